This is an optimization exercise on Yosys and OpenROAD, whose aim is small area, a short achievable clock period and few clock cycles per item, not a production implementation. Function was checked by simulation only, so behaviour that the tests miss may differ from the original. Runs are listed by start time; runs that overlapped did not see each other's results, and the first one shown may already differ from the original design. The series may have gaps, and a smaller design here may also do less where the tests do not look.

==> flow/run.sh <==
#!/bin/bash
# synth_recipe.tcl (not shown) runs the flow's synth.tcl, then flattens the netlist and writes it again
# the make line also repeats each setting of config.mk as NAME=value (left out here)
make -C /OpenROAD-flow-scripts/flow DESIGN_CONFIG=/design/flow/config.mk WORK_HOME=/design/flow/orfs CLKGATE_MAP_FILE= SYNTH_SCRIPT=/design/flow/synth_recipe.tcl finish
==> flow/constraint.sdc <==
create_clock -name core_clock -period 5.0 [get_ports {clk}]
set_input_delay 1.0000 -clock core_clock [delete_from_list [all_inputs] [get_ports {clk}]]
set_output_delay 1.0000 -clock core_clock [all_outputs]
set_load 0.01 [all_outputs]
==> flow/config.mk <==
export PLATFORM = sky130hd
export DESIGN_NAME = sorted_interval_table
export DESIGN_NICKNAME = sorted_interval_table
export VERILOG_FILES = /design/flow/design.v
export SDC_FILE = /design/flow/constraint.sdc
export NUM_CORES = 4
export LEC_CHECK = 0
export CAP_MARGIN = 20
export CORE_MARGIN = 2
export CORE_UTILIZATION = 40
export SLEW_MARGIN = 20
==> flow/design.v <==
package sit_pkg;
	localparam int CAPACITY = 32;
	localparam int IDX_W    = $clog2(CAPACITY);
	localparam int CNT_W    = $clog2(CAPACITY + 1);
	localparam int CMP_W    = CNT_W + 1;
	localparam int TIME_W     = 11;
	localparam int ROOM_W     = 8;
	localparam int KIND_W     = 2;
	localparam int STATUS_W   = 3;
	localparam int OUT_IDX_W  = 5;
	localparam int CFG_W      = 11;
	localparam int CFG_ADDR_W = 1;
	localparam int ENTRY_W   = 2 * TIME_W + ROOM_W;
	localparam int RES_W     = STATUS_W + OUT_IDX_W + TIME_W + ROOM_W;
	localparam int S_TDATA_W = ((ENTRY_W + 7) / 8) * 8;
	localparam int M_TDATA_W = ((RES_W + 7) / 8) * 8;
	localparam logic [TIME_W-1:0] DAY_BEGIN_RST = TIME_W'(0);
	localparam logic [TIME_W-1:0] DAY_END_RST   = TIME_W'(1440);
	localparam logic [CFG_ADDR_W-1:0] REG_DAY_BEGIN = CFG_ADDR_W'(0);
	localparam logic [CFG_ADDR_W-1:0] REG_DAY_END   = CFG_ADDR_W'(1);
	typedef enum logic [KIND_W-1:0] {
		KIND_INSERT = 2'd0,
		KIND_REMOVE = 2'd1,
		KIND_FIND   = 2'd2
	} kind_t;
	typedef enum logic [STATUS_W-1:0] {
		STAT_OK       = 3'd0,
		STAT_RANGE    = 3'd1,
		STAT_FULL     = 3'd2,
		STAT_EMPTY    = 3'd3,
		STAT_NOTFOUND = 3'd4
	} status_t;
	typedef struct packed {
		logic [ROOM_W-1:0] room;
		logic [TIME_W-1:0] fin;
		logic [TIME_W-1:0] bgn;
	} entry_t;
	typedef struct packed {
		logic [ROOM_W-1:0]    room;
		logic [TIME_W-1:0]    fin;
		logic [OUT_IDX_W-1:0] idx;
		status_t              status;
	} result_t;
endpackage
module sit_ram #(
	parameter int WIDTH = 8,
	parameter int DEPTH = 32
) (
	input  logic                     clk,
	input  logic                     we,
	input  logic [$clog2(DEPTH)-1:0] waddr,
	input  logic [WIDTH-1:0]         wdata,
	input  logic [$clog2(DEPTH)-1:0] raddr,
	output logic [WIDTH-1:0]         rdata
);
	logic [WIDTH-1:0] mem [DEPTH];
	always_ff @(posedge clk) begin
		if (we) begin
			mem[waddr] <= wdata;
		end
		rdata <= mem[raddr];
	end
endmodule
import sit_pkg::*;
module sorted_interval_table (
	input  logic                  clk,
	input  logic                  arst_n,
	input  logic                  cfg_we,
	input  logic [sit_pkg::CFG_ADDR_W-1:0] cfg_addr,
	input  logic [sit_pkg::CFG_W-1:0]      cfg_wdata,
	input  logic                  s_tvalid,
	output logic                  s_tready,
	input  logic [sit_pkg::S_TDATA_W-1:0]  s_tdata,    
	input  logic [sit_pkg::KIND_W-1:0]     s_tuser,    
	output logic                  m_tvalid,
	input  logic                  m_tready,
	output logic [sit_pkg::M_TDATA_W-1:0]  m_tdata     
);
	typedef enum logic [2:0] {
		S_IDLE,
		S_INS_SHIFT,
		S_INS_PUT,
		S_SRCH,
		S_SRCH_CMP,
		S_DEL_SHIFT,
		S_DONE
	} state_t;
	state_t            state_q;
	logic [TIME_W-1:0] day_begin_q;
	logic [TIME_W-1:0] day_end_q;
	logic [CNT_W-1:0]  cnt_q;
	logic [KIND_W-1:0] kind_q;
	sit_pkg::entry_t            new_q;
	logic [IDX_W-1:0]  pos_q;
	logic [CNT_W-1:0]  lo_q;
	logic [CNT_W-1:0]  hix_q;     
	logic [IDX_W-1:0]  mid_q;
	sit_pkg::result_t           res_q;
	sit_pkg::result_t           out_q;
	logic              out_valid_q;
	logic             ram_we;
	logic [IDX_W-1:0] ram_waddr;
	logic [IDX_W-1:0] ram_raddr;
	sit_pkg::entry_t           ram_wdata;
	logic [ENTRY_W-1:0] ram_rdata;
	sit_pkg::entry_t           rd_e;
	sit_pkg::entry_t           in_e;
	logic             accept;
	logic             bad_ins;
	logic             full;
	logic             ins_more;
	logic             srch_open;
	logic [CNT_W-1:0] half;
	logic [IDX_W-1:0] mid_idx;
	logic             out_free;
	assign in_e      = sit_pkg::entry_t'(s_tdata[ENTRY_W-1:0]);
	assign rd_e      = sit_pkg::entry_t'(ram_rdata);
	assign s_tready  = (state_q == S_IDLE);
	assign accept    = s_tvalid && s_tready;
	assign bad_ins   = (in_e.bgn < day_begin_q) || (in_e.fin > day_end_q)
		|| (in_e.bgn >= in_e.fin);
	assign full      = (cnt_q == CNT_W'(CAPACITY));
	assign ins_more  = (rd_e.bgn > new_q.bgn);
	assign srch_open = (lo_q < hix_q);
	assign half      = CNT_W'(hix_q - lo_q - CNT_W'(1)) >> 1;
	assign mid_idx   = IDX_W'(lo_q + half);
	assign out_free  = !out_valid_q || m_tready;
	assign m_tvalid = out_valid_q;
	assign m_tdata  = M_TDATA_W'(out_q);
	sit_ram #(
		.WIDTH(ENTRY_W),
		.DEPTH(CAPACITY)
	) u_entries (
		.clk  (clk),
		.we   (ram_we),
		.waddr(ram_waddr),
		.wdata(ram_wdata),
		.raddr(ram_raddr),
		.rdata(ram_rdata)
	);
	always_comb begin
		ram_we    = 1'b0;
		ram_waddr = pos_q;
		ram_wdata = rd_e;
		ram_raddr = mid_idx;
		unique case (state_q)
			S_IDLE: begin
				ram_raddr = IDX_W'(cnt_q - CNT_W'(1));
			end
			S_INS_SHIFT: begin
				ram_we    = 1'b1;
				ram_raddr = pos_q - IDX_W'(2);
				if (!ins_more) begin
					ram_wdata = new_q;
				end
			end
			S_INS_PUT: begin
				ram_we    = 1'b1;
				ram_wdata = new_q;
			end
			S_SRCH: begin
				ram_raddr = mid_idx;
			end
			S_SRCH_CMP: begin
				ram_raddr = mid_q + IDX_W'(1);
			end
			S_DEL_SHIFT: begin
				ram_we    = 1'b1;
				ram_raddr = pos_q + IDX_W'(2);
			end
			S_DONE: begin
				ram_raddr = mid_idx;
			end
			default: begin
				ram_we = 1'b0;
			end
		endcase
	end
	always_ff @(posedge clk or negedge arst_n) begin
		if (!arst_n) begin
			state_q     <= S_IDLE;
			day_begin_q <= DAY_BEGIN_RST;
			day_end_q   <= DAY_END_RST;
			cnt_q       <= '0;
			out_valid_q <= 1'b0;
		end else begin
			if (cfg_we) begin
				unique case (cfg_addr)
					REG_DAY_BEGIN: day_begin_q <= cfg_wdata;
					REG_DAY_END:   day_end_q   <= cfg_wdata;
					default:       day_end_q   <= day_end_q;
				endcase
			end
			if ((state_q == S_DONE) && out_free) begin
				out_valid_q <= 1'b1;
			end else if (m_tready) begin
				out_valid_q <= 1'b0;
			end
			unique case (state_q)
				S_IDLE: begin
					if (accept) begin
						new_q  <= in_e;
						kind_q <= s_tuser;
						res_q  <= '0;
						lo_q   <= '0;
						hix_q  <= cnt_q;
						case (s_tuser)
							KIND_INSERT: begin
								if (bad_ins) begin
									res_q.status <= STAT_RANGE;
									state_q      <= S_DONE;
								end else if (full) begin
									res_q.status <= STAT_FULL;
									state_q      <= S_DONE;
								end else if (cnt_q == '0) begin
									pos_q   <= '0;
									state_q <= S_INS_PUT;
								end else begin
									pos_q   <= IDX_W'(cnt_q);
									state_q <= S_INS_SHIFT;
								end
							end
							KIND_REMOVE: begin
								if (cnt_q == '0) begin
									res_q.status <= STAT_EMPTY;
									state_q      <= S_DONE;
								end else begin
									state_q <= S_SRCH;
								end
							end
							KIND_FIND: begin
								state_q <= S_SRCH;
							end
							default: begin
								res_q.status <= STAT_RANGE;
								state_q      <= S_DONE;
							end
						endcase
					end
				end
				S_INS_SHIFT: begin
					if (ins_more) begin
						pos_q <= pos_q - IDX_W'(1);
						if (pos_q == IDX_W'(1)) begin
							state_q <= S_INS_PUT;
						end
					end else begin
						cnt_q   <= cnt_q + CNT_W'(1);
						state_q <= S_DONE;
					end
				end
				S_INS_PUT: begin
					cnt_q   <= cnt_q + CNT_W'(1);
					state_q <= S_DONE;
				end
				S_SRCH: begin
					if (srch_open) begin
						mid_q   <= mid_idx;
						state_q <= S_SRCH_CMP;
					end else begin
						res_q.status <= STAT_NOTFOUND;
						state_q      <= S_DONE;
					end
				end
				S_SRCH_CMP: begin
					if (rd_e.bgn == new_q.bgn) begin
						if (kind_q == KIND_FIND) begin
							res_q.idx  <= OUT_IDX_W'(mid_q);
							res_q.fin  <= rd_e.fin;
							res_q.room <= rd_e.room;
							state_q    <= S_DONE;
						end else begin
							pos_q <= mid_q;
							if ((CMP_W'(mid_q) + CMP_W'(1)) < CMP_W'(cnt_q)) begin
								state_q <= S_DEL_SHIFT;
							end else begin
								cnt_q   <= cnt_q - CNT_W'(1);
								state_q <= S_DONE;
							end
						end
					end else if (new_q.bgn > rd_e.bgn) begin
						lo_q    <= CNT_W'(CMP_W'(mid_q) + CMP_W'(1));
						state_q <= S_SRCH;
					end else begin
						hix_q   <= CNT_W'(mid_q);
						state_q <= S_SRCH;
					end
				end
				S_DEL_SHIFT: begin
					pos_q <= pos_q + IDX_W'(1);
					if (!((CMP_W'(pos_q) + CMP_W'(2)) < CMP_W'(cnt_q))) begin
						cnt_q   <= cnt_q - CNT_W'(1);
						state_q <= S_DONE;
					end
				end
				S_DONE: begin
					if (out_free) begin
						out_q   <= res_q;
						state_q <= S_IDLE;
					end
				end
				default: begin
					state_q <= S_IDLE;
				end
			endcase
		end
	end
endmodule
==> run_results.csv, run 1 <==
group,metric,value,unit
placed_design,placed_cell_area,50370,um^2
clocking,cts.clk_slew.worst_paths,0.06,ns
layout,area_delta_synth_final,14.89,%
sta,rsz0062_at_grt,"false",
sta,setup_violations,0,
sta,drv_slew,0,
layout,utilization,46.37,%
clocking,postCtsSetupRepairBufs,0,
setup_path,worst_r2r_endpoint,"u_entries.rdata[12]",
synthesis,synth-edff-count,1068,
global_routing,globalRouteTotalUtil,20.15,%
layout,final_common_cell,"edfxtp_1",
sta,fmax,0.2404,GHz
synthesis,async_flop_share,2.832,%
setup_path,startpoint_type,"register",
clocking,worstSkewPairLatency,0.71,ns
global_routing,antenna_found_initial,0,
floorplan,die_x,346.7,um
clocking,cts_hold_buf,0,
synthesis,ys_ff_latch,1130,
clocking,cts-resized-gates,0,
global_routing,grt_pass1_vias,26360,
synthesis,synth-main-ff-cell,"edfxtp_1",
layout,most-common-layout-cells,"edfxtp_1 (1068), nand2_1 (427), mux2i_1 (244), a21oi_1 (209), clkbuf_16 (113)",
sta,hold_viol,0,
clocking,cts.sinks,1130,
layout,nNetsFinal,3355,
setup_path,crit_arrival,4.77,ns
setup_path,cp_slowest_cell,"mux4_2",
global_routing,grt_pass1_wl,180.8,mm
global_routing,grt_max_degree,93,
routing,routed-via-count,27340,
setup_path,crit_fanout,31,
clocking,cts_buffers,112,
floorplan,die-area,120200,um^2
sta,finClkSkew,0.03159,ns
placed_design,dp_hpwl,70.73,mm
clocking,clockBufferDepth,3,
placed_design,gp_congestion,0.8872,
sta,tns,0,ns
floorplan,rows,125,
floorplan,floorplan.initialDensity,40.36,%
synthesis,synth.distinct_cells,75,
floorplan,io_pins,85,
global_routing,gr-total-overflow,0,
layout,drive_gt1_share,13.03,%
routing,drcViolationCount,0,
setup_path,endpoint_kind,"register",
floorplan,coreArea,116400,um^2
routing,first_pass_iters,5,
routing,drtAntennaViolNets,0,
routing,wl_per_cell,25.35,um
setup_path,crit_chain,"nand2b_1, fa_1, inv_1, ha_1, inv_1, fa_1, o21ai_4, or2_4, buf_12, mux4_2, nand2_1, o31ai_1, mux2i_1",
synthesis,syn_area,46970,um^2
synthesis,synth_cells,3123,
synthesis,syn_avg_cell_area,15.04,um^2
routing,routed_via_density,5.648,
sta,worst_slew_pin_slew,1.057,ns
setup_path,cp.required,5.61,ns
status,status,"no timing/DRC/antenna violations",
placed_design,io_buffers,77,
sta,period_share,83.19,%
sta,relSlewSlack,29.52,%
setup_path,r2r-start,"lo_q[0]",
clocking,tritoncts,"built",
routing,drt_iter0_drc,2673,
clocking,root_buffer,"clkbuf_16",
sta,fin_crit,4.159,ns
setup_path,worst-r2r-setup-slack,0.84,ns
setup_path,worstSetupPathType,"reg2reg",
synthesis,synth.yosys.warnings,2,
layout,design_area,53960,um^2
setup_path,ff2ff_path_depth,13,
routing,drt_wl_total,122.7,mm
job,drv_cap,0,
clocking,htreeDepth,3,
worst_hold_path,hold_class,"in2async",
synthesis,ys_seq_area_share,71.28,%
floorplan,die_h,346.7,um
setup_path,slowest_delay,0.55,ns
[cell type report]
class	count	area, um^2
clock inverters	62	524.3
multi-input cells	1713	12520
flip-flops and latches	1130	33480
clock buffers	150	3067
diodes	1	2.502
fillers	10010	62400
inverters	79	296.5
well taps	1524	1907
repair buffers	182	2167
[routing by layer]
metal | routed length, um | GRT usage [%] | vias to the layer above
met1 | 53060 | 27.85 | 13960
met4 | 3034 | 5.652 | 0
met3 | 6989 | 2.577 | 182
li1 | - | - | 12280
met2 | 59660 | 33.54 | 921
met5 | 0 | 0 | -
[critical path, delay by kind of cell, from the launching register on]
kind	cells	cell delay [ns]
flops	1	0.39
simple gates	3	0.82
compound gates	2	0.39
mux	2	0.76
buf+inv	3	0.44
fa+ha+maj	3	1.21
[flip-flops by register name (all words and copies together) (netlist names), 6 cells and up]
signal           count
u_entries.mem      960
new_q               30
u_entries.rdata     30
out_q               27
res_q               27
day_begin_q         11
day_end_q           11
cnt_q                6
hix_q                6
lo_q                 6
[worst max-delay path by stage]
stage	slack, ns	to	start	cells past startpoint
after floorplan	1.48	pos_q[0]	s_tdata[15]	9
after global placement	0.68	pos_q[2]	s_tdata[15]	11
after detailed placement	0.76	pos_q[2]	s_tdata[15]	11
after CTS	0.85	u_entries.rdata[12]	lo_q[0]	13
after global routing	0.61	u_entries.rdata[11]	lo_q[1]	14
final	0.84	u_entries.rdata[12]	lo_q[0]	13
[synthesized netlist by cell type, types with 47 or more instances]
library cell / number / area (um^2)
edfxtp_1: 1068 / 32070
nand2_1: 427 / 1603
mux2i_1: 244 / 2442
a21oi_1: 211 / 1056
clkbuf_1: 93 / 349.1
a221oi_1: 91 / 797.0
ha_1: 83 / 1039
nand3_1: 80 / 400.4
inv_1: 79 / 296.5
buf_2: 63 / 315.3
nor2_1: 63 / 236.5
a221o_1: 61 / 610.6
mux2_2: 47 / 529.3
[cells by family after synthesis]
logic type                 Yosys count  share of synthesized area (%)
DFF                               1130                          71.28
and+or+nand+nor                    669                          6.106
AOI/OAI and AO/OA                  609                          9.252
muxes                              321                          7.766
buffers and inverters              284                          2.821
adders and majority gates           86                          2.339
xor gates and xnor gates            23                         0.4289
other                                1                       0.007984
[per-stage QoR]
step	hold slack, ns	setup WS (ns)	std cells
floorplan	0.4003	1.480	3127
global placement	0.4017	0.6822	4628
detailed placement	0.4045	0.7566	4628
CTS	0.2651	0.8543	4840
global route	0.2890	0.6110	4840
finish	0.2770	0.8407	4841
Testbench counts, summed over its fixed seeds: cycles 70,846, items 4,800.
Power of run 1 is not shown: the default activity estimate is doubtful for this run.
==> inputs of run 2 (changes only) <==
==> flow/design.v (replaced) <==
package sit_pkg;
	localparam int CAPACITY = 32;
	localparam int IDX_W    = $clog2(CAPACITY);
	localparam int CNT_W    = $clog2(CAPACITY + 1);
	localparam int CMP_W    = CNT_W + 1;
	localparam int TIME_W     = 11;
	localparam int ROOM_W     = 8;
	localparam int KIND_W     = 2;
	localparam int STATUS_W   = 3;
	localparam int OUT_IDX_W  = 5;
	localparam int CFG_W      = 11;
	localparam int CFG_ADDR_W = 1;
	localparam int ENTRY_W   = 2 * TIME_W + ROOM_W;
	localparam int RES_W     = STATUS_W + OUT_IDX_W + TIME_W + ROOM_W;
	localparam int S_TDATA_W = ((ENTRY_W + 7) / 8) * 8;
	localparam int M_TDATA_W = ((RES_W + 7) / 8) * 8;
	localparam logic [TIME_W-1:0] DAY_BEGIN_RST = TIME_W'(0);
	localparam logic [TIME_W-1:0] DAY_END_RST   = TIME_W'(1440);
	localparam logic [CFG_ADDR_W-1:0] REG_DAY_BEGIN = CFG_ADDR_W'(0);
	localparam logic [CFG_ADDR_W-1:0] REG_DAY_END   = CFG_ADDR_W'(1);
	typedef enum logic [KIND_W-1:0] {
		KIND_INSERT = 2'd0,
		KIND_REMOVE = 2'd1,
		KIND_FIND   = 2'd2
	} kind_t;
	typedef enum logic [STATUS_W-1:0] {
		STAT_OK       = 3'd0,
		STAT_RANGE    = 3'd1,
		STAT_FULL     = 3'd2,
		STAT_EMPTY    = 3'd3,
		STAT_NOTFOUND = 3'd4
	} status_t;
	typedef struct packed {
		logic [ROOM_W-1:0] room;
		logic [TIME_W-1:0] fin;
		logic [TIME_W-1:0] bgn;
	} entry_t;
	typedef struct packed {
		logic [ROOM_W-1:0]    room;
		logic [TIME_W-1:0]    fin;
		logic [OUT_IDX_W-1:0] idx;
		status_t              status;
	} result_t;
endpackage
module sit_ram #(
	parameter int WIDTH = 8,
	parameter int DEPTH = 32
) (
	input  logic                     clk,
	input  logic                     we,
	input  logic [$clog2(DEPTH)-1:0] waddr,
	input  logic [WIDTH-1:0]         wdata,
	input  logic [$clog2(DEPTH)-1:0] raddr,
	output logic [WIDTH-1:0]         rdata
);
	logic [WIDTH-1:0] mem [DEPTH];
	always_ff @(posedge clk) begin
		if (we) begin
			mem[waddr] <= wdata;
		end
		rdata <= mem[raddr];
	end
endmodule
import sit_pkg::*;
module sorted_interval_table (
	input  logic                  clk,
	input  logic                  arst_n,
	input  logic                  cfg_we,
	input  logic [sit_pkg::CFG_ADDR_W-1:0] cfg_addr,
	input  logic [sit_pkg::CFG_W-1:0]      cfg_wdata,
	input  logic                  s_tvalid,
	output logic                  s_tready,
	input  logic [sit_pkg::S_TDATA_W-1:0]  s_tdata,    
	input  logic [sit_pkg::KIND_W-1:0]     s_tuser,    
	output logic                  m_tvalid,
	input  logic                  m_tready,
	output logic [sit_pkg::M_TDATA_W-1:0]  m_tdata     
);
	logic [TIME_W-1:0]   day_begin_q;
	logic [TIME_W-1:0]   day_end_q;
	logic [CAPACITY-1:0] vld_q;
	logic [TIME_W-1:0]   bgn_q  [CAPACITY];
	logic [TIME_W-1:0]   fin_q  [CAPACITY];
	logic [ROOM_W-1:0]   room_q [CAPACITY];
	logic                s1_v_q;
	logic [STATUS_W-1:0] s1_status_q;
	logic                s1_fok_q;
	logic [TIME_W-1:0]   s1_fin_q;
	logic [ROOM_W-1:0]   s1_room_q;
	logic [CAPACITY-1:0] s1_lt_q;
	logic                out_v_q;
	logic [STATUS_W-1:0] out_status_q;
	logic [OUT_IDX_W-1:0] out_idx_q;
	logic [TIME_W-1:0]   out_fin_q;
	logic [ROOM_W-1:0]   out_room_q;
	sit_pkg::entry_t     in_e;
	logic                adv;
	logic                accept;
	logic                is_ins;
	logic                is_rm;
	logic                is_find;
	logic                bad_ins;
	logic                full;
	logic                empty;
	logic                found;
	logic [CAPACITY-1:0] eq;
	logic [CAPACITY-1:0] lt;
	logic [CAPACITY-1:0] free_pre;    
	logic [CAPACITY-1:0] first_free;
	logic [STATUS_W-1:0] status;
	logic [TIME_W-1:0]   rd_fin;
	logic [ROOM_W-1:0]   rd_room;
	logic [OUT_IDX_W:0]  idx;
	assign in_e    = sit_pkg::entry_t'(s_tdata[ENTRY_W-1:0]);
	assign adv     = !out_v_q || m_tready;
	assign s_tready = adv;
	assign accept  = s_tvalid && adv;
	assign is_ins  = (s_tuser == KIND_INSERT);
	assign is_rm   = (s_tuser == KIND_REMOVE);
	assign is_find = (s_tuser == KIND_FIND);
	assign bad_ins = (in_e.bgn < day_begin_q) || (in_e.fin > day_end_q)
		|| (in_e.bgn >= in_e.fin);
	assign full    = &vld_q;
	assign empty   = !(|vld_q);
	always_comb begin
		for (int i = 0; i < CAPACITY; i++) begin
			eq[i] = vld_q[i] && (bgn_q[i] == in_e.bgn);
			lt[i] = vld_q[i] && (bgn_q[i] < in_e.bgn);
		end
	end
	assign found = |eq;
	always_comb begin
		free_pre[0] = 1'b1;
		for (int i = 1; i < CAPACITY; i++) begin
			free_pre[i] = free_pre[i-1] && vld_q[i-1];
		end
		first_free = free_pre & ~vld_q;
	end
	always_comb begin
		rd_fin  = '0;
		rd_room = '0;
		for (int i = 0; i < CAPACITY; i++) begin
			rd_fin  = rd_fin  | (fin_q[i]  & {TIME_W{eq[i]}});
			rd_room = rd_room | (room_q[i] & {ROOM_W{eq[i]}});
		end
	end
	always_comb begin
		unique case (s_tuser)
			KIND_INSERT: status = bad_ins ? STAT_RANGE : (full ? STAT_FULL : STAT_OK);
			KIND_REMOVE: status = empty ? STAT_EMPTY : (found ? STAT_OK : STAT_NOTFOUND);
			KIND_FIND:   status = found ? STAT_OK : STAT_NOTFOUND;
			default:     status = STAT_RANGE;
		endcase
	end
	always_ff @(posedge clk) begin
		for (int i = 0; i < CAPACITY; i++) begin
			if (!vld_q[i]) begin
				bgn_q[i]  <= in_e.bgn;
				fin_q[i]  <= in_e.fin;
				room_q[i] <= in_e.room;
			end
		end
	end
	always_ff @(posedge clk or negedge arst_n) begin
		if (!arst_n) begin
			day_begin_q <= DAY_BEGIN_RST;
			day_end_q   <= DAY_END_RST;
			vld_q       <= '0;
			s1_v_q      <= 1'b0;
			out_v_q     <= 1'b0;
		end else begin
			if (cfg_we) begin
				if (cfg_addr == REG_DAY_BEGIN) begin
					day_begin_q <= cfg_wdata;
				end else begin
					day_end_q <= cfg_wdata;
				end
			end
			if (accept) begin
				if (is_ins && !bad_ins) begin
					vld_q <= vld_q | first_free;
				end else if (is_rm) begin
					vld_q <= vld_q & ~eq;
				end
			end
			if (adv) begin
				s1_v_q  <= s_tvalid;
				out_v_q <= s1_v_q;
			end
		end
	end
	always_ff @(posedge clk) begin
		if (adv) begin
			s1_status_q <= status;
			s1_fok_q    <= is_find && found;
			s1_fin_q    <= is_find ? rd_fin : '0;
			s1_room_q   <= is_find ? rd_room : '0;
			s1_lt_q     <= lt;
		end
	end
	logic [1:0] pc1 [16];
	logic [2:0] pc2 [8];
	logic [3:0] pc3 [4];
	logic [4:0] pc4 [2];
	always_comb begin
		for (int i = 0; i < 16; i++) pc1[i] = {1'b0, s1_lt_q[2*i]} + {1'b0, s1_lt_q[2*i+1]};
		for (int i = 0; i < 8; i++)  pc2[i] = {1'b0, pc1[2*i]} + {1'b0, pc1[2*i+1]};
		for (int i = 0; i < 4; i++)  pc3[i] = {1'b0, pc2[2*i]} + {1'b0, pc2[2*i+1]};
		for (int i = 0; i < 2; i++)  pc4[i] = {1'b0, pc3[2*i]} + {1'b0, pc3[2*i+1]};
		idx = {1'b0, pc4[0]} + {1'b0, pc4[1]};
	end
	always_ff @(posedge clk) begin
		if (adv) begin
			out_status_q <= s1_status_q;
			out_idx_q    <= s1_fok_q ? idx[OUT_IDX_W-1:0] : '0;
			out_fin_q    <= s1_fin_q;
			out_room_q   <= s1_room_q;
		end
	end
	assign m_tvalid = out_v_q;
	assign m_tdata  = M_TDATA_W'({out_room_q, out_fin_q, out_idx_q, out_status_q});
endmodule
==> run_results.csv, run 2 <==
group,metric,value,unit
job,drv_cap,0,
sta,fmax,0.2073,GHz
synthesis,yosysMostFrequentCell,"edfxtp_1",
setup_path,crit_arrival,5.27,ns
global_routing,antenna_found_initial,7,
routing,drcViolationCount,0,
floorplan,die_x,346.7,um
synthesis,async_flop_share,5.100,%
placed_design,place_inst,4655,
routing,wl_per_cell,29.35,um
synthesis,ys_seq_area_share,69.59,%
sta,hold_viol,0,
sta,tns,0,ns
layout,most-common-layout-cells,"edfxtp_1 (1042), ha_1 (391), buf_4 (131), inv_1 (125), o21ai_0 (121)",
layout,final_common_cell,"edfxtp_1",
sta,fin_crit,4.824,ns
routing,routed-via-count,28870,
synthesis,syn_avg_cell_area,15.82,um^2
synthesis,ys_ff_latch,1098,
layout,nNetsFinal,3709,
global_routing,grt_max_degree,41,
setup_path,worstSetupPathType,"reg2reg",
floorplan,die-area,120200,um^2
clocking,cts.sinks,1098,
layout,area_delta_synth_final,16.21,%
floorplan,rows,125,
routing,routed_via_density,5.932,
sta,period_share,96.47,%
placed_design,gp_congestion,0.8448,
synthesis,synth-edff-count,1042,
status,status,"no timing/DRC/antenna violations",
setup_path,cp.required,5.44,ns
sta,setup_violations,0,
clocking,htreeDepth,3,
setup_path,crit_fanout,2,
sta,whs,0.2089,ns
sta,drv_slew,0,
floorplan,coreArea,116400,um^2
placed_design,dp_hpwl,82.48,mm
global_routing,grt_pass1_vias,28180,
placed_design,pre_cts_ws,0.04450,ns
global_routing,globalRouteTotalUtil,23.51,%
routing,first_pass_iters,7,
sta,layout_setup_ws,0.1764,ns
setup_path,endpoint_kind,"register",
clocking,worstSkewPairLatency,0.71,ns
layout,drive_gt1_share,12.47,%
floorplan,floorplan.initialDensity,40.38,%
layout,top_regs,"bgn_q (352), fin_q (352), room_q (256)",
clocking,root_buffer,"clkbuf_16",
sta,relSlewSlack,21.54,%
sta,rsz0062_at_grt,"false",
synthesis,syn_area,46980,um^2
worst_hold_path,hold_class,"in2async",
clocking,cts.clk_slew.worst_paths,0.06,ns
synthesis,synth.distinct_cells,57,
synthesis,synth_area_leaders,"edfxtp_1 (67%), ha_1 (10%), dfrtp_1 (2.8%)",
placed_design,io_buffers,77,
global_routing,grt_pass1_wl,201.6,mm
synthesis,synth_commonest_cells,"edfxtp_1 (1042), ha_1 (391), inv_1 (167), o21ai_0 (121), a221oi_1 (114)",
floorplan,die_h,346.7,um
synthesis,synth_top_cell_by_area,"edfxtp_1",
synthesis,synth-main-ff-cell,"edfxtp_1",
layout,fin_cells,4867,
synthesis,synth_cells,2969,
global_routing,gr-total-overflow,0,
routing,drt_wl_total,142.8,mm
clocking,clockBufferDepth,3,
synthesis,synth_top_cell_area_share,66.60,%
routing,drtAntennaViolNets,0,
sta,finClkSkew,0.03042,ns
synthesis,synth.yosys.warnings,8,
routing,drt_iter0_drc,3404,
clocking,tritoncts,"built",
clocking,cts_hold_buf,0,
sta,worst_slew_pin_slew,1.175,ns
clocking,cts_buffers,110,
setup_path,startpoint_type,"register",
floorplan,io_pins,85,
## run 2: cell types whose count changed after synthesis, moves of 87 or more
cell	before	now
a21oi_1	211	108
a22o_1	2	112
ha_1	83	391
inv_1	79	167
mux2i_1	244	0
nand2_1	427	95
o21ai_0	34	121
## run 2: layout make-up
type	instances	area, um^2
Multi-Input combinational cell	1629	13410
Fill cell	10070	61760
Sequential cell	1098	32700
Inverter	167	626.9
Antenna cell	6	15.01
Clock inverter	65	710.7
Timing Repair Buffer	237	2285
Clock buffer	141	2953
Tap cell	1524	1907
## run 2: critical path, cell delays in order (launching register included)
cell and delay, ns:
edfxtp_1 0.39, fa_1 0.55, inv_1 0.05, fa_1 0.59
fa_1 0.46, fa_1 0.45, fa_1 0.51, fa_1 0.41
inv_1 0.07, ha_1 0.16, inv_1 0.06, fa_2 0.35
inv_1 0.06, a21o_1 0.12, a21oi_2 0.06, xnor2_1 0.11
and2_1 0.15
## run 2: worst paths after layout
kind,startpoint,end,depth (start not counted),slack (ns)
worst max-delay path,s1_lt_q[0],out_idx_q[4],16,0.18
worst min-delay path,arst_n,day_begin_q[2],1,0.21
worst max register to register,s1_lt_q[0],out_idx_q[4],16,0.18
worst min register to register,s1_fin_q[7],out_fin_q[7],0,0.42
max in group asynchronous,arst_n,vld_q[19],2,3.82
min in group core_clock,s1_fin_q[7],out_fin_q[7],0,0.42
## run 2: repair_timing
item | in CTS | in global routing
endpoints found under the hold margin | 0 | 0
resized for setup | 0 | 2
setup buffers | 0 | 0
endpoints found under the setup margin | 0 | 1
## run 2: kinds of logic after synthesis
logic type	share of synthesized area, %
AOI/OAI and AO/OA	11.04
xor gates and xnor gates	0.05594
buffers and inverters	2.011
other	0.007982
DFF	69.59
and+or+nand+nor	5.563
muxes	0.2876
adders and majority gates	11.44
## run 2: metal layers
metal / GRT usage [%] / wire length (um) / part of all wire (%)
met1: 30.81 / 56890 / 40
met4: 8.855 / 5109 / 3.6
met3: 4.693 / 13120 / 9.2
met2: 38.67 / 67700 / 47
met5: 0 / 36 / 0.025
## run 2: through the flow
step                      util (%)  instance area, um^2
final                        46.92                54600
after global routing         46.91                54590
after CTS                    46.91                54580
after detailed placement     43.76                50920
after global placement       43.76                50920
after floorplan                  -                47000
Testbench counts for the RTL of run 2, summed over its fixed seeds: cycles 4,816, items 4,800.
Power of run 2 is not shown: the default activity estimate is doubtful for this run.
==> inputs of run 3 (changes only) <==
--- a/flow/design.v
+++ b/flow/design.v
@@ -86,7 +86,13 @@
 	logic [STATUS_W-1:0] s1_status_q;
 	logic                s1_fok_q;
-	logic [TIME_W-1:0]   s1_fin_q;
-	logic [ROOM_W-1:0]   s1_room_q;
+	logic [CAPACITY-1:0] s1_eq_q;      
 	logic [CAPACITY-1:0] s1_lt_q;
+	logic                s2_v_q;
+	logic [STATUS_W-1:0] s2_status_q;
+	logic                s2_fok_q;
+	logic [TIME_W-1:0]   s2_fin_q;
+	logic [ROOM_W-1:0]   s2_room_q;
+	logic [15:0]         s2_pc_q;      
+	logic [15:0]         pc8;
 	logic                out_v_q;
 	logic [STATUS_W-1:0] out_status_q;
@@ -141,6 +147,6 @@
 		rd_room = '0;
 		for (int i = 0; i < CAPACITY; i++) begin
-			rd_fin  = rd_fin  | (fin_q[i]  & {TIME_W{eq[i]}});
-			rd_room = rd_room | (room_q[i] & {ROOM_W{eq[i]}});
+			rd_fin  = rd_fin  | (fin_q[i]  & {TIME_W{s1_eq_q[i]}});
+			rd_room = rd_room | (room_q[i] & {ROOM_W{s1_eq_q[i]}});
 		end
 	end
@@ -168,4 +174,5 @@
 			vld_q       <= '0;
 			s1_v_q      <= 1'b0;
+			s2_v_q      <= 1'b0;
 			out_v_q     <= 1'b0;
 		end else begin
@@ -186,5 +193,6 @@
 			if (adv) begin
 				s1_v_q  <= s_tvalid;
-				out_v_q <= s1_v_q;
+				s2_v_q  <= s1_v_q;
+				out_v_q <= s2_v_q;
 			end
 		end
@@ -194,26 +202,111 @@
 			s1_status_q <= status;
 			s1_fok_q    <= is_find && found;
-			s1_fin_q    <= is_find ? rd_fin : '0;
-			s1_room_q   <= is_find ? rd_room : '0;
+			s1_eq_q     <= is_find ? eq : '0;
 			s1_lt_q     <= lt;
 		end
 	end
-	logic [1:0] pc1 [16];
-	logic [2:0] pc2 [8];
-	logic [3:0] pc3 [4];
-	logic [4:0] pc4 [2];
-	always_comb begin
-		for (int i = 0; i < 16; i++) pc1[i] = {1'b0, s1_lt_q[2*i]} + {1'b0, s1_lt_q[2*i+1]};
-		for (int i = 0; i < 8; i++)  pc2[i] = {1'b0, pc1[2*i]} + {1'b0, pc1[2*i+1]};
-		for (int i = 0; i < 4; i++)  pc3[i] = {1'b0, pc2[2*i]} + {1'b0, pc2[2*i+1]};
-		for (int i = 0; i < 2; i++)  pc4[i] = {1'b0, pc3[2*i]} + {1'b0, pc3[2*i+1]};
-		idx = {1'b0, pc4[0]} + {1'b0, pc4[1]};
+	logic q0_s0, q0_c1, q0_s2, q0_c3, q0_s4, q0_c5, q0_s6, q0_c7, q0_s8, q0_c9, q0_s10, q0_c11, q0_s12, q0_c13, q1_s14, q1_c15, q1_s16, q1_c17, q1_s18, q1_c19, q1_s20, q1_c21, q1_s22, q1_c23, q1_s24, q1_c25, q1_s26, q1_c27, q2_s28, q2_c29, q2_s30, q2_c31, q2_s32, q2_c33, q2_s34, q2_c35, q2_s36, q2_c37, q2_s38, q2_c39, q2_s40, q2_c41, q3_s42, q3_c43, q3_s44, q3_c45, q3_s46, q3_c47, q3_s48, q3_c49, q3_s50, q3_c51, q3_s52, q3_c53, q3_s54, q3_c55, r_s56, r_c57, r_s58, r_c59, r_s60, r_c61, r_s62, r_c63, r_s64, r_c65, r_s66, r_c67, r_s68, r_c69, r_s70, r_c71, r_s72, r_c73, r_s74, r_c75, r_s76, r_c77, r_s78, r_c79;
+	always_comb begin
+		q0_s0 = s1_lt_q[0] ^ s1_lt_q[1] ^ s1_lt_q[2];
+		q0_c1 = (s1_lt_q[0] & s1_lt_q[1]) | (s1_lt_q[0] & s1_lt_q[2]) | (s1_lt_q[1] & s1_lt_q[2]);
+		q0_s2 = s1_lt_q[3] ^ s1_lt_q[4] ^ s1_lt_q[5];
+		q0_c3 = (s1_lt_q[3] & s1_lt_q[4]) | (s1_lt_q[3] & s1_lt_q[5]) | (s1_lt_q[4] & s1_lt_q[5]);
+		q0_s4 = q0_s0 ^ q0_s2 ^ s1_lt_q[6];
+		q0_c5 = (q0_s0 & q0_s2) | (q0_s0 & s1_lt_q[6]) | (q0_s2 & s1_lt_q[6]);
+		q0_s6 = q0_c5 ^ q0_c1 ^ q0_c3;
+		q0_c7 = (q0_c5 & q0_c1) | (q0_c5 & q0_c3) | (q0_c1 & q0_c3);
+		q0_s8 = q0_s4 ^ s1_lt_q[7];
+		q0_c9 = q0_s4 & s1_lt_q[7];
+		q0_s10 = q0_s6 ^ q0_c9;
+		q0_c11 = q0_s6 & q0_c9;
+		q0_s12 = q0_c7 ^ q0_c11;
+		q0_c13 = q0_c7 & q0_c11;
+		pc8[3:0] = {q0_c13, q0_s12, q0_s10, q0_s8};
+		q1_s14 = s1_lt_q[8] ^ s1_lt_q[9] ^ s1_lt_q[10];
+		q1_c15 = (s1_lt_q[8] & s1_lt_q[9]) | (s1_lt_q[8] & s1_lt_q[10]) | (s1_lt_q[9] & s1_lt_q[10]);
+		q1_s16 = s1_lt_q[11] ^ s1_lt_q[12] ^ s1_lt_q[13];
+		q1_c17 = (s1_lt_q[11] & s1_lt_q[12]) | (s1_lt_q[11] & s1_lt_q[13]) | (s1_lt_q[12] & s1_lt_q[13]);
+		q1_s18 = q1_s14 ^ q1_s16 ^ s1_lt_q[14];
+		q1_c19 = (q1_s14 & q1_s16) | (q1_s14 & s1_lt_q[14]) | (q1_s16 & s1_lt_q[14]);
+		q1_s20 = q1_c19 ^ q1_c15 ^ q1_c17;
+		q1_c21 = (q1_c19 & q1_c15) | (q1_c19 & q1_c17) | (q1_c15 & q1_c17);
+		q1_s22 = q1_s18 ^ s1_lt_q[15];
+		q1_c23 = q1_s18 & s1_lt_q[15];
+		q1_s24 = q1_s20 ^ q1_c23;
+		q1_c25 = q1_s20 & q1_c23;
+		q1_s26 = q1_c21 ^ q1_c25;
+		q1_c27 = q1_c21 & q1_c25;
+		pc8[7:4] = {q1_c27, q1_s26, q1_s24, q1_s22};
+		q2_s28 = s1_lt_q[16] ^ s1_lt_q[17] ^ s1_lt_q[18];
+		q2_c29 = (s1_lt_q[16] & s1_lt_q[17]) | (s1_lt_q[16] & s1_lt_q[18]) | (s1_lt_q[17] & s1_lt_q[18]);
+		q2_s30 = s1_lt_q[19] ^ s1_lt_q[20] ^ s1_lt_q[21];
+		q2_c31 = (s1_lt_q[19] & s1_lt_q[20]) | (s1_lt_q[19] & s1_lt_q[21]) | (s1_lt_q[20] & s1_lt_q[21]);
+		q2_s32 = q2_s28 ^ q2_s30 ^ s1_lt_q[22];
+		q2_c33 = (q2_s28 & q2_s30) | (q2_s28 & s1_lt_q[22]) | (q2_s30 & s1_lt_q[22]);
+		q2_s34 = q2_c33 ^ q2_c29 ^ q2_c31;
+		q2_c35 = (q2_c33 & q2_c29) | (q2_c33 & q2_c31) | (q2_c29 & q2_c31);
+		q2_s36 = q2_s32 ^ s1_lt_q[23];
+		q2_c37 = q2_s32 & s1_lt_q[23];
+		q2_s38 = q2_s34 ^ q2_c37;
+		q2_c39 = q2_s34 & q2_c37;
+		q2_s40 = q2_c35 ^ q2_c39;
+		q2_c41 = q2_c35 & q2_c39;
+		pc8[11:8] = {q2_c41, q2_s40, q2_s38, q2_s36};
+		q3_s42 = s1_lt_q[24] ^ s1_lt_q[25] ^ s1_lt_q[26];
+		q3_c43 = (s1_lt_q[24] & s1_lt_q[25]) | (s1_lt_q[24] & s1_lt_q[26]) | (s1_lt_q[25] & s1_lt_q[26]);
+		q3_s44 = s1_lt_q[27] ^ s1_lt_q[28] ^ s1_lt_q[29];
+		q3_c45 = (s1_lt_q[27] & s1_lt_q[28]) | (s1_lt_q[27] & s1_lt_q[29]) | (s1_lt_q[28] & s1_lt_q[29]);
+		q3_s46 = q3_s42 ^ q3_s44 ^ s1_lt_q[30];
+		q3_c47 = (q3_s42 & q3_s44) | (q3_s42 & s1_lt_q[30]) | (q3_s44 & s1_lt_q[30]);
+		q3_s48 = q3_c47 ^ q3_c43 ^ q3_c45;
+		q3_c49 = (q3_c47 & q3_c43) | (q3_c47 & q3_c45) | (q3_c43 & q3_c45);
+		q3_s50 = q3_s46 ^ s1_lt_q[31];
+		q3_c51 = q3_s46 & s1_lt_q[31];
+		q3_s52 = q3_s48 ^ q3_c51;
+		q3_c53 = q3_s48 & q3_c51;
+		q3_s54 = q3_c49 ^ q3_c53;
+		q3_c55 = q3_c49 & q3_c53;
+		pc8[15:12] = {q3_c55, q3_s54, q3_s52, q3_s50};
+		r_s56 = s2_pc_q[0] ^ s2_pc_q[4] ^ s2_pc_q[8];
+		r_c57 = (s2_pc_q[0] & s2_pc_q[4]) | (s2_pc_q[0] & s2_pc_q[8]) | (s2_pc_q[4] & s2_pc_q[8]);
+		r_s58 = s2_pc_q[1] ^ s2_pc_q[5] ^ s2_pc_q[9];
+		r_c59 = (s2_pc_q[1] & s2_pc_q[5]) | (s2_pc_q[1] & s2_pc_q[9]) | (s2_pc_q[5] & s2_pc_q[9]);
+		r_s60 = s2_pc_q[2] ^ s2_pc_q[6] ^ s2_pc_q[10];
+		r_c61 = (s2_pc_q[2] & s2_pc_q[6]) | (s2_pc_q[2] & s2_pc_q[10]) | (s2_pc_q[6] & s2_pc_q[10]);
+		r_s62 = s2_pc_q[3] ^ s2_pc_q[7] ^ s2_pc_q[11];
+		r_c63 = (s2_pc_q[3] & s2_pc_q[7]) | (s2_pc_q[3] & s2_pc_q[11]) | (s2_pc_q[7] & s2_pc_q[11]);
+		r_s64 = r_c57 ^ r_s58 ^ s2_pc_q[13];
+		r_c65 = (r_c57 & r_s58) | (r_c57 & s2_pc_q[13]) | (r_s58 & s2_pc_q[13]);
+		r_s66 = r_c59 ^ r_s60 ^ s2_pc_q[14];
+		r_c67 = (r_c59 & r_s60) | (r_c59 & s2_pc_q[14]) | (r_s60 & s2_pc_q[14]);
+		r_s68 = r_c61 ^ r_s62 ^ s2_pc_q[15];
+		r_c69 = (r_c61 & r_s62) | (r_c61 & s2_pc_q[15]) | (r_s62 & s2_pc_q[15]);
+		r_s70 = r_s56 ^ s2_pc_q[12];
+		r_c71 = r_s56 & s2_pc_q[12];
+		r_s72 = r_s64 ^ r_c71;
+		r_c73 = r_s64 & r_c71;
+		r_s74 = r_c65 ^ r_s66 ^ r_c73;
+		r_c75 = (r_c65 & r_s66) | (r_c65 & r_c73) | (r_s66 & r_c73);
+		r_s76 = r_c67 ^ r_s68 ^ r_c75;
+		r_c77 = (r_c67 & r_s68) | (r_c67 & r_c75) | (r_s68 & r_c75);
+		r_s78 = r_c69 ^ r_c63 ^ r_c77;
+		r_c79 = (r_c69 & r_c63) | (r_c69 & r_c77) | (r_c63 & r_c77);
+		idx = {r_c79, r_s78, r_s76, r_s74, r_s72, r_s70};
 	end
 	always_ff @(posedge clk) begin
 		if (adv) begin
-			out_status_q <= s1_status_q;
-			out_idx_q    <= s1_fok_q ? idx[OUT_IDX_W-1:0] : '0;
-			out_fin_q    <= s1_fin_q;
-			out_room_q   <= s1_room_q;
+			s2_status_q <= s1_status_q;
+			s2_fok_q    <= s1_fok_q;
+			s2_fin_q    <= rd_fin;
+			s2_room_q   <= rd_room;
+			s2_pc_q     <= pc8;
+		end
+	end
+	always_ff @(posedge clk) begin
+		if (adv) begin
+			out_status_q <= s2_status_q;
+			out_idx_q    <= s2_fok_q ? idx[OUT_IDX_W-1:0] : '0;
+			out_fin_q    <= s2_fin_q;
+			out_room_q   <= s2_room_q;
 		end
 	end
--- a/flow/config.mk
+++ b/flow/config.mk
@@ -8,4 +8,5 @@
 export CAP_MARGIN = 20
 export CORE_MARGIN = 2
-export CORE_UTILIZATION = 40
+export CORE_UTILIZATION = 60
+export SETUP_SLACK_MARGIN = 2.7
 export SLEW_MARGIN = 20
==> run_results.csv, run 3 <==
group,metric,value,unit
status,status,"no timing/DRC/antenna violations",
sta,layout_setup_ws,2.120,ns
synthesis,synth_top_cell_area_share,67.51,%
setup_path,startpoint_type,"input port",
synthesis,yosysMostFrequentCell,"edfxtp_1",
sta,relSlewSlack,30.75,%
floorplan,die_x,288.8,um
setup_path,cp.required,4.00,ns
synthesis,synthXorXnorAreaFrac,0.03600,%
layout,nNetsFinal,3987,
sta,setup_violations,0,
placed_design,io_buffers,77,
setup_path,crit_family,"buffers and inverters",
synthesis,synth_top_cell_by_area,"edfxtp_1",
sta,worst_slew_pin_slew,1.036,ns
layout,most-common-layout-cells,"edfxtp_1 (1094), ha_1 (257), a22oi_1 (229), buf_4 (187), ha_4 (139)",
routing,routed_via_density,6.896,
clocking,cts_hold_buf,0,
setup_path,worst-r2r-setup-slack,2.14,ns
setup_path,endpoint,"s_tready",
sta,hold_viol,0,
synthesis,ys_seq_area_share,70.45,%
floorplan,die-area,83390,um^2
placed_design,place_inst,4269,
routing,wl_per_cell,34.31,um
global_routing,grt_pass1_vias,31650,
sta,tns,0,ns
placed_design,dp_hpwl,83.74,mm
sta,finClkSkew,0.04129,ns
setup_path,crit_fanout,2,
layout,drive_gt1_share,24.63,%
floorplan,die_h,288.8,um
layout,multi_input_area,16270,um^2
synthesis,syn_avg_cell_area,15.79,um^2
sta,rsz0062_at_grt,"true",
setup_path,crit_cells,4,
job,drv_cap,0,
routing,drcViolationCount,0,
floorplan,rows,104,
global_routing,grt_max_degree,83,
synthesis,synth_commonest_cells,"edfxtp_1 (1094), ha_1 (398), a22oi_1 (234), inv_1 (180), nand2_1 (116)",
synthesis,synth_compound_area_share,9.817,%
routing,first_pass_iters,6,
clocking,cts.sinks,1151,
setup_path,ff2ff_path_depth,8,
setup_path,endpoint_kind,"output pin",
setup_path,slowest_delay,0.34,ns
setup_path,crit_start,"m_tready",
layout,fin_cells,4667,
clocking,clockBufferDepth,3,
layout,fillers,4811,
setup_path,worstSetupPathType,"in2out",
clocking,cts.clk_slew.worst_paths,0.06,ns
layout,top_regs,"bgn_q (352), fin_q (352), room_q (256)",
setup_path,crit_chain,"buf_6, nor2b_4, clkinvlp_4, buf_6",
worst_hold_path,hold_path_startpoint,"s2_fin_q[3]",
layout,final_common_cell,"edfxtp_1",
setup_path,crit_arrival,1.88,ns
global_routing,globalRouteTotalUtil,38.31,%
sta,fin_crit,2.880,ns
sta,fmax,0.3472,GHz
global_routing,grt_pass1_wl,222.6,mm
worst_hold_path,hold_class,"reg2reg",
synthesis,synth_comb_area_leader,"adder cells",
floorplan,coreArea,80420,um^2
setup_path,crit_path_frequent_cell,"buf_6",
synthesis,synth_mux_area_share,0.2777,%
synthesis,synth.yosys.warnings,4,
routing,routed-via-count,32190,
sta,drv_slew,0,
floorplan,io_pins,85,
routing,drt_wl_total,160.1,mm
synthesis,synth_cells,3082,
setup_path,worst_r2r_endpoint,"out_idx_q[3]",
layout,area_delta_synth_final,24.91,%
clocking,cts_buffers,111,
synthesis,synth-main-ff-cell,"edfxtp_1",
clocking,htreeDepth,3,
placed_design,pre_cts_ws,0.7713,ns
synthesis,ys_ff_latch,1151,
clocking,worstSkewPairLatency,0.71,ns
clocking,root_buffer,"clkbuf_16",
synthesis,synthSimpleGateAreaFrac,6.068,%
routing,drtAntennaViolNets,0,
synthesis,synthAdderAreaFrac,11.26,%
sta,period_share,57.61,%
synthesis,synth-edff-count,1094,
synthesis,async_flop_share,4.952,%
setup_path,path_buf_inv,3,
synthesis,syn_area,48660,um^2
layout,seqCellArea,34290,um^2
global_routing,antenna_found_initial,9,
clocking,tritoncts,"built",
setup_path,r2r-start,"s2_pc_q[9]",
setup_path,cp_slowest_cell,"clkinvlp_4",
routing,drt_iter0_drc,4471,
placed_design,gp_congestion,0.9139,
global_routing,gr-total-overflow,0,
floorplan,floorplan.initialDensity,60.51,%
synthesis,synth_area_leaders,"edfxtp_1 (68%), ha_1 (10%), a22oi_1 (3.6%)",
synthesis,synth.distinct_cells,64,
-- run 3: changes by cell type after synthesis, sizes merged, moves of 44 or more --
cell,delta
o21a,+44
a22oi,+153
nor2,+50
a221oi,-75
edfxtp,+52
a22o,-73
a21oi,-47
-- run 3: worst reg2reg max path, cell delays in order (launching register included) --
cell and delay [ns]:
edfxtp_1 0.42, fa_1 0.49, fa_1 0.53, ha_2 0.18
inv_2 0.03, fa_2 0.33, inv_2 0.07, fa_2 0.42
and2_4 0.16
-- run 3: layout make-up --
type                    instances  area share (%)
diodes                          1        0.004117
clock buffers                 150           4.978
clock inverters                56           1.068
inverters                     182           1.215
multi-input cells            1672           26.77
flip-flops and latches       1151           56.41
well taps                    1060           2.182
repair buffers                395           7.372
-- run 3: layer usage --
layer / up-vias / global-route usage, % / wire (um)
li1: 13210 / - / -
met2: 2257 / 58.89 / 72210
met3: 464 / 10.55 / 21790
met4: 6 / 14.30 / 7033
met5: - / 0 / 38
met1: 16250 / 52.76 / 59040
-- run 3: what timing repair did --
item | 4_1_cts | 5_1_grt
setup buffers | 140 | 29
setup endpoints to repair | 199 | 96
pin swaps | 119 | 79
hold endpoints to repair | 0 | 0
resized for setup | 517 | 161
cloned | 21 | 1
-- run 3: cell families (layout without fill, tap and decap cells) --
kind of cell / Yosys count / count (layout)
flip-flops: 1151 / 1151
AO/OA/AOI/OAI: 669 / 669
AND/OR/NAND/NOR: 560 / 561
adder cells (fa/ha/maj): 423 / 423
buffers and inverters: 264 / 783
multiplexers: 12 / 12
XOR/XNOR: 2 / 2
other: 1 / 6
-- run 3: how the worst min path moves through the flow --
stage                    end  slack, ns  depth (start not counted)
4_1_cts         out_fin_q[3]       0.42                          0
6_report        out_fin_q[3]       0.42                          0
5_1_grt        out_room_q[0]       0.43                          0
3_5_place_dp    out_fin_q[3]       0.40                          0
2_1_floorplan   out_fin_q[0]       0.40                          0
3_3_place_gp   out_room_q[7]       0.40                          0
-- run 3: per-stage QoR --
step | hold WS, ns | utilization, % | instance area, um^2
floorplan | 0.4003 | - | 49520
global placement | 0.4012 | 64.94 | 52220
detailed placement | 0.4045 | 64.94 | 52220
CTS | 0.4172 | 74.14 | 59620
global route | 0.4292 | 75.58 | 60780
finish | 0.4160 | 75.58 | 60780
Testbench counts for the RTL of run 3, summed over its fixed seeds: cycles 4,824, items 4,800.
Power of run 3 is not shown: the default activity estimate is doubtful for this run.
==> inputs of run 4 (changes only) <==
--- a/flow/design.v
+++ b/flow/design.v
@@ -84,6 +84,8 @@
 	logic [ROOM_W-1:0]   room_q [CAPACITY];
 	logic                s1_v_q;
-	logic [STATUS_W-1:0] s1_status_q;
-	logic                s1_fok_q;
+	logic [KIND_W-1:0]   s1_kind_q;
+	logic                s1_bad_q;     
+	logic                s1_full_q;
+	logic                s1_empty_q;
 	logic [CAPACITY-1:0] s1_eq_q;      
 	logic [CAPACITY-1:0] s1_lt_q;
@@ -110,4 +112,5 @@
 	logic                empty;
 	logic                found;
+	logic                s1_find;
 	logic [CAPACITY-1:0] eq;
 	logic [CAPACITY-1:0] lt;
@@ -135,5 +138,4 @@
 		end
 	end
-	assign found = |eq;
 	always_comb begin
 		free_pre[0] = 1'b1;
@@ -150,9 +152,13 @@
 			rd_room = rd_room | (room_q[i] & {ROOM_W{s1_eq_q[i]}});
 		end
+		rd_fin  = rd_fin  & {TIME_W{s1_find}};
+		rd_room = rd_room & {ROOM_W{s1_find}};
 	end
+	assign found   = |s1_eq_q;
+	assign s1_find = (s1_kind_q == KIND_FIND);
 	always_comb begin
-		unique case (s_tuser)
-			KIND_INSERT: status = bad_ins ? STAT_RANGE : (full ? STAT_FULL : STAT_OK);
-			KIND_REMOVE: status = empty ? STAT_EMPTY : (found ? STAT_OK : STAT_NOTFOUND);
+		unique case (s1_kind_q)
+			KIND_INSERT: status = s1_bad_q ? STAT_RANGE : (s1_full_q ? STAT_FULL : STAT_OK);
+			KIND_REMOVE: status = s1_empty_q ? STAT_EMPTY : (found ? STAT_OK : STAT_NOTFOUND);
 			KIND_FIND:   status = found ? STAT_OK : STAT_NOTFOUND;
 			default:     status = STAT_RANGE;
@@ -200,11 +206,13 @@
 	always_ff @(posedge clk) begin
 		if (adv) begin
-			s1_status_q <= status;
-			s1_fok_q    <= is_find && found;
-			s1_eq_q     <= is_find ? eq : '0;
+			s1_kind_q   <= s_tuser;
+			s1_bad_q    <= bad_ins;
+			s1_full_q   <= full;
+			s1_empty_q  <= empty;
+			s1_eq_q     <= eq;
 			s1_lt_q     <= lt;
 		end
 	end
-	logic q0_s0, q0_c1, q0_s2, q0_c3, q0_s4, q0_c5, q0_s6, q0_c7, q0_s8, q0_c9, q0_s10, q0_c11, q0_s12, q0_c13, q1_s14, q1_c15, q1_s16, q1_c17, q1_s18, q1_c19, q1_s20, q1_c21, q1_s22, q1_c23, q1_s24, q1_c25, q1_s26, q1_c27, q2_s28, q2_c29, q2_s30, q2_c31, q2_s32, q2_c33, q2_s34, q2_c35, q2_s36, q2_c37, q2_s38, q2_c39, q2_s40, q2_c41, q3_s42, q3_c43, q3_s44, q3_c45, q3_s46, q3_c47, q3_s48, q3_c49, q3_s50, q3_c51, q3_s52, q3_c53, q3_s54, q3_c55, r_s56, r_c57, r_s58, r_c59, r_s60, r_c61, r_s62, r_c63, r_s64, r_c65, r_s66, r_c67, r_s68, r_c69, r_s70, r_c71, r_s72, r_c73, r_s74, r_c75, r_s76, r_c77, r_s78, r_c79;
+	logic q0_s0, q0_c1, q0_s2, q0_c3, q0_s4, q0_c5, q0_s6, q0_c7, q0_s8, q0_c9, q0_s10, q0_c11, q0_s12, q0_c13, q1_s14, q1_c15, q1_s16, q1_c17, q1_s18, q1_c19, q1_s20, q1_c21, q1_s22, q1_c23, q1_s24, q1_c25, q1_s26, q1_c27, q2_s28, q2_c29, q2_s30, q2_c31, q2_s32, q2_c33, q2_s34, q2_c35, q2_s36, q2_c37, q2_s38, q2_c39, q2_s40, q2_c41, q3_s42, q3_c43, q3_s44, q3_c45, q3_s46, q3_c47, q3_s48, q3_c49, q3_s50, q3_c51, q3_s52, q3_c53, q3_s54, q3_c55, ra_g0, ra_p0, ra_g1, ra_p1, ra_g2, ra_p2, ra_g3, ra_p3, ra_g4, ra_p4, ra_s0, ra_s1, ra_s2, ra_s3, ra_s4, rb_g0, rb_p0, rb_g1, rb_p1, rb_g2, rb_p2, rb_g3, rb_p3, rb_g4, rb_p4, rb_s0, rb_s1, rb_s2, rb_s3, rb_s4, rc_g0, rc_p0, rc_g1, rc_p1, rc_g2, rc_p2, rc_g3, rc_p3, rc_g4, rc_p4, rc_g5, rc_p5, rc_s0, rc_s1, rc_s2, rc_s3, rc_s4, rc_s5;
 	always_comb begin
 		q0_s0 = s1_lt_q[0] ^ s1_lt_q[1] ^ s1_lt_q[2];
@@ -268,34 +276,58 @@
 		q3_c55 = q3_c49 & q3_c53;
 		pc8[15:12] = {q3_c55, q3_s54, q3_s52, q3_s50};
-		r_s56 = s2_pc_q[0] ^ s2_pc_q[4] ^ s2_pc_q[8];
-		r_c57 = (s2_pc_q[0] & s2_pc_q[4]) | (s2_pc_q[0] & s2_pc_q[8]) | (s2_pc_q[4] & s2_pc_q[8]);
-		r_s58 = s2_pc_q[1] ^ s2_pc_q[5] ^ s2_pc_q[9];
-		r_c59 = (s2_pc_q[1] & s2_pc_q[5]) | (s2_pc_q[1] & s2_pc_q[9]) | (s2_pc_q[5] & s2_pc_q[9]);
-		r_s60 = s2_pc_q[2] ^ s2_pc_q[6] ^ s2_pc_q[10];
-		r_c61 = (s2_pc_q[2] & s2_pc_q[6]) | (s2_pc_q[2] & s2_pc_q[10]) | (s2_pc_q[6] & s2_pc_q[10]);
-		r_s62 = s2_pc_q[3] ^ s2_pc_q[7] ^ s2_pc_q[11];
-		r_c63 = (s2_pc_q[3] & s2_pc_q[7]) | (s2_pc_q[3] & s2_pc_q[11]) | (s2_pc_q[7] & s2_pc_q[11]);
-		r_s64 = r_c57 ^ r_s58 ^ s2_pc_q[13];
-		r_c65 = (r_c57 & r_s58) | (r_c57 & s2_pc_q[13]) | (r_s58 & s2_pc_q[13]);
-		r_s66 = r_c59 ^ r_s60 ^ s2_pc_q[14];
-		r_c67 = (r_c59 & r_s60) | (r_c59 & s2_pc_q[14]) | (r_s60 & s2_pc_q[14]);
-		r_s68 = r_c61 ^ r_s62 ^ s2_pc_q[15];
-		r_c69 = (r_c61 & r_s62) | (r_c61 & s2_pc_q[15]) | (r_s62 & s2_pc_q[15]);
-		r_s70 = r_s56 ^ s2_pc_q[12];
-		r_c71 = r_s56 & s2_pc_q[12];
-		r_s72 = r_s64 ^ r_c71;
-		r_c73 = r_s64 & r_c71;
-		r_s74 = r_c65 ^ r_s66 ^ r_c73;
-		r_c75 = (r_c65 & r_s66) | (r_c65 & r_c73) | (r_s66 & r_c73);
-		r_s76 = r_c67 ^ r_s68 ^ r_c75;
-		r_c77 = (r_c67 & r_s68) | (r_c67 & r_c75) | (r_s68 & r_c75);
-		r_s78 = r_c69 ^ r_c63 ^ r_c77;
-		r_c79 = (r_c69 & r_c63) | (r_c69 & r_c77) | (r_c63 & r_c77);
-		idx = {r_c79, r_s78, r_s76, r_s74, r_s72, r_s70};
+		ra_g0 = s2_pc_q[0] & s2_pc_q[4];
+		ra_p0 = s2_pc_q[0] ^ s2_pc_q[4];
+		ra_g1 = s2_pc_q[1] & s2_pc_q[5];
+		ra_p1 = s2_pc_q[1] ^ s2_pc_q[5];
+		ra_g2 = s2_pc_q[2] & s2_pc_q[6];
+		ra_p2 = s2_pc_q[2] ^ s2_pc_q[6];
+		ra_g3 = s2_pc_q[3] & s2_pc_q[7];
+		ra_p3 = s2_pc_q[3] ^ s2_pc_q[7];
+		ra_g4 = 1'b0 & 1'b0;
+		ra_p4 = 1'b0 ^ 1'b0;
+		ra_s0 = ra_p0;
+		ra_s1 = ra_p1 ^ ((ra_g0));
+		ra_s2 = ra_p2 ^ ((ra_g0 & ra_p1) | (ra_g1));
+		ra_s3 = ra_p3 ^ ((ra_g0 & ra_p1 & ra_p2) | (ra_g1 & ra_p2) | (ra_g2));
+		ra_s4 = ra_p4 ^ ((ra_g0 & ra_p1 & ra_p2 & ra_p3) | (ra_g1 & ra_p2 & ra_p3) | (ra_g2 & ra_p3) | (ra_g3));
+		rb_g0 = s2_pc_q[8] & s2_pc_q[12];
+		rb_p0 = s2_pc_q[8] ^ s2_pc_q[12];
+		rb_g1 = s2_pc_q[9] & s2_pc_q[13];
+		rb_p1 = s2_pc_q[9] ^ s2_pc_q[13];
+		rb_g2 = s2_pc_q[10] & s2_pc_q[14];
+		rb_p2 = s2_pc_q[10] ^ s2_pc_q[14];
+		rb_g3 = s2_pc_q[11] & s2_pc_q[15];
+		rb_p3 = s2_pc_q[11] ^ s2_pc_q[15];
+		rb_g4 = 1'b0 & 1'b0;
+		rb_p4 = 1'b0 ^ 1'b0;
+		rb_s0 = rb_p0;
+		rb_s1 = rb_p1 ^ ((rb_g0));
+		rb_s2 = rb_p2 ^ ((rb_g0 & rb_p1) | (rb_g1));
+		rb_s3 = rb_p3 ^ ((rb_g0 & rb_p1 & rb_p2) | (rb_g1 & rb_p2) | (rb_g2));
+		rb_s4 = rb_p4 ^ ((rb_g0 & rb_p1 & rb_p2 & rb_p3) | (rb_g1 & rb_p2 & rb_p3) | (rb_g2 & rb_p3) | (rb_g3));
+		rc_g0 = ra_s0 & rb_s0;
+		rc_p0 = ra_s0 ^ rb_s0;
+		rc_g1 = ra_s1 & rb_s1;
+		rc_p1 = ra_s1 ^ rb_s1;
+		rc_g2 = ra_s2 & rb_s2;
+		rc_p2 = ra_s2 ^ rb_s2;
+		rc_g3 = ra_s3 & rb_s3;
+		rc_p3 = ra_s3 ^ rb_s3;
+		rc_g4 = ra_s4 & rb_s4;
+		rc_p4 = ra_s4 ^ rb_s4;
+		rc_g5 = 1'b0 & 1'b0;
+		rc_p5 = 1'b0 ^ 1'b0;
+		rc_s0 = rc_p0;
+		rc_s1 = rc_p1 ^ ((rc_g0));
+		rc_s2 = rc_p2 ^ ((rc_g0 & rc_p1) | (rc_g1));
+		rc_s3 = rc_p3 ^ ((rc_g0 & rc_p1 & rc_p2) | (rc_g1 & rc_p2) | (rc_g2));
+		rc_s4 = rc_p4 ^ ((rc_g0 & rc_p1 & rc_p2 & rc_p3) | (rc_g1 & rc_p2 & rc_p3) | (rc_g2 & rc_p3) | (rc_g3));
+		rc_s5 = rc_p5 ^ ((rc_g0 & rc_p1 & rc_p2 & rc_p3 & rc_p4) | (rc_g1 & rc_p2 & rc_p3 & rc_p4) | (rc_g2 & rc_p3 & rc_p4) | (rc_g3 & rc_p4) | (rc_g4));
+		idx = {rc_s5, rc_s4, rc_s3, rc_s2, rc_s1, rc_s0};
 	end
 	always_ff @(posedge clk) begin
 		if (adv) begin
-			s2_status_q <= s1_status_q;
-			s2_fok_q    <= s1_fok_q;
+			s2_status_q <= status;
+			s2_fok_q    <= s1_find && found;
 			s2_fin_q    <= rd_fin;
 			s2_room_q   <= rd_room;
--- a/flow/config.mk
+++ b/flow/config.mk
@@ -9,4 +9,6 @@
 export CORE_MARGIN = 2
 export CORE_UTILIZATION = 60
-export SETUP_SLACK_MARGIN = 2.7
+export CTS_CLUSTER_DIAMETER = 100
+export CTS_CLUSTER_SIZE = 20
+export SETUP_SLACK_MARGIN = 2.6
 export SLEW_MARGIN = 20
==> run_results.csv, run 4 <==
group,metric,value,unit
placed_design,dp_hpwl,84.08,mm
setup_path,worst-r2r-setup-slack,2.31,ns
synthesis,synth_cells,3111,
synthesis,syn_area,49090,um^2
clocking,cts_hold_buf,0,
setup_path,endpoint_kind,"register",
layout,fillers,5445,
synthesis,syn_avg_cell_area,15.78,um^2
synthesis,yosysMostFrequentCell,"edfxtp_1",
synthesis,synth_area_leaders,"edfxtp_1 (67%), ha_1 (10%), dfrtp_1 (2.7%)",
layout,most-common-layout-cells,"edfxtp_1 (1095), ha_1 (361), a22oi_1 (152), nand4_1 (130), buf_4 (125)",
routing,drt_iter0_drc,4131,
clocking,cts.sinks,1152,
synthesis,synth.distinct_cells,62,
synthesis,ys_ff_latch,1152,
floorplan,die_h,290.0,um
job,drv_cap,0,
routing,drtAntennaViolNets,0,
sta,drv_slew,0,
synthesis,synth_top_cell_by_area,"edfxtp_1",
synthesis,synth_top_cell_area_share,66.98,%
floorplan,coreArea,80810,um^2
setup_path,r2r-start,"s1_lt_q[19]",
routing,drcViolationCount,0,
sta,finClkSkew,0.03427,ns
synthesis,async_flop_share,4.948,%
clocking,htreeDepth,3,
layout,top_regs,"bgn_q (352), fin_q (352), room_q (256)",
setup_path,ff2ff_path_depth,7,
setup_path,worstSetupPathType,"reg2reg",
floorplan,io_pins,85,
layout,nNetsFinal,3807,
routing,routed-via-count,30740,
sta,fmax,0.3718,GHz
clocking,root_buffer,"clkbuf_16",
floorplan,rows,104,
sta,hold_viol,0,
sta,rsz0062_at_grt,"true",
sta,relSlewSlack,29.44,%
sta,fin_crit,2.690,ns
setup_path,crit_fanout,1,
sta,setup_violations,0,
layout,drive_gt1_share,12.64,%
sta,period_share,53.80,%
clocking,worstSkewPairLatency,0.66,ns
floorplan,floorplan.initialDensity,60.75,%
global_routing,grt_pass1_wl,210.6,mm
routing,wl_per_cell,33.62,um
setup_path,cp.required,5.40,ns
placed_design,gp_congestion,0.8592,
synthesis,synth-main-ff-cell,"edfxtp_1",
floorplan,die-area,84120,um^2
placed_design,io_buffers,77,
clocking,clockBufferDepth,3,
synthesis,synth_commonest_cells,"edfxtp_1 (1095), ha_1 (411), inv_1 (157), a22oi_1 (152), nand4_1 (130)",
synthesis,ys_seq_area_share,69.90,%
routing,drt_wl_total,148.4,mm
synthesis,synth.yosys.warnings,4,
setup_path,crit_arrival,3.09,ns
global_routing,globalRouteTotalUtil,35.23,%
global_routing,grt_pass1_vias,30450,
routing,first_pass_iters,5,
layout,final_common_cell,"edfxtp_1",
clocking,cts.clk_slew.worst_paths,0.09,ns
sta,whs,0.2423,ns
floorplan,die_x,290.0,um
routing,routed_via_density,6.963,
global_routing,antenna_found_initial,6,
status,status,"no timing/DRC/antenna violations",
worst_hold_path,hold_class,"in2async",
synthesis,synth-edff-count,1095,
setup_path,startpoint_type,"register",
sta,worst_slew_pin_slew,1.055,ns
global_routing,gr-total-overflow,0,
sta,tns,0,ns
layout,area_delta_synth_final,12.61,%
setup_path,worst_r2r_endpoint,"s2_pc_q[10]",
clocking,tritoncts,"built",
clocking,cts_buffers,67,
global_routing,grt_max_degree,139,
## run 4: cell count changes after synthesis, moves of 23 or more
cell	delta
nand2b_1	+50
a221oi_1	+40
inv_1	-23
a2111oi_0	+24
nand3_1	-29
a21boi_0	+25
o21ai_0	-25
a22o_1	+37
a22oi_1	-82
nor3_1	+27
## run 4: worst max-delay path by stage
stage | startpoint | end | cells after the start
floorplan | m_tready | s_tready | 2
global placement | s_tdata[21] | vld_q[18] | 7
detailed placement | s_tdata[21] | vld_q[24] | 7
CTS | s1_lt_q[18] | s2_pc_q[10] | 7
global route | s2_pc_q[8] | out_idx_q[4] | 12
finish | s1_lt_q[19] | s2_pc_q[10] | 7
## run 4: what timing repair did
action,4_1_cts,5_1_grt
pin swaps,25,30
endpoints found under the setup margin,125,68
resized for setup,211,90
gates cloned,6,0
setup buffers,25,5
## run 4: logic make-up (layout without fill, tap and decap cells)
group	count (synthesis)	count (layout)	share of synthesized area [%]
DFF	1152	1152	69.90
AOI/OAI and AO/OA	680	680	10.10
and+or+nand+nor	592	592	6.497
adders and majority gates	430	430	11.25
buffers and inverters	239	478	1.886
muxes	12	12	0.2753
xor gates and xnor gates	5	5	0.08920
other	1	6	0.007639
## run 4: metrics by stage
stage	instance area [um^2]	cells	util, %	setup WS [ns]
2_1_floorplan	49590	3115	-	1.279
3_3_place_gp	52190	4281	64.59	0.5651
3_5_place_dp	52190	4281	64.59	0.4688
4_1_cts	54840	4409	67.87	2.241
5_1_grt	55280	4415	68.41	2.177
6_report	55280	4415	68.41	2.310
## run 4: worst max-delay path: stages, from the launching register on
cell and delay [ns]:
edfxtp_1 0.47, fa_1 0.52, inv_1 0.06, fa_2 0.35, fa_2 0.61, inv_2 0.06
ha_4 0.16, ha_4 0.20
## run 4: layout make-up
class                   count  area [um^2]  share of cell area [%]
diodes                      1        2.502                0.004527
clock inverters             6        67.56                  0.1222
repair buffers            224         2126                   3.846
multi-input cells        1724        14990                   27.11
flip-flops and latches   1152        34320                   62.08
inverters                 157        640.6                   1.159
clock buffers              91         1809                   3.273
well taps                1060         1326                   2.399
## run 4: metal layers
layer | global-route usage [%] | part of all wire (%) | vias to the layer above
met3 | 5.438 | 10 | 372
li1 | - | - | 12850
met2 | 56.85 | 47 | 1839
met5 | 0 | 0.0088 | -
met4 | 12.91 | 4.3 | 2
met1 | 49.15 | 38 | 15680
Testbench counts for the RTL of run 4, summed over its fixed seeds: cycles 4,824, items 4,800.
Power of run 4 is not shown: the default activity estimate is doubtful for this run.
==> inputs of run 5 (changes only) <==
--- a/flow/design.v
+++ b/flow/design.v
@@ -80,5 +80,8 @@
 	logic [TIME_W-1:0]   day_end_q;
 	logic [CAPACITY-1:0] vld_q;
-	logic [TIME_W-1:0]   bgn_q  [CAPACITY];
+	logic [CAPACITY-1:0] tent_q;       
+	logic                tent_bad_q;   
+	logic [CAPACITY-1:0] vld;          
+	logic [TIME_W-1:0]   nbgn_q [CAPACITY];   
 	logic [TIME_W-1:0]   fin_q  [CAPACITY];
 	logic [ROOM_W-1:0]   room_q [CAPACITY];
@@ -89,5 +92,5 @@
 	logic                s1_empty_q;
 	logic [CAPACITY-1:0] s1_eq_q;      
-	logic [CAPACITY-1:0] s1_lt_q;
+	logic [CAPACITY-1:0] s1_pc2_q;     
 	logic                s2_v_q;
 	logic [STATUS_W-1:0] s2_status_q;
@@ -115,4 +118,5 @@
 	logic [CAPACITY-1:0] eq;
 	logic [CAPACITY-1:0] lt;
+	logic [CAPACITY-1:0] pc2;
 	logic [CAPACITY-1:0] free_pre;    
 	logic [CAPACITY-1:0] first_free;
@@ -121,4 +125,52 @@
 	logic [ROOM_W-1:0]   rd_room;
 	logic [OUT_IDX_W:0]  idx;
+	function automatic logic [1:0] cmp_lt_eq(input logic [TIME_W-1:0] a,
+		input logic [TIME_W-1:0] b);
+		logic [10:0] e0, l0;
+		logic [5:0]  e1, l1;
+		logic [2:0]  e2, l2;
+		logic [1:0]  e3, l3;
+		e0 = ~(a ^ b);
+		l0 = ~a & b;
+		for (int k = 0; k < 5; k++) begin
+			e1[k] = e0[2*k+1] & e0[2*k];
+			l1[k] = l0[2*k+1] | (e0[2*k+1] & l0[2*k]);
+		end
+		e1[5] = e0[10];
+		l1[5] = l0[10];
+		for (int k = 0; k < 3; k++) begin
+			e2[k] = e1[2*k+1] & e1[2*k];
+			l2[k] = l1[2*k+1] | (e1[2*k+1] & l1[2*k]);
+		end
+		e3[0] = e2[1] & e2[0];
+		l3[0] = l2[1] | (e2[1] & l2[0]);
+		e3[1] = e2[2];
+		l3[1] = l2[2];
+		cmp_lt_eq = {l3[1] | (e3[1] & l3[0]), e3[1] & e3[0]};
+	endfunction
+	function automatic logic [1:0] cmp_lt_eq_n(input logic [TIME_W-1:0] na,
+		input logic [TIME_W-1:0] b);
+		logic [10:0] e0, l0;
+		logic [5:0]  e1, l1;
+		logic [2:0]  e2, l2;
+		logic [1:0]  e3, l3;
+		e0 = na ^ b;
+		l0 = na & b;
+		for (int k = 0; k < 5; k++) begin
+			e1[k] = e0[2*k+1] & e0[2*k];
+			l1[k] = l0[2*k+1] | (e0[2*k+1] & l0[2*k]);
+		end
+		e1[5] = e0[10];
+		l1[5] = l0[10];
+		for (int k = 0; k < 3; k++) begin
+			e2[k] = e1[2*k+1] & e1[2*k];
+			l2[k] = l1[2*k+1] | (e1[2*k+1] & l1[2*k]);
+		end
+		e3[0] = e2[1] & e2[0];
+		l3[0] = l2[1] | (e2[1] & l2[0]);
+		e3[1] = e2[2];
+		l3[1] = l2[2];
+		cmp_lt_eq_n = {l3[1] | (e3[1] & l3[0]), e3[1] & e3[0]};
+	endfunction
 	assign in_e    = sit_pkg::entry_t'(s_tdata[ENTRY_W-1:0]);
 	assign adv     = !out_v_q || m_tready;
@@ -128,12 +180,24 @@
 	assign is_rm   = (s_tuser == KIND_REMOVE);
 	assign is_find = (s_tuser == KIND_FIND);
-	assign bad_ins = (in_e.bgn < day_begin_q) || (in_e.fin > day_end_q)
-		|| (in_e.bgn >= in_e.fin);
-	assign full    = &vld_q;
-	assign empty   = !(|vld_q);
+	logic [1:0] c_lo, c_hi, c_len;
+	assign c_lo    = cmp_lt_eq(in_e.bgn, day_begin_q);
+	assign c_hi    = cmp_lt_eq(day_end_q, in_e.fin);
+	assign c_len   = cmp_lt_eq(in_e.bgn, in_e.fin);
+	assign bad_ins = c_lo[1] || c_hi[1] || !c_len[1];
+	assign vld     = vld_q & ~(tent_q & {CAPACITY{tent_bad_q}});
+	assign full    = &vld;
+	assign empty   = !(|vld);
 	always_comb begin
 		for (int i = 0; i < CAPACITY; i++) begin
-			eq[i] = vld_q[i] && (bgn_q[i] == in_e.bgn);
-			lt[i] = vld_q[i] && (bgn_q[i] < in_e.bgn);
+			logic [1:0] c;
+			c     = cmp_lt_eq_n(nbgn_q[i], in_e.bgn);
+			eq[i] = vld[i] && c[0];
+			lt[i] = vld[i] && c[1];
+		end
+	end
+	always_comb begin
+		for (int k = 0; k < CAPACITY / 2; k++) begin
+			pc2[2*k]   = lt[2*k] ^ lt[2*k+1];
+			pc2[2*k+1] = lt[2*k] & lt[2*k+1];
 		end
 	end
@@ -141,7 +205,7 @@
 		free_pre[0] = 1'b1;
 		for (int i = 1; i < CAPACITY; i++) begin
-			free_pre[i] = free_pre[i-1] && vld_q[i-1];
+			free_pre[i] = free_pre[i-1] && vld[i-1];
 		end
-		first_free = free_pre & ~vld_q;
+		first_free = free_pre & ~vld;
 	end
 	always_comb begin
@@ -167,6 +231,6 @@
 	always_ff @(posedge clk) begin
 		for (int i = 0; i < CAPACITY; i++) begin
-			if (!vld_q[i]) begin
-				bgn_q[i]  <= in_e.bgn;
+			if (!vld[i]) begin
+				nbgn_q[i] <= ~in_e.bgn;
 				fin_q[i]  <= in_e.fin;
 				room_q[i] <= in_e.room;
@@ -190,10 +254,10 @@
 				end
 			end
-			if (accept) begin
-				if (is_ins && !bad_ins) begin
-					vld_q <= vld_q | first_free;
-				end else if (is_rm) begin
-					vld_q <= vld_q & ~eq;
-				end
+			if (accept && is_ins) begin
+				vld_q <= vld | first_free;
+			end else if (accept && is_rm) begin
+				vld_q <= vld & ~eq;
+			end else begin
+				vld_q <= vld;
 			end
 			if (adv) begin
@@ -205,4 +269,8 @@
 	end
 	always_ff @(posedge clk) begin
+		tent_q     <= (accept && is_ins) ? first_free : '0;
+		tent_bad_q <= bad_ins;
+	end
+	always_ff @(posedge clk) begin
 		if (adv) begin
 			s1_kind_q   <= s_tuser;
@@ -211,69 +279,133 @@
 			s1_empty_q  <= empty;
 			s1_eq_q     <= eq;
-			s1_lt_q     <= lt;
+			s1_pc2_q    <= pc2;
 		end
 	end
-	logic q0_s0, q0_c1, q0_s2, q0_c3, q0_s4, q0_c5, q0_s6, q0_c7, q0_s8, q0_c9, q0_s10, q0_c11, q0_s12, q0_c13, q1_s14, q1_c15, q1_s16, q1_c17, q1_s18, q1_c19, q1_s20, q1_c21, q1_s22, q1_c23, q1_s24, q1_c25, q1_s26, q1_c27, q2_s28, q2_c29, q2_s30, q2_c31, q2_s32, q2_c33, q2_s34, q2_c35, q2_s36, q2_c37, q2_s38, q2_c39, q2_s40, q2_c41, q3_s42, q3_c43, q3_s44, q3_c45, q3_s46, q3_c47, q3_s48, q3_c49, q3_s50, q3_c51, q3_s52, q3_c53, q3_s54, q3_c55, ra_g0, ra_p0, ra_g1, ra_p1, ra_g2, ra_p2, ra_g3, ra_p3, ra_g4, ra_p4, ra_s0, ra_s1, ra_s2, ra_s3, ra_s4, rb_g0, rb_p0, rb_g1, rb_p1, rb_g2, rb_p2, rb_g3, rb_p3, rb_g4, rb_p4, rb_s0, rb_s1, rb_s2, rb_s3, rb_s4, rc_g0, rc_p0, rc_g1, rc_p1, rc_g2, rc_p2, rc_g3, rc_p3, rc_g4, rc_p4, rc_g5, rc_p5, rc_s0, rc_s1, rc_s2, rc_s3, rc_s4, rc_s5;
+	logic qa0_g0, qa0_p0, qa0_g1, qa0_p1, qa0_g2, qa0_p2, qa0_s0, qa0_s1, qa0_s2, qb0_g0, qb0_p0, qb0_g1, qb0_p1, qb0_g2, qb0_p2, qb0_s0, qb0_s1, qb0_s2, qc0_g0, qc0_p0, qc0_g1, qc0_p1, qc0_g2, qc0_p2, qc0_g3, qc0_p3, qc0_s0, qc0_s1, qc0_s2, qc0_s3, qa1_g0, qa1_p0, qa1_g1, qa1_p1, qa1_g2, qa1_p2, qa1_s0, qa1_s1, qa1_s2, qb1_g0, qb1_p0, qb1_g1, qb1_p1, qb1_g2, qb1_p2, qb1_s0, qb1_s1, qb1_s2, qc1_g0, qc1_p0, qc1_g1, qc1_p1, qc1_g2, qc1_p2, qc1_g3, qc1_p3, qc1_s0, qc1_s1, qc1_s2, qc1_s3, qa2_g0, qa2_p0, qa2_g1, qa2_p1, qa2_g2, qa2_p2, qa2_s0, qa2_s1, qa2_s2, qb2_g0, qb2_p0, qb2_g1, qb2_p1, qb2_g2, qb2_p2, qb2_s0, qb2_s1, qb2_s2, qc2_g0, qc2_p0, qc2_g1, qc2_p1, qc2_g2, qc2_p2, qc2_g3, qc2_p3, qc2_s0, qc2_s1, qc2_s2, qc2_s3, qa3_g0, qa3_p0, qa3_g1, qa3_p1, qa3_g2, qa3_p2, qa3_s0, qa3_s1, qa3_s2, qb3_g0, qb3_p0, qb3_g1, qb3_p1, qb3_g2, qb3_p2, qb3_s0, qb3_s1, qb3_s2, qc3_g0, qc3_p0, qc3_g1, qc3_p1, qc3_g2, qc3_p2, qc3_g3, qc3_p3, qc3_s0, qc3_s1, qc3_s2, qc3_s3, ra_g0, ra_p0, ra_g1, ra_p1, ra_g2, ra_p2, ra_g3, ra_p3, ra_g4, ra_p4, ra_s0, ra_s1, ra_s2, ra_s3, ra_s4, rb_g0, rb_p0, rb_g1, rb_p1, rb_g2, rb_p2, rb_g3, rb_p3, rb_g4, rb_p4, rb_s0, rb_s1, rb_s2, rb_s3, rb_s4, rc_g0, rc_p0, rc_g1, rc_p1, rc_g2, rc_p2, rc_g3, rc_p3, rc_g4, rc_p4, rc_g5, rc_p5, rc_s0, rc_s1, rc_s2, rc_s3, rc_s4, rc_s5;
 	always_comb begin
-		q0_s0 = s1_lt_q[0] ^ s1_lt_q[1] ^ s1_lt_q[2];
-		q0_c1 = (s1_lt_q[0] & s1_lt_q[1]) | (s1_lt_q[0] & s1_lt_q[2]) | (s1_lt_q[1] & s1_lt_q[2]);
-		q0_s2 = s1_lt_q[3] ^ s1_lt_q[4] ^ s1_lt_q[5];
-		q0_c3 = (s1_lt_q[3] & s1_lt_q[4]) | (s1_lt_q[3] & s1_lt_q[5]) | (s1_lt_q[4] & s1_lt_q[5]);
-		q0_s4 = q0_s0 ^ q0_s2 ^ s1_lt_q[6];
-		q0_c5 = (q0_s0 & q0_s2) | (q0_s0 & s1_lt_q[6]) | (q0_s2 & s1_lt_q[6]);
-		q0_s6 = q0_c5 ^ q0_c1 ^ q0_c3;
-		q0_c7 = (q0_c5 & q0_c1) | (q0_c5 & q0_c3) | (q0_c1 & q0_c3);
-		q0_s8 = q0_s4 ^ s1_lt_q[7];
-		q0_c9 = q0_s4 & s1_lt_q[7];
-		q0_s10 = q0_s6 ^ q0_c9;
-		q0_c11 = q0_s6 & q0_c9;
-		q0_s12 = q0_c7 ^ q0_c11;
-		q0_c13 = q0_c7 & q0_c11;
-		pc8[3:0] = {q0_c13, q0_s12, q0_s10, q0_s8};
-		q1_s14 = s1_lt_q[8] ^ s1_lt_q[9] ^ s1_lt_q[10];
-		q1_c15 = (s1_lt_q[8] & s1_lt_q[9]) | (s1_lt_q[8] & s1_lt_q[10]) | (s1_lt_q[9] & s1_lt_q[10]);
-		q1_s16 = s1_lt_q[11] ^ s1_lt_q[12] ^ s1_lt_q[13];
-		q1_c17 = (s1_lt_q[11] & s1_lt_q[12]) | (s1_lt_q[11] & s1_lt_q[13]) | (s1_lt_q[12] & s1_lt_q[13]);
-		q1_s18 = q1_s14 ^ q1_s16 ^ s1_lt_q[14];
-		q1_c19 = (q1_s14 & q1_s16) | (q1_s14 & s1_lt_q[14]) | (q1_s16 & s1_lt_q[14]);
-		q1_s20 = q1_c19 ^ q1_c15 ^ q1_c17;
-		q1_c21 = (q1_c19 & q1_c15) | (q1_c19 & q1_c17) | (q1_c15 & q1_c17);
-		q1_s22 = q1_s18 ^ s1_lt_q[15];
-		q1_c23 = q1_s18 & s1_lt_q[15];
-		q1_s24 = q1_s20 ^ q1_c23;
-		q1_c25 = q1_s20 & q1_c23;
-		q1_s26 = q1_c21 ^ q1_c25;
-		q1_c27 = q1_c21 & q1_c25;
-		pc8[7:4] = {q1_c27, q1_s26, q1_s24, q1_s22};
-		q2_s28 = s1_lt_q[16] ^ s1_lt_q[17] ^ s1_lt_q[18];
-		q2_c29 = (s1_lt_q[16] & s1_lt_q[17]) | (s1_lt_q[16] & s1_lt_q[18]) | (s1_lt_q[17] & s1_lt_q[18]);
-		q2_s30 = s1_lt_q[19] ^ s1_lt_q[20] ^ s1_lt_q[21];
-		q2_c31 = (s1_lt_q[19] & s1_lt_q[20]) | (s1_lt_q[19] & s1_lt_q[21]) | (s1_lt_q[20] & s1_lt_q[21]);
-		q2_s32 = q2_s28 ^ q2_s30 ^ s1_lt_q[22];
-		q2_c33 = (q2_s28 & q2_s30) | (q2_s28 & s1_lt_q[22]) | (q2_s30 & s1_lt_q[22]);
-		q2_s34 = q2_c33 ^ q2_c29 ^ q2_c31;
-		q2_c35 = (q2_c33 & q2_c29) | (q2_c33 & q2_c31) | (q2_c29 & q2_c31);
-		q2_s36 = q2_s32 ^ s1_lt_q[23];
-		q2_c37 = q2_s32 & s1_lt_q[23];
-		q2_s38 = q2_s34 ^ q2_c37;
-		q2_c39 = q2_s34 & q2_c37;
-		q2_s40 = q2_c35 ^ q2_c39;
-		q2_c41 = q2_c35 & q2_c39;
-		pc8[11:8] = {q2_c41, q2_s40, q2_s38, q2_s36};
-		q3_s42 = s1_lt_q[24] ^ s1_lt_q[25] ^ s1_lt_q[26];
-		q3_c43 = (s1_lt_q[24] & s1_lt_q[25]) | (s1_lt_q[24] & s1_lt_q[26]) | (s1_lt_q[25] & s1_lt_q[26]);
-		q3_s44 = s1_lt_q[27] ^ s1_lt_q[28] ^ s1_lt_q[29];
-		q3_c45 = (s1_lt_q[27] & s1_lt_q[28]) | (s1_lt_q[27] & s1_lt_q[29]) | (s1_lt_q[28] & s1_lt_q[29]);
-		q3_s46 = q3_s42 ^ q3_s44 ^ s1_lt_q[30];
-		q3_c47 = (q3_s42 & q3_s44) | (q3_s42 & s1_lt_q[30]) | (q3_s44 & s1_lt_q[30]);
-		q3_s48 = q3_c47 ^ q3_c43 ^ q3_c45;
-		q3_c49 = (q3_c47 & q3_c43) | (q3_c47 & q3_c45) | (q3_c43 & q3_c45);
-		q3_s50 = q3_s46 ^ s1_lt_q[31];
-		q3_c51 = q3_s46 & s1_lt_q[31];
-		q3_s52 = q3_s48 ^ q3_c51;
-		q3_c53 = q3_s48 & q3_c51;
-		q3_s54 = q3_c49 ^ q3_c53;
-		q3_c55 = q3_c49 & q3_c53;
-		pc8[15:12] = {q3_c55, q3_s54, q3_s52, q3_s50};
+		qa0_g0 = s1_pc2_q[0] & s1_pc2_q[2];
+		qa0_p0 = s1_pc2_q[0] ^ s1_pc2_q[2];
+		qa0_g1 = s1_pc2_q[1] & s1_pc2_q[3];
+		qa0_p1 = s1_pc2_q[1] ^ s1_pc2_q[3];
+		qa0_g2 = 1'b0 & 1'b0;
+		qa0_p2 = 1'b0 ^ 1'b0;
+		qa0_s0 = qa0_p0;
+		qa0_s1 = qa0_p1 ^ ((qa0_g0));
+		qa0_s2 = qa0_p2 ^ ((qa0_g0 & qa0_p1) | (qa0_g1));
+		qb0_g0 = s1_pc2_q[4] & s1_pc2_q[6];
+		qb0_p0 = s1_pc2_q[4] ^ s1_pc2_q[6];
+		qb0_g1 = s1_pc2_q[5] & s1_pc2_q[7];
+		qb0_p1 = s1_pc2_q[5] ^ s1_pc2_q[7];
+		qb0_g2 = 1'b0 & 1'b0;
+		qb0_p2 = 1'b0 ^ 1'b0;
+		qb0_s0 = qb0_p0;
+		qb0_s1 = qb0_p1 ^ ((qb0_g0));
+		qb0_s2 = qb0_p2 ^ ((qb0_g0 & qb0_p1) | (qb0_g1));
+		qc0_g0 = qa0_s0 & qb0_s0;
+		qc0_p0 = qa0_s0 ^ qb0_s0;
+		qc0_g1 = qa0_s1 & qb0_s1;
+		qc0_p1 = qa0_s1 ^ qb0_s1;
+		qc0_g2 = qa0_s2 & qb0_s2;
+		qc0_p2 = qa0_s2 ^ qb0_s2;
+		qc0_g3 = 1'b0 & 1'b0;
+		qc0_p3 = 1'b0 ^ 1'b0;
+		qc0_s0 = qc0_p0;
+		qc0_s1 = qc0_p1 ^ ((qc0_g0));
+		qc0_s2 = qc0_p2 ^ ((qc0_g0 & qc0_p1) | (qc0_g1));
+		qc0_s3 = qc0_p3 ^ ((qc0_g0 & qc0_p1 & qc0_p2) | (qc0_g1 & qc0_p2) | (qc0_g2));
+		pc8[3:0] = {qc0_s3, qc0_s2, qc0_s1, qc0_s0};
+		qa1_g0 = s1_pc2_q[8] & s1_pc2_q[10];
+		qa1_p0 = s1_pc2_q[8] ^ s1_pc2_q[10];
+		qa1_g1 = s1_pc2_q[9] & s1_pc2_q[11];
+		qa1_p1 = s1_pc2_q[9] ^ s1_pc2_q[11];
+		qa1_g2 = 1'b0 & 1'b0;
+		qa1_p2 = 1'b0 ^ 1'b0;
+		qa1_s0 = qa1_p0;
+		qa1_s1 = qa1_p1 ^ ((qa1_g0));
+		qa1_s2 = qa1_p2 ^ ((qa1_g0 & qa1_p1) | (qa1_g1));
+		qb1_g0 = s1_pc2_q[12] & s1_pc2_q[14];
+		qb1_p0 = s1_pc2_q[12] ^ s1_pc2_q[14];
+		qb1_g1 = s1_pc2_q[13] & s1_pc2_q[15];
+		qb1_p1 = s1_pc2_q[13] ^ s1_pc2_q[15];
+		qb1_g2 = 1'b0 & 1'b0;
+		qb1_p2 = 1'b0 ^ 1'b0;
+		qb1_s0 = qb1_p0;
+		qb1_s1 = qb1_p1 ^ ((qb1_g0));
+		qb1_s2 = qb1_p2 ^ ((qb1_g0 & qb1_p1) | (qb1_g1));
+		qc1_g0 = qa1_s0 & qb1_s0;
+		qc1_p0 = qa1_s0 ^ qb1_s0;
+		qc1_g1 = qa1_s1 & qb1_s1;
+		qc1_p1 = qa1_s1 ^ qb1_s1;
+		qc1_g2 = qa1_s2 & qb1_s2;
+		qc1_p2 = qa1_s2 ^ qb1_s2;
+		qc1_g3 = 1'b0 & 1'b0;
+		qc1_p3 = 1'b0 ^ 1'b0;
+		qc1_s0 = qc1_p0;
+		qc1_s1 = qc1_p1 ^ ((qc1_g0));
+		qc1_s2 = qc1_p2 ^ ((qc1_g0 & qc1_p1) | (qc1_g1));
+		qc1_s3 = qc1_p3 ^ ((qc1_g0 & qc1_p1 & qc1_p2) | (qc1_g1 & qc1_p2) | (qc1_g2));
+		pc8[7:4] = {qc1_s3, qc1_s2, qc1_s1, qc1_s0};
+		qa2_g0 = s1_pc2_q[16] & s1_pc2_q[18];
+		qa2_p0 = s1_pc2_q[16] ^ s1_pc2_q[18];
+		qa2_g1 = s1_pc2_q[17] & s1_pc2_q[19];
+		qa2_p1 = s1_pc2_q[17] ^ s1_pc2_q[19];
+		qa2_g2 = 1'b0 & 1'b0;
+		qa2_p2 = 1'b0 ^ 1'b0;
+		qa2_s0 = qa2_p0;
+		qa2_s1 = qa2_p1 ^ ((qa2_g0));
+		qa2_s2 = qa2_p2 ^ ((qa2_g0 & qa2_p1) | (qa2_g1));
+		qb2_g0 = s1_pc2_q[20] & s1_pc2_q[22];
+		qb2_p0 = s1_pc2_q[20] ^ s1_pc2_q[22];
+		qb2_g1 = s1_pc2_q[21] & s1_pc2_q[23];
+		qb2_p1 = s1_pc2_q[21] ^ s1_pc2_q[23];
+		qb2_g2 = 1'b0 & 1'b0;
+		qb2_p2 = 1'b0 ^ 1'b0;
+		qb2_s0 = qb2_p0;
+		qb2_s1 = qb2_p1 ^ ((qb2_g0));
+		qb2_s2 = qb2_p2 ^ ((qb2_g0 & qb2_p1) | (qb2_g1));
+		qc2_g0 = qa2_s0 & qb2_s0;
+		qc2_p0 = qa2_s0 ^ qb2_s0;
+		qc2_g1 = qa2_s1 & qb2_s1;
+		qc2_p1 = qa2_s1 ^ qb2_s1;
+		qc2_g2 = qa2_s2 & qb2_s2;
+		qc2_p2 = qa2_s2 ^ qb2_s2;
+		qc2_g3 = 1'b0 & 1'b0;
+		qc2_p3 = 1'b0 ^ 1'b0;
+		qc2_s0 = qc2_p0;
+		qc2_s1 = qc2_p1 ^ ((qc2_g0));
+		qc2_s2 = qc2_p2 ^ ((qc2_g0 & qc2_p1) | (qc2_g1));
+		qc2_s3 = qc2_p3 ^ ((qc2_g0 & qc2_p1 & qc2_p2) | (qc2_g1 & qc2_p2) | (qc2_g2));
+		pc8[11:8] = {qc2_s3, qc2_s2, qc2_s1, qc2_s0};
+		qa3_g0 = s1_pc2_q[24] & s1_pc2_q[26];
+		qa3_p0 = s1_pc2_q[24] ^ s1_pc2_q[26];
+		qa3_g1 = s1_pc2_q[25] & s1_pc2_q[27];
+		qa3_p1 = s1_pc2_q[25] ^ s1_pc2_q[27];
+		qa3_g2 = 1'b0 & 1'b0;
+		qa3_p2 = 1'b0 ^ 1'b0;
+		qa3_s0 = qa3_p0;
+		qa3_s1 = qa3_p1 ^ ((qa3_g0));
+		qa3_s2 = qa3_p2 ^ ((qa3_g0 & qa3_p1) | (qa3_g1));
+		qb3_g0 = s1_pc2_q[28] & s1_pc2_q[30];
+		qb3_p0 = s1_pc2_q[28] ^ s1_pc2_q[30];
+		qb3_g1 = s1_pc2_q[29] & s1_pc2_q[31];
+		qb3_p1 = s1_pc2_q[29] ^ s1_pc2_q[31];
+		qb3_g2 = 1'b0 & 1'b0;
+		qb3_p2 = 1'b0 ^ 1'b0;
+		qb3_s0 = qb3_p0;
+		qb3_s1 = qb3_p1 ^ ((qb3_g0));
+		qb3_s2 = qb3_p2 ^ ((qb3_g0 & qb3_p1) | (qb3_g1));
+		qc3_g0 = qa3_s0 & qb3_s0;
+		qc3_p0 = qa3_s0 ^ qb3_s0;
+		qc3_g1 = qa3_s1 & qb3_s1;
+		qc3_p1 = qa3_s1 ^ qb3_s1;
+		qc3_g2 = qa3_s2 & qb3_s2;
+		qc3_p2 = qa3_s2 ^ qb3_s2;
+		qc3_g3 = 1'b0 & 1'b0;
+		qc3_p3 = 1'b0 ^ 1'b0;
+		qc3_s0 = qc3_p0;
+		qc3_s1 = qc3_p1 ^ ((qc3_g0));
+		qc3_s2 = qc3_p2 ^ ((qc3_g0 & qc3_p1) | (qc3_g1));
+		qc3_s3 = qc3_p3 ^ ((qc3_g0 & qc3_p1 & qc3_p2) | (qc3_g1 & qc3_p2) | (qc3_g2));
+		pc8[15:12] = {qc3_s3, qc3_s2, qc3_s1, qc3_s0};
 		ra_g0 = s2_pc_q[0] & s2_pc_q[4];
 		ra_p0 = s2_pc_q[0] ^ s2_pc_q[4];
--- a/flow/config.mk
+++ b/flow/config.mk
@@ -8,7 +8,8 @@
 export CAP_MARGIN = 20
 export CORE_MARGIN = 2
-export CORE_UTILIZATION = 60
+export CORE_UTILIZATION = 70
 export CTS_CLUSTER_DIAMETER = 100
 export CTS_CLUSTER_SIZE = 20
+export PLACE_DENSITY = 0.75
 export SETUP_SLACK_MARGIN = 2.6
 export SLEW_MARGIN = 20
==> run_results.csv, run 5 <==
group,metric,value,unit
routing,first_pass_iters,6,
floorplan,die_h,271.1,um
setup_path,crit_family,"adder cells",
global_routing,gr-total-overflow,0,
placed_design,dp_hpwl,81.93,mm
layout,drive_gt1_share,13.91,%
status,status,"no timing/DRC/antenna violations",
sta,layout_setup_ws,2.458,ns
sta,setup_violations,0,
routing,drt_wl_total,148.2,mm
synthesis,syn_avg_cell_area,15.88,um^2
routing,wl_per_cell,33.68,um
synthesis,ys_ff_latch,1185,
global_routing,globalRouteTotalUtil,39.88,%
setup_path,ff2ff_path_depth,11,
sta,worst_slew_pin_slew,1.063,ns
clocking,cts.sinks,1185,
global_routing,grt_max_degree,140,
sta,fin_crit,2.542,ns
layout,most-common-layout-cells,"edfxtp_1 (1095), ha_1 (402), a22oi_1 (305), nand4_1 (156), buf_4 (144)",
synthesis,synth-edff-count,1095,
layout,top_regs,"fin_q (352), nbgn_q (352), room_q (256)",
floorplan,die-area,73500,um^2
floorplan,floorplan.initialDensity,70.95,%
synthesis,ys_seq_area_share,70.03,%
synthesis,yosysMostFrequentCell,"edfxtp_1",
synthesis,synth-main-ff-cell,"edfxtp_1",
synthesis,synth_commonest_cells,"edfxtp_1 (1095), ha_1 (437), a22oi_1 (305), nand4_1 (156), o21ai_0 (103)",
floorplan,io_pins,85,
synthesis,synth_top_cell_area_share,65.84,%
layout,fillers,3714,
routing,drtAntennaViolNets,0,
layout,final_common_cell,"edfxtp_1",
clocking,cts.clk_slew.worst_paths,0.08,ns
synthesis,async_flop_share,4.810,%
worst_hold_path,hold_class,"in2async",
global_routing,grt_pass1_vias,31580,
sta,hold_viol,0,
synthesis,synth.distinct_cells,59,
layout,area_delta_synth_final,13.84,%
setup_path,cp_slowest_cell,"edfxtp_1",
sta,period_share,50.84,%
synthesis,synth_cells,3144,
placed_design,io_buffers,77,
setup_path,path_buf_inv,2,
synthesis,synth_top_cell_by_area,"edfxtp_1",
routing,routed-via-count,32270,
floorplan,die_x,271.1,um
setup_path,worstSetupPathType,"reg2reg",
placed_design,gp_congestion,0.9240,
clocking,worstSkewPairLatency,0.65,ns
clocking,root_buffer,"clkbuf_16",
setup_path,crit_arrival,2.93,ns
floorplan,rows,97,
placed_design,pre_cts_ws,1.305,ns
global_routing,grt_pass1_wl,208.6,mm
setup_path,crit_fanout,2,
sta,tns,0,ns
setup_path,worst-r2r-setup-slack,2.46,ns
clocking,htreeDepth,3,
setup_path,worst_r2r_endpoint,"out_idx_q[4]",
layout,nNetsFinal,3923,
synthesis,synth.yosys.warnings,4,
clocking,cts_buffers,69,
job,drv_cap,0,
routing,routed_via_density,7.335,
floorplan,coreArea,70390,um^2
setup_path,endpoint_kind,"register",
sta,relSlewSlack,28.92,%
global_routing,antenna_found_initial,2,
clocking,tritoncts,"built",
clocking,cts_hold_buf,0,
setup_path,slowest_delay,0.45,ns
setup_path,r2r-start,"s2_pc_q[0]",
setup_path,crit_chain,"ha_2, inv_2, fa_1, inv_2, ha_4, ha_4, o21a_1, o21ai_2, nand2b_1, xnor3_1, nor2b_1",
sta,fmax,0.3934,GHz
routing,drt_iter0_drc,5252,
sta,drv_slew,0,
synthesis,synth_area_leaders,"edfxtp_1 (66%), ha_1 (11%), a22oi_1 (4.6%)",
synthesis,syn_area,49940,um^2
setup_path,startpoint_type,"register",
clocking,clockBufferDepth,3,
sta,finClkSkew,0.03919,ns
sta,rsz0062_at_grt,"true",
routing,drcViolationCount,0,
setup_path,cp.required,5.39,ns
## run 5: how the worst max path moves through the flow
stage	slack, ns	cells past startpoint	startpoint	to
after floorplan	1.22	6	m_tready	vld_q[5]
after global placement	1.38	8	s_tdata[1]	s1_bad_q
after CTS	2.39	4	m_tready	s_tready
after global routing	2.36	11	s2_pc_q[0]	out_idx_q[4]
final	2.46	11	s2_pc_q[0]	out_idx_q[4]
after detailed placement	1.31	8	s_tdata[1]	s1_bad_q
## run 5: kinds of logic (layout without fill, tap and decap cells)
logic type / after synthesis / in the layout / share of synthesized area, %
muxes: 22 / 22 / 0.4961
AOI/OAI and AO/OA: 697 / 697 / 9.683
adders and majority gates: 452 / 452 / 11.55
and+or+nand+nor: 607 / 607 / 6.732
buffers and inverters: 172 / 481 / 1.333
xor gates and xnor gates: 8 / 8 / 0.1679
other: 1 / 7 / 0.007509
DFF: 1185 / 1185 / 70.03
## run 5: cell type report
type	count	area [um^2]	share of cell area (%)
Tap cell	940	1176	2.069
Clock inverter	5	77.57	0.1364
Antenna cell	2	5.005	0.008803
Multi-Input combinational cell	1791	15260	26.84
Clock buffer	103	1854	3.262
Inverter	92	400.4	0.7042
Timing Repair Buffer	281	3108	5.467
Sequential cell	1185	34970	61.52
## run 5: routing by layer
metal / GRT usage [%] / up-vias / wire length [um]
li1: - / 13280 / -
met1: 54.98 / 15850 / 51670
met2: 61.91 / 2629 / 67380
met3: 9.958 / 503 / 21630
met4: 16.25 / 2 / 7466
met5: 0 / - / 11
## run 5: timing repair
item	CTS	global route
endpoints found under the setup margin	269	165
pin swaps	17	47
setup buffers	33	43
endpoints found under the hold margin	0	0
cloned	12	4
gates resized for setup	181	119
## run 5: through the flow
step / hold slack, ns / cells / area [um^2] / utilization [%]
global route: 0.3500 / 4397 / 56850 / 80.76
floorplan: 0.4003 / 3148 / 50300 / -
CTS: 0.3360 / 4350 / 55880 / 79.38
global placement: 0.4019 / 4197 / 52760 / 74.95
finish: 0.3347 / 4399 / 56850 / 80.77
detailed placement: 0.4045 / 4197 / 52760 / 74.95
Testbench counts for the RTL of run 5, summed over its fixed seeds: cycles 4,824, items 4,800.
Power of run 5 is not shown: the default activity estimate is doubtful for this run.
==> inputs of run 6 (changes only) <==
--- a/flow/design.v
+++ b/flow/design.v
@@ -101,8 +101,9 @@
 	logic [15:0]         pc8;
 	logic                out_v_q;
-	logic [STATUS_W-1:0] out_status_q;
-	logic [OUT_IDX_W-1:0] out_idx_q;
-	logic [TIME_W-1:0]   out_fin_q;
-	logic [ROOM_W-1:0]   out_room_q;
+	logic [RES_W-1:0]    out_q;        
+	logic                sk_v_q;       
+	logic [RES_W-1:0]    sk_q;
+	logic [RES_W-1:0]    res;
+	logic                out_free;
 	sit_pkg::entry_t     in_e;
 	logic                adv;
@@ -174,5 +175,6 @@
 	endfunction
 	assign in_e    = sit_pkg::entry_t'(s_tdata[ENTRY_W-1:0]);
-	assign adv     = !out_v_q || m_tready;
+	assign adv     = !sk_v_q;
+	assign out_free = !out_v_q || m_tready;
 	assign s_tready = adv;
 	assign accept  = s_tvalid && adv;
@@ -246,4 +248,5 @@
 			s2_v_q      <= 1'b0;
 			out_v_q     <= 1'b0;
+			sk_v_q      <= 1'b0;
 		end else begin
 			if (cfg_we) begin
@@ -264,5 +267,14 @@
 				s1_v_q  <= s_tvalid;
 				s2_v_q  <= s1_v_q;
+			end
+			if (sk_v_q) begin
+				if (out_free) begin
+					out_v_q <= 1'b1;
+					sk_v_q  <= 1'b0;
+				end
+			end else if (out_free) begin
 				out_v_q <= s2_v_q;
+			end else if (s2_v_q) begin
+				sk_v_q  <= 1'b1;
 			end
 		end
@@ -467,13 +479,14 @@
 		end
 	end
+	assign res = {s2_room_q, s2_fin_q, s2_fok_q ? idx[OUT_IDX_W-1:0] : OUT_IDX_W'(0), s2_status_q};
 	always_ff @(posedge clk) begin
-		if (adv) begin
-			out_status_q <= s2_status_q;
-			out_idx_q    <= s2_fok_q ? idx[OUT_IDX_W-1:0] : '0;
-			out_fin_q    <= s2_fin_q;
-			out_room_q   <= s2_room_q;
+		if (!sk_v_q) begin
+			sk_q <= res;
+		end
+		if (out_free) begin
+			out_q <= sk_v_q ? sk_q : res;
 		end
 	end
 	assign m_tvalid = out_v_q;
-	assign m_tdata  = M_TDATA_W'({out_room_q, out_fin_q, out_idx_q, out_status_q});
+	assign m_tdata  = M_TDATA_W'(out_q);
 endmodule
--- a/flow/config.mk
+++ b/flow/config.mk
@@ -9,6 +9,7 @@
 export CORE_MARGIN = 2
 export CORE_UTILIZATION = 70
-export CTS_CLUSTER_DIAMETER = 100
-export CTS_CLUSTER_SIZE = 20
+export CTS_BUF_LIST = sky130_fd_sc_hd__clkbuf_8
+export CTS_CLUSTER_DIAMETER = 60
+export CTS_CLUSTER_SIZE = 14
 export PLACE_DENSITY = 0.75
 export SETUP_SLACK_MARGIN = 2.6
==> run_results.csv, run 6 <==
group,metric,value,unit
floorplan,die-area,74510,um^2
synthesis,synth_area_leaders,"edfxtp_1 (65%), ha_1 (11%), a22oi_1 (4.5%)",
placed_design,pre_cts_ws,1.285,ns
synthesis,synth.distinct_cells,62,
floorplan,die_h,273.0,um
synthesis,synth-main-ff-cell,"edfxtp_1",
routing,drcViolationCount,0,
global_routing,grt_pass1_wl,202.6,mm
routing,drt_wl_total,142.4,mm
layout,nNetsFinal,3947,
sta,rsz0062_at_grt,"true",
setup_path,endpoint_kind,"register",
worst_hold_path,hold_class,"in2async",
synthesis,synth_cells,3187,
synthesis,synth.yosys.warnings,4,
layout,utilization,78.66,%
clocking,cts.clk_slew.worst_paths,0.10,ns
sta,fmax,0.4008,GHz
routing,drtAntennaViolNets,0,
placed_design,dp_hpwl,80.87,mm
layout,fin_cells,4462,
setup_path,crit_fanout,2,
sta,tns,0,ns
floorplan,die_x,273.0,um
setup_path,cp.required,5.46,ns
clocking,tritoncts,"built",
setup_path,crit_start,"s2_pc_q[12]",
synthesis,ys_seq_area_share,70.18,%
routing,first_pass_iters,7,
sta,period_share,49.90,%
layout,seqCellArea,35540,um^2
placed_design,gp_congestion,0.9387,
floorplan,io_pins,85,
synthesis,async_flop_share,4.782,%
synthesis,synth_top_cell_by_area,"edfxtp_1",
clocking,clockBufferDepth,3,
synthesis,syn_area,50640,um^2
sta,drv_slew,0,
setup_path,crit_arrival,2.96,ns
global_routing,gr-total-overflow,0,
synthesis,syn_avg_cell_area,15.89,um^2
global_routing,grt_max_degree,68,
setup_path,worst-r2r-setup-slack,2.51,ns
floorplan,floorplan.initialDensity,70.72,%
clocking,htreeDepth,3,
placed_design,place_inst,4241,
floorplan,rows,98,
synthesis,synth-edff-count,1095,
sta,relSlewSlack,26.97,%
layout,top_regs,"fin_q (352), nbgn_q (352), room_q (256)",
routing,routed-via-count,31860,
clocking,worstSkewPairLatency,0.76,ns
synthesis,yosysMostFrequentCell,"edfxtp_1",
clocking,cts_buffers,97,
synthesis,synth_top_cell_area_share,64.93,%
routing,wl_per_cell,31.92,um
clocking,root_buffer,"clkbuf_8",
clocking,cts.sinks,1213,
layout,most-common-layout-cells,"edfxtp_1 (1095), ha_1 (395), a22oi_1 (305), nand4_1 (151), buf_4 (127)",
global_routing,grt_pass1_vias,31670,
layout,fillers,4027,
routing,routed_via_density,7.139,
sta,setup_violations,0,
global_routing,antenna_found_initial,5,
layout,final_common_cell,"edfxtp_1",
setup_path,r2r-start,"s2_pc_q[12]",
setup_path,startpoint_type,"register",
sta,layout_setup_ws,2.505,ns
sta,finClkSkew,0.04264,ns
synthesis,synth_commonest_cells,"edfxtp_1 (1095), ha_1 (437), a22oi_1 (305), nand4_1 (151), a21oi_1 (134)",
sta,worst_slew_pin_slew,1.092,ns
sta,hold_viol,0,
routing,drt_iter0_drc,4516,
floorplan,coreArea,71610,um^2
placed_design,io_buffers,77,
global_routing,globalRouteTotalUtil,38.02,%
layout,drive_gt1_share,14.34,%
status,status,"no timing/DRC/antenna violations",
setup_path,worstSetupPathType,"reg2reg",
layout,multi_input_area,15250,um^2
synthesis,ys_ff_latch,1213,
sta,fin_crit,2.495,ns
layout,area_delta_synth_final,11.23,%
job,drv_cap,0,
-- run 6: changes by cell type in the layout (fill, tap and decap cells not counted), sizes merged, moves of 17 or more --
| cell | before | now |
|---|---|---|
| mux2 | 22 | 46 |
| nor2b | 55 | 26 |
| dfxtp | 33 | 60 |
| nor4 | 103 | 65 |
| inv | 75 | 125 |
| a21o | 65 | 39 |
| a211oi | 19 | 2 |
| a21oi | 76 | 134 |
| buf | 205 | 182 |
| dlygate4sd2 | 30 | 2 |
-- run 6: critical path: stages (launching register included) --
cell and delay [ns]:
edfxtp_1 0.39, ha_2 0.21, inv_2 0.04, fa_2 0.55
inv_2 0.05, ha_4 0.22, ha_4 0.15, o21ai_2 0.11
nand2b_1 0.10, a21oi_2 0.14, xnor2_1 0.14, o21ai_1 0.12
-- run 6: metal layers --
metal  vias to the layer above  track usage (%)  share of wire (%)
met5                         -                0              0.020
met4                         4            15.76                4.5
met3                       429            9.595                 13
met2                      2265            59.85                 46
met1                     15810            51.37                 36
li1                      13350                -                  -
-- run 6: per-stage QoR --
step	hold slack [ns]	instance area, um^2
final	0.3963	56330
after global routing	0.4667	56320
after CTS	0.4353	55720
after detailed placement	0.4608	53600
after global placement	0.4527	53590
after floorplan	0.4307	51220
-- run 6: what timing repair did --
| item | 4_1_cts | 5_1_grt |
|---|---|---|
| hold buffers | 0 | 0 |
| setup buffers | 20 | 25 |
| endpoints found under the setup margin | 265 | 68 |
| pin swaps | 14 | 15 |
| resized for setup | 168 | 88 |
| gates cloned | 3 | 5 |
-- run 6: kinds of logic (layout without fill, tap and decap cells) --
group,Yosys count,after routing,synth area share (%)
and+or+nand+nor,593,593,6.532
xor gates and xnor gates,12,12,0.2075
buffers and inverters,171,488,1.339
AOI/OAI and AO/OA,699,699,9.324
other,1,9,0.007405
muxes,46,46,1.023
DFF,1213,1213,70.18
adders and majority gates,452,452,11.39
-- run 6: area by class of cell --
type | count | area share, %
clock inverters | 64 | 0.5975
multi-input cells | 1807 | 27.08
inverters | 84 | 0.6775
flip-flops and latches | 1213 | 63.09
clock buffers | 99 | 2.419
well taps | 950 | 2.110
diodes | 4 | 0.01777
repair inverters | 2 | 0.01777
repair buffers | 239 | 3.987
-- run 6: worst paths after layout --
check                               endpoint  depth (start not counted)
worst max-delay path                out_q[7]                         11
worst min-delay path                  sk_v_q                          2
worst max register to register      out_q[7]                         11
worst min register to register      sk_q[13]                          1
max in group asynchronous       day_end_q[9]                          2
min in group core_clock             sk_q[13]                          1
Testbench counts for the RTL of run 6, summed over its fixed seeds: cycles 4,824, items 4,800.
Power of run 6 is not shown: the default activity estimate is doubtful for this run.
==> inputs of run 7 (changes only) <==
--- a/flow/config.mk
+++ b/flow/config.mk
@@ -13,4 +13,4 @@
 export CTS_CLUSTER_SIZE = 14
 export PLACE_DENSITY = 0.75
-export SETUP_SLACK_MARGIN = 2.6
+export SETUP_SLACK_MARGIN = 2.8
 export SLEW_MARGIN = 20
==> run_results.csv, run 7 <==
group,metric,value,unit
status,status,"no timing/DRC/antenna violations",
job,drv_cap,0,
sta,rsz0062_at_grt,"true",
layout,final_common_cell,"edfxtp_1",
sta,drv_slew,0,
sta,worst_slew_pin_slew,1.104,ns
routing,route.met2.wl,67.18,mm
synthesis,syn_area,50640,um^2
clocking,root_buffer,"clkbuf_8",
routing,wl_per_cell,32.67,um
setup_path,worst-r2r-setup-slack,2.50,ns
synthesis,synth.distinct_cells,62,
synthesis,synth-edff-count,1095,
routing,routed.top_layer,"met5",
synthesis,ys_seq_area_share,70.18,%
placed_design,gp_congestion,0.8609,
setup_path,ff2ff_path_depth,9,
sta,fin_crit,2.499,ns
clocking,clockBufferDepth,3,
setup_path,crit_fanout,2,
clocking,worstSkewPairLatency,0.75,ns
worst_hold_path,hold_class,"in2async",
sta,period_share,49.97,%
synthesis,ys_ff_latch,1213,
routing,drtAntennaViolNets,0,
routing,routed-via-count,32200,
sta,finClkSkew,0.04376,ns
layout,top_regs,"fin_q (352), nbgn_q (352), room_q (256)",
clocking,tritoncts,"built",
floorplan,coreArea,71610,um^2
clocking,htreeDepth,3,
sta,fmax,0.4002,GHz
setup_path,startpoint_type,"register",
synthesis,async_flop_share,4.782,%
routing,first_pass_iters,7,
layout,drive_gt1_share,17.90,%
layout,fillers,3836,
synthesis,yosysMostFrequentCell,"edfxtp_1",
synthesis,synth_commonest_cells,"edfxtp_1 (1095), ha_1 (437), a22oi_1 (305), nand4_1 (151), a21oi_1 (134)",
routing,drcViolationCount,0,
placed_design,dp_hpwl,84.27,mm
layout,seqCellArea,35550,um^2
synthesis,synth-main-ff-cell,"edfxtp_1",
sta,setup_violations,0,
floorplan,io_pins,85,
synthesis,synth_cells,3187,
routing,m1WireLength,52.48,mm
routing,routed_via_density,7.189,
synthesis,synth_area_leaders,"edfxtp_1 (65%), ha_1 (11%), a22oi_1 (4.5%)",
routing,drt_iter0_drc,4792,
floorplan,die_x,273.0,um
synthesis,syn_avg_cell_area,15.89,um^2
global_routing,grt_max_degree,60,
floorplan,die-area,74510,um^2
layout,nNetsFinal,3964,
global_routing,grt_pass1_vias,31890,
floorplan,floorplan.initialDensity,70.72,%
setup_path,cp.required,5.47,ns
sta,hold_viol,0,
floorplan,rows,98,
synthesis,synth_top_cell_area_share,64.93,%
setup_path,endpoint_kind,"register",
setup_path,worstSetupPathType,"reg2reg",
layout,most-common-layout-cells,"edfxtp_1 (1095), ha_1 (333), a22oi_1 (304), nand4_1 (151), buf_4 (113)",
sta,tns,0,ns
global_routing,antenna_found_initial,3,
setup_path,crit_arrival,2.97,ns
clocking,cts.clk_slew.worst_paths,0.09,ns
placed_design,io_buffers,77,
global_routing,globalRouteTotalUtil,38.58,%
synthesis,synth_top_cell_by_area,"edfxtp_1",
floorplan,die_h,273.0,um
clocking,cts_buffers,98,
layout,multi_input_area,16130,um^2
routing,drt_wl_total,146.3,mm
clocking,cts.sinks,1213,
setup_path,worst_r2r_endpoint,"out_q[7]",
setup_path,r2r-start,"s2_pc_q[4]",
sta,relSlewSlack,26.19,%
clocking,cts_hold_buf,0,
routing,met3_length,20.07,mm
synthesis,synth.yosys.warnings,4,
layout,area_delta_synth_final,13.99,%
global_routing,grt_pass1_wl,205.7,mm
global_routing,gr-total-overflow,0,
-- run 7: kinds of logic after synthesis --
kind of cell / count (synthesis) / synth area share [%]
AO/OA/AOI/OAI: 699 / 9.324
adder cells (fa/ha/maj): 452 / 11.39
other: 1 / 0.007405
flip-flops: 1213 / 70.18
AND/OR/NAND/NOR: 593 / 6.532
buffers and inverters: 171 / 1.339
multiplexers: 46 / 1.023
XOR/XNOR: 12 / 0.2075
-- run 7: final cells by class --
class                      count  area share [%]
sequential                  1213           61.58
antenna                        4         0.01734
multi-input combinational   1808           27.94
timing repair buffer         255           4.740
timing repair inverter         1        0.008670
clock inverter                63          0.5722
tap                          950           2.059
inverter                      84          0.6762
clock buffer                 101           2.408
-- run 7: what timing repair did --
item                       in CTS  in global routing
pin swaps                      19                 42
hold endpoints to repair        0                  0
setup endpoints to repair    1079                238
gates cloned                    8                  9
setup buffers                  28                 15
resized for setup             285                118
-- run 7: how the worst max path moves through the flow --
stage | slack (ns) | cells after the start | end | from
final | 2.50 | 9 | out_q[7] | s2_pc_q[4]
after global routing | 2.44 | 9 | out_q[7] | s2_pc_q[4]
after CTS | 2.50 | 2 | s_tready | sk_v_q
after detailed placement | 1.23 | 6 | s1_bad_q | s_tdata[19]
after global placement | 1.38 | 6 | s1_bad_q | s_tdata[13]
after floorplan | 2.15 | 3 | s_tready | sk_v_q
-- run 7: critical path, stage by stage, from the launching register on --
cell and delay, ns:
edfxtp_1 0.44, ha_1 0.25, fa_2 0.58, ha_4 0.22, ha_4 0.15, o21ai_2 0.12, nand2b_1 0.11, a21oi_2 0.15
xnor2_1 0.14, o21ai_1 0.09
-- run 7: metrics by stage --
step                      setup WS, ns  std cells  cell area [um^2]  hold slack (ns)  util [%]
final                            2.502       4479             57730           0.4213     80.61
after global routing             2.443       4477             57720           0.4793     80.61
after CTS                        2.502       4451             56860           0.3985     79.40
after detailed placement         1.229       4251             54280           0.4607     75.80
after global placement           1.381       4251             54280           0.4465     75.80
after floorplan                  2.154       3191             51820           0.4307         -
-- run 7: layer usage --
layer,global-route usage (%),up-vias
met1,52.93,15980
met5,0,-
li1,-,13390
met2,60.28,2376
met4,16.25,2
met3,9.068,453
Power of run 7 is not shown: the default activity estimate is doubtful for this run.

[what the ideal ports hide]
No port has a modelled driver above. Below, the same layouts with a new extraction and two added sets of constraints. Step 1: set_driving_cell puts a clkbuf_16 on clk and a buf_2 on each other input, an assumption about the parent block. Step 2 times the ports against the registers' clock, not the clock port: input delays grow and output delays shrink by t, the midpoint of the rising clock arrivals with the driver on. Slacks: ideal ports / drivers / drivers and shift; pairs: ideal ports / drivers.
run	shift t [ns]	setup WS [ns]	hold slack, ns	worst setup path after step 2	slew at the worst register clock pin (ns)
run 1	0.768	0.841 / 0.841 / 0.697	0.277 / 0.226 / 0.417	input to register	0.07 / 0.07
run 2	0.766	0.176 / 0.176 / 0.176	0.209 / 0.162 / 0.420	register to register	0.07 / 0.07
run 3	0.760	2.120 / 2.056 / 1.421	0.416 / 0.411 / 0.416	input to register	0.07 / 0.07
run 4	0.712	2.310 / 2.310 / 1.780	0.242 / 0.189 / 0.424	input to register	0.09 / 0.09
run 5	0.704	2.458 / 2.458 / 1.771	0.335 / 0.287 / 0.425	input to register	0.09 / 0.09
run 6	0.800	2.505 / 2.444 / 1.848	0.396 / 0.369 / 0.481	input to register	0.10 / 0.10
run 7	0.804	2.502 / 2.479 / 1.912	0.421 / 0.372 / 0.475	input to register	0.10 / 0.10
After both steps setup and hold are still met in every run listed. The setup slack of run 3, which loses most, moves by -0.064 ns with the drivers and by -0.699 ns with both steps.
